From an optimization exercise on the open Yosys and OpenROAD flow, aimed at small area and a short achievable clock period; shortcuts taken in it are not production practice.
In this exercise RTL edits were held to simulation tests only and were not proved equivalent to the original.
Runs are listed by start time; runs that overlapped did not see each other's results, and the first one shown may already differ from the original design.
Not every run is shown, and edits may drop behaviour that the tests do not exercise.
No activity file was given, so power comes from the tool's default toggle rates.

==> design.v <==
package regfile_pkg;
  localparam int unsigned XLEN_DEFAULT  = 32;
  localparam int unsigned NREGS_DEFAULT = 32;
  typedef logic [XLEN_DEFAULT-1:0]          reg_data_t;
  typedef logic [$clog2(NREGS_DEFAULT)-1:0] reg_addr_t;
  localparam int unsigned ZERO_REG = 0;
endpackage
import regfile_pkg::*;
module regfile_scoreboard
#(
  parameter int unsigned NREGS = NREGS_DEFAULT,
  parameter int unsigned AW    = $clog2(NREGS)
) (
  input  logic             clk_i,
  input  logic             reset_i,
  input  logic             issue_en_i,
  input  logic [AW-1:0]    issue_addr_i,
  input  logic             wrt_en_i,
  input  logic [AW-1:0]    wrt_addr_i,
  input  logic             flush_i,
  output logic [NREGS-1:0] pending_o,
  output logic             wb_unexp_o
);
  logic [NREGS-1:0] pending_q, pending_d;
  logic             wb_unexp_q, wb_unexp_d;
  logic             wrt_hit, issue_hit;
  assign wrt_hit   = wrt_en_i & (wrt_addr_i != AW'(ZERO_REG));
  assign issue_hit = issue_en_i & (issue_addr_i != AW'(ZERO_REG));
  always_comb begin
    pending_d = pending_q;
    if (wrt_hit) pending_d[wrt_addr_i] = 1'b0;
    if (flush_i) pending_d = '0;
    if (issue_hit) pending_d[issue_addr_i] = 1'b1;
    pending_d[ZERO_REG] = 1'b0;
    wb_unexp_d = wrt_hit & ~pending_q[wrt_addr_i];
  end
  always_ff @(posedge clk_i) begin
    if (reset_i) begin
      pending_q  <= '0;
      wb_unexp_q <= 1'b0;
    end else begin
      pending_q  <= pending_d;
      wb_unexp_q <= wb_unexp_d;
    end
  end
  assign pending_o  = pending_q;
  assign wb_unexp_o = wb_unexp_q;
endmodule
import regfile_pkg::*;
module regfile_sb
#(
  parameter int unsigned XLEN  = XLEN_DEFAULT,
  parameter int unsigned NREGS = NREGS_DEFAULT,
  parameter int unsigned AW    = $clog2(NREGS)
) (
  input  logic            clk,
  input  logic            reset,
  input  logic [AW-1:0]   rg_rd_addr1,
  input  logic [AW-1:0]   rg_rd_addr2,
  output logic [XLEN-1:0] rg_rd_data1,
  output logic [XLEN-1:0] rg_rd_data2,
  output logic            rg_rd_rdy1,
  output logic            rg_rd_rdy2,
  input  logic            issue_en,
  input  logic [AW-1:0]   issue_addr,
  output logic            issue_ok,
  input  logic            rg_wrt_en,
  input  logic [AW-1:0]   rg_wrt_addr,
  input  logic [XLEN-1:0] rg_wrt_data,
  input  logic            flush,
  output logic            wb_unexp
);
  logic [XLEN-1:0]  mem_q [NREGS];
  logic [NREGS-1:0] pending;
  logic             wrt_hit;
  assign wrt_hit = rg_wrt_en & (rg_wrt_addr != AW'(ZERO_REG));
  always_ff @(posedge clk) begin
    if (reset) begin
      for (int i = 0; i < int'(NREGS); i++) mem_q[i] <= '0;
    end else if (wrt_hit) begin
      mem_q[rg_wrt_addr] <= rg_wrt_data;
    end
  end
  regfile_scoreboard #(
    .NREGS (NREGS),
    .AW    (AW)
  ) u_scoreboard (
    .clk_i        (clk),
    .reset_i      (reset),
    .issue_en_i   (issue_en),
    .issue_addr_i (issue_addr),
    .wrt_en_i     (rg_wrt_en),
    .wrt_addr_i   (rg_wrt_addr),
    .flush_i      (flush),
    .pending_o    (pending),
    .wb_unexp_o   (wb_unexp)
  );
  logic byp_ok;
  assign byp_ok = wrt_hit & ~reset;
  always_comb begin
    rg_rd_data1 = mem_q[rg_rd_addr1];
    rg_rd_rdy1  = ~pending[rg_rd_addr1];
    rg_rd_data2 = mem_q[rg_rd_addr2];
    rg_rd_rdy2  = ~pending[rg_rd_addr2];
    issue_ok    = ~pending[issue_addr];
    if (byp_ok && (rg_wrt_addr == rg_rd_addr1)) begin
      rg_rd_data1 = rg_wrt_data;
      rg_rd_rdy1  = 1'b1;
    end
    if (byp_ok && (rg_wrt_addr == rg_rd_addr2)) begin
      rg_rd_data2 = rg_wrt_data;
      rg_rd_rdy2  = 1'b1;
    end
    if (byp_ok && (rg_wrt_addr == issue_addr)) issue_ok = 1'b1;
  end
endmodule
==> run.sh <==
#!/bin/bash
# synth_recipe.tcl (not shown) runs the flow's synth.tcl, then flattens the netlist and writes it again
# the make line also repeats each setting of config.mk as NAME=value (left out here)
make -C /OpenROAD-flow-scripts/flow DESIGN_CONFIG=/design/flow/config.mk WORK_HOME=/design/flow/orfs CLKGATE_MAP_FILE= SYNTH_SCRIPT=/design/flow/synth_recipe.tcl finish
==> config.mk <==
export PLATFORM = sky130hd
export DESIGN_NAME = regfile_sb
export DESIGN_NICKNAME = regfile_sb
export VERILOG_FILES = /design/flow/design.v
export SDC_FILE = /design/flow/constraint.sdc
export NUM_CORES = 4
export LEC_CHECK = 0
export CAP_MARGIN = 20
export CORE_MARGIN = 2
export CORE_UTILIZATION = 40
export SLEW_MARGIN = 20
==> constraint.sdc <==
create_clock -name core_clock -period 6.5 [get_ports {clk}]
set_input_delay 1.3000 -clock core_clock [delete_from_list [all_inputs] [get_ports {clk}]]
set_output_delay 1.3000 -clock core_clock [all_outputs]
set_load 0.01 [all_outputs]
==> results of run 1 <==
-- metal layers --
layer	share of wire, %	vias up	wire length (um)
met4	4.4	2	8220
met3	8.8	392	16600
li1	-	14700	-
met5	0.0037	-	7
met2	47	1892	88600
met1	40	18700	74100
-- how the worst min path moves through the flow --
stage	startpoint	cells past startpoint	to	slack (ns)
final	u_scoreboard.pending_q[3]	2	u_scoreboard.pending_q[3]	0.55
after global routing	u_scoreboard.pending_q[3]	2	u_scoreboard.pending_q[3]	0.57
after CTS	u_scoreboard.pending_q[3]	2	u_scoreboard.pending_q[3]	0.55
after detailed placement	u_scoreboard.pending_q[3]	2	u_scoreboard.pending_q[3]	0.54
after global placement	u_scoreboard.pending_q[3]	2	u_scoreboard.pending_q[3]	0.53
after floorplan	u_scoreboard.pending_q[19]	2	u_scoreboard.pending_q[19]	0.48
-- critical path, stage by stage --
cell             delay (ns)
clkdlybuf4s50_1        0.49
inv_1                  0.07
ha_1                   0.25
and2_1                 0.19
ha_1                   0.23
or3b_4                 0.43
nor4_2                 0.29
and2_2                 0.23
buf_4                  0.39
mux2_2                 0.39
clkdlybuf4s50_1        0.49
-- registers in the layout (all words and copies together), names as in the netlist --
| signal | count |
|---|---|
| mem_q | 1024 |
| u_scoreboard.pending_q | 31 |
| u_scoreboard.wb_unexp_q | 1 |
-- final cells by class --
| class | instances | area [sq um] |
|---|---|---|
| fill | 12200 | 77100 |
| sequential | 1056 | 31400 |
| multi-input combinational | 2294 | 23900 |
| timing repair buffer | 300 | 3190 |
| clock buffer | 145 | 2990 |
| tap | 1890 | 2360 |
| clock inverter | 57 | 394 |
| inverter | 20 | 75.1 |
| antenna | 5 | 12.5 |
-- cell families (layout without fill, tap and decap cells) --
kind of cell	after synthesis	count (layout)	share of synthesized area [%]
buffers and inverters	432	522	3.51
and+or+nand+nor	1290	1290	13.9
muxes	620	620	23.0
AOI/OAI and AO/OA	356	356	4.05
DFF	1056	1056	55.1
xor gates and xnor gates	19	19	0.292
adders and majority gates	9	9	0.198
other	0	5	0
-- per-stage QoR --
stage	power [mW]	worst slack [ns]	instance area (sq um)
6_report	16.1	0.420	64300
5_1_grt	16.6	0.248	64300
4_1_cts	16.2	0.396	64300
3_5_place_dp	10.2	0.413	60900
3_3_place_gp	10.2	0.417	60900
2_1_floorplan	9.32	1.31	57000
-- layout by cell type (no fill, tap or decap), drive strengths merged, types with 24 or more instances in the layout --
cell and n:
or2 34, dfxtp 32, nor2 42, mux2 71, clkinv 52, edfxtp 1024
a21oi 37, buf 191, nand2 52, o22ai 249, o311ai 24, mux4 535
clkbuf 145, clkdlybuf4s50 109, nor4 69, and2 1029
-- power breakdown --
part / internal, mW / switching, mW / total, mW
Clock: 3.34 / 2.74 / 6.09
Sequential: 7.82 / 0.164 / 7.98
Combinational: 0.964 / 1.10 / 2.07
Total: 12.1 / 4.01 / 16.1
==> flow_metrics.py, run 1 <==
metrics = {
    "clocking": {
        "cts_setup_buffers": 0,
        "cts.htree.levels": 3,
        "clk_pin_slew_worst_paths_ns": 0.06,
        "clock_sink_count": 1056,
        "cts_tree": "built",
        "postCtsResizedCells": 0,
        "clk_path_buf_depth": 3,
        "ctsRootBufferMaster": "clkbuf_16",
        "cts.hold.buffers_added": 0,
        "clock_insertion_delay_worst_skew_ns": 0.74,
        "cts-buffers-inserted": 110,
    },
    "setup_path": {
        "timing.critical_path.to": "rg_rd_data1[19]",
        "regToRegStartpoint": "u_scoreboard.pending_q[17]",
        "end_kind": "primary output",
        "critical_path.startpoint": "rg_wrt_addr[0]",
        "worstPathRequired_ns": 5.20,
        "reg2reg_to": "u_scoreboard.wb_unexp_q",
        "setup_slack_of_the_most_critical_reg_to_reg_path_ns": 4.72,
        "reg2reg_depth": 4,
        "worstSetupPathType": "input pin to primary output",
        "worstPathMaxFanout": 16,
        "worstSetupStartpointType": "input pin",
        "timing.critical_path.arrival_ns": 4.78,
    },
    "sta": {
        "achievable-frequency_mhz": 164,
        "worst_slew_margin_rel_pct": 27.1,
        "tightestPinTransition_ns": 1.09,
        "finClkSkew_ns": 0.0295,
        "grt_setup_unrepaired": "false",
        "report.final.hold_viol_count": 0,
        "finalWorstPathRequiredPeriod_ns": 6.08,
        "finalMaxSlewViolations": 0,
        "final-setup-viol-count": 0,
        "hold-worst-slack_ns": 0.549,
        "period_share_pct": 93.5,
        "fin_tns_setup_ns": 0,
    },
    "floorplanning": {
        "top_level_ports": 125,
        "std_cell_rows": 138,
        "design.die.area_sq_mm": 0.146,
        "die-width_um": 381,
        "die_y_um": 381,
        "area_of_the_core_sq_mm": 0.141,
        "initial_utilization_pct": 40.3,
    },
    "global_routing": {
        "grt_usage_pct": 25.7,
        "busiest_layer": "met2",
        "grt_use_met3_pct": 4.60,
        "grt_max_degree": 74,
        "use_met1_pct": 34.6,
        "grt_antenna_before_repair": 10,
        "global_route.usage.met2_pct": 40.8,
        "first_global_vias": 35900,
        "grt_pass1_wl_um": 267000,
        "grt_overflow": 0,
    },
    "finish": {
        "stdcell_count": 5767,
        "final_core_utilization_pct": 45.5,
        "layout-drive-gt1-share_pct": 26.4,
        "layout-area-overhead-vs-synth_pct": 12.8,
        "final_nets": 3848,
    },
    "detailed_routing": {
        "drt_first_pass_iters": 6,
        "wl_per_cell_um": 32.5,
        "detail_route.wirelength_um": 187000,
        "avgViaCountPerCell": 6.20,
        "antenna_left": 0,
        "dr.first_iter.drc_count": 4694,
        "routed-via-count": 35800,
        "drt_drc_violations_left": 0,
    },
    "synthesis": {
        "synth_cells": 3782,
        "synth-edff-count": 1024,
        "syn-cell-area_sq_mm": 0.0570,
        "synth.ff_latch_count": 1056,
        "netlist.area_leader.share_pct": 54.0,
        "synth_cell_types": 63,
        "synth_top_cells_by_area": "edfxtp_1 (54%), mux4_2 (21%), and2_1 (11%)",
        "ys_async_sr_fraction_pct": 0,
        "ys.flop_type": "edfxtp_1",
        "largest_area_contributor_in_the_netlist": "edfxtp_1",
        "synthesis.area_per_instance_sq_um": 15.1,
        "share_of_the_yosys_chip_area_belonging_to_registers_pct": 55.1,
        "synthTopCellsByCount": "and2_1 (1,028), edfxtp_1 (1,024), mux4_2 (535), clkbuf_1 (271), o22ai_1 (249)",
        "synth.yosys.warnings": 2,
        "synthMostInstantiatedCell": "and2_1",
    },
    "power": {
        "total_leakage_power_nw": 21.4,
        "cell_pwr_density_mw_per_mm2": 251,
        "max-vdd-ir-drop_mv": 0.226,
    },
    "worst_hold_path": {
        "hold_class": "flop to flop",
    },
    "placement": {
        "dp_hpwl_um": 112000,
        "gp_routability_congestion": 0.821,
        "number_of_placed_instances_with_taps_included": 5560,
        "io_buffers": 124,
    },
    "flow_run": {
        "drv_cap": 0,
    },
    "run_status": {
        "status": "timing/DRC/antenna clean",
    },
}
==> inputs of run 2 (changes only) <==
==> design.v (replaced) <==
package regfile_pkg;
  localparam int unsigned XLEN_DEFAULT  = 32;
  localparam int unsigned NREGS_DEFAULT = 32;
  typedef logic [XLEN_DEFAULT-1:0]          reg_data_t;
  typedef logic [$clog2(NREGS_DEFAULT)-1:0] reg_addr_t;
  localparam int unsigned ZERO_REG = 0;
endpackage
import regfile_pkg::*;
module regfile_scoreboard
#(
  parameter int unsigned NREGS = NREGS_DEFAULT
) (
  input  logic             clk_i,
  input  logic             reset_i,
  input  logic [NREGS-1:0] issue_dec_i,
  input  logic [NREGS-1:0] wrt_dec_i,
  input  logic             wrt_hit_i,
  input  logic             flush_i,
  output logic [NREGS-1:0] pending_o,
  output logic             wb_unexp_o
);
  logic [NREGS-1:1] pending_q;
  logic             wb_unexp_q;
  always_ff @(posedge clk_i) begin
    for (int i = 1; i < int'(NREGS); i++)
      pending_q[i] <= ~reset_i & (issue_dec_i[i] |
                                  (pending_q[i] & ~flush_i & ~wrt_dec_i[i]));
    wb_unexp_q <= ~reset_i & wrt_hit_i & ~|(wrt_dec_i[NREGS-1:1] & pending_q);
  end
  assign pending_o  = {pending_q, 1'b0};
  assign wb_unexp_o = wb_unexp_q;
endmodule
import regfile_pkg::*;
module regfile_sb
#(
  parameter int unsigned XLEN  = XLEN_DEFAULT,
  parameter int unsigned NREGS = NREGS_DEFAULT,
  parameter int unsigned AW    = $clog2(NREGS)
) (
  input  logic            clk,
  input  logic            reset,
  input  logic [AW-1:0]   rg_rd_addr1,
  input  logic [AW-1:0]   rg_rd_addr2,
  output logic [XLEN-1:0] rg_rd_data1,
  output logic [XLEN-1:0] rg_rd_data2,
  output logic            rg_rd_rdy1,
  output logic            rg_rd_rdy2,
  input  logic            issue_en,
  input  logic [AW-1:0]   issue_addr,
  output logic            issue_ok,
  input  logic            rg_wrt_en,
  input  logic [AW-1:0]   rg_wrt_addr,
  input  logic [XLEN-1:0] rg_wrt_data,
  input  logic            flush,
  output logic            wb_unexp
);
  logic [NREGS-1:0] rd1_dec, rd2_dec, iss_dec, wrt_dec, iss_q, wrt_q, byp_dec;
  logic [NREGS-1:0] rd1_sel, rd2_sel, pending;
  logic             wrt_hit, byp_ok, rd1_byp, rd2_byp, iss_byp;
  logic [XLEN-1:0]  wrt_data_r;
  logic [NREGS-1:1][XLEN-1:0] mem_q;
  always_comb begin
    for (int i = 0; i < int'(NREGS); i++) begin
      rd1_dec[i] = (rg_rd_addr1 == AW'(i));
      rd2_dec[i] = (rg_rd_addr2 == AW'(i));
      iss_dec[i] = (issue_addr  == AW'(i));
      wrt_dec[i] = (rg_wrt_addr == AW'(i));
    end
  end
  assign wrt_hit = rg_wrt_en & (rg_wrt_addr != AW'(ZERO_REG));
  assign byp_ok  = wrt_hit & ~reset;
  assign wrt_q   = wrt_dec & {NREGS{rg_wrt_en}};
  assign iss_q   = iss_dec & {NREGS{issue_en}};
  assign byp_dec = wrt_dec & {NREGS{byp_ok}};
  assign wrt_data_r = rg_wrt_data & {XLEN{~reset}};
  always_ff @(posedge clk) begin
    for (int i = 1; i < int'(NREGS); i++)
      if (reset | wrt_q[i]) mem_q[i] <= wrt_data_r;
  end
  regfile_scoreboard #(
    .NREGS (NREGS)
  ) u_scoreboard (
    .clk_i       (clk),
    .reset_i     (reset),
    .issue_dec_i (iss_q),
    .wrt_dec_i   (wrt_q),
    .wrt_hit_i   (wrt_hit),
    .flush_i     (flush),
    .pending_o   (pending),
    .wb_unexp_o  (wb_unexp)
  );
  assign rd1_byp = |(rd1_dec & byp_dec);
  assign rd2_byp = |(rd2_dec & byp_dec);
  assign iss_byp = |(iss_dec & byp_dec);
  assign rd1_sel = rd1_dec & ~byp_dec;
  assign rd2_sel = rd2_dec & ~byp_dec;
  logic [XLEN-1:0][NREGS-1:0] col;
  always_comb begin
    for (int b = 0; b < int'(XLEN); b++) begin
      col[b][0] = rg_wrt_data[b];
      for (int i = 1; i < int'(NREGS); i++) col[b][i] = mem_q[i][b];
    end
  end
  for (genvar b = 0; b < int'(XLEN); b++) begin : g_bit
    regfile_rdmux u_rd1 (
      .sel_i  ({rd1_sel[NREGS-1:1], rd1_byp}),
      .data_i (col[b]),
      .y_o    (rg_rd_data1[b])
    );
    regfile_rdmux u_rd2 (
      .sel_i  ({rd2_sel[NREGS-1:1], rd2_byp}),
      .data_i (col[b]),
      .y_o    (rg_rd_data2[b])
    );
  end
  regfile_rdmux #(.INV(1'b1)) u_rdy1 (
    .sel_i  ({rd1_sel[NREGS-1:1], rd1_byp}),
    .data_i ({pending[NREGS-1:1], 1'b0}),
    .y_o    (rg_rd_rdy1)
  );
  regfile_rdmux #(.INV(1'b1)) u_rdy2 (
    .sel_i  ({rd2_sel[NREGS-1:1], rd2_byp}),
    .data_i ({pending[NREGS-1:1], 1'b0}),
    .y_o    (rg_rd_rdy2)
  );
  assign issue_ok   = iss_byp | ~|(iss_dec & pending);
endmodule
module regfile_rdmux #(
  parameter bit INV = 1'b0
) (
  input  logic [31:0] sel_i,
  input  logic [31:0] data_i,
  output logic        y_o
);
  logic [10:0] n;
  logic [2:0]  g;
  for (genvar k = 0; k < 10; k++) begin : g_aoi
    regfile_aoi222 u_aoi (
      .a_i (sel_i[3*k +: 3]),
      .b_i (data_i[3*k +: 3]),
      .y_o (n[k])
    );
  end
  regfile_aoi22 u_aoi22 (.a_i(sel_i[31:30]), .b_i(data_i[31:30]), .y_o(n[10]));
  regfile_nand4 u_nand0 (.a_i(n[3:0]), .y_o(g[0]));
  regfile_nand4 u_nand1 (.a_i(n[7:4]), .y_o(g[1]));
  regfile_nand3 u_nand2 (.a_i(n[10:8]), .y_o(g[2]));
  if (INV) begin : g_inv
    regfile_nor3 u_nor (.a_i(g), .y_o(y_o));
  end else begin : g_pos
    regfile_or3  u_or  (.a_i(g), .y_o(y_o));
  end
endmodule
module regfile_aoi222 (
  input  logic [2:0] a_i,
  input  logic [2:0] b_i,
  output logic       y_o
);
  assign y_o = ~|(a_i & b_i);
endmodule
module regfile_aoi22 (
  input  logic [1:0] a_i,
  input  logic [1:0] b_i,
  output logic       y_o
);
  assign y_o = ~|(a_i & b_i);
endmodule
module regfile_nand4 (
  input  logic [3:0] a_i,
  output logic       y_o
);
  assign y_o = ~&a_i;
endmodule
module regfile_nand3 (
  input  logic [2:0] a_i,
  output logic       y_o
);
  assign y_o = ~&a_i;
endmodule
module regfile_or3 (
  input  logic [2:0] a_i,
  output logic       y_o
);
  assign y_o = |a_i;
endmodule
module regfile_nor3 (
  input  logic [2:0] a_i,
  output logic       y_o
);
  assign y_o = ~|a_i;
endmodule
--- a/config.mk
+++ b/config.mk
@@ -7,5 +7,8 @@
 export LEC_CHECK = 0
 export CAP_MARGIN = 20
 export CORE_MARGIN = 2
-export CORE_UTILIZATION = 40
+export CORE_UTILIZATION = 55
+export SETUP_SLACK_MARGIN = 2.0
 export SLEW_MARGIN = 20
+export SYNTH_HIERARCHICAL = 1
+export SYNTH_MINIMUM_KEEP_SIZE = 0
==> run 2 against run 1 <==
Wire length rose by 3.0%; critical endpoint is now rg_rd_data2[31]; die area fell by 44%; largest cell class unchanged; utilization rose by 25 points; global-route usage rose by 21 points.
==> flow_metrics.py, run 2 <==
metrics = {
    "floorplanning": {
        "design.die.area_sq_mm": 0.0809,
        "std_cell_rows": 102,
        "die-width_um": 284,
        "die_y_um": 284,
        "top_level_ports": 125,
        "initial_utilization_pct": 55.7,
        "area_of_the_core_sq_mm": 0.0777,
    },
    "global_routing": {
        "global_route.usage.met2_pct": 66.4,
        "grt_pass1_wl_um": 265000,
        "grt_use_met3_pct": 17.4,
        "grt_antenna_before_repair": 10,
        "first_global_vias": 35400,
        "grt_max_degree": 72,
        "grt_overflow": 0,
        "use_met1_pct": 60.3,
        "grt_usage_pct": 46.7,
        "busiest_layer": "met2",
    },
    "setup_path": {
        "end_kind": "primary output",
        "dominant_delay_contributor_by_cell_family_on_the_critical_path": "buffers and inverters",
        "worstPathRequired_ns": 5.20,
        "worstSetupPathType": "input pin to primary output",
        "worst_path_cell_with_the_longest_stage_delay": "nor4_4",
        "cpMostUsedCell": "buf_4",
        "timing.critical_path.arrival_ns": 4.36,
        "critical-path-max-stage-delay_ns": 0.75,
        "setup_slack_of_the_most_critical_reg_to_reg_path_ns": 4.72,
        "reg2reg_depth": 4,
        "reg2reg_to": "u_scoreboard.wb_unexp_q",
        "worstSetupStartpointType": "input pin",
        "worstPathBufferInverterCount": 7,
        "regToRegStartpoint": "u_scoreboard.pending_q[5]",
        "crit_path_cell_trace": "buf_12 -> buf_12 -> buf_4 -> nand4bb_4 -> buf_4 -> nor2_4 -> buf_4 -> nor4_4 -> buf_4 -> a222oi_1 -> nand4_1 -> or3_4 -> dlygate4sd2_1",
        "worstPathMaxFanout": 19,
    },
    "clocking": {
        "cts_tree": "built",
        "cts-buffers-inserted": 103,
        "clk_path_buf_depth": 3,
        "clk_pin_slew_worst_paths_ns": 0.06,
        "cts.htree.levels": 3,
        "clock_sink_count": 1024,
        "clock_insertion_delay_worst_skew_ns": 0.68,
        "ctsRootBufferMaster": "clkbuf_16",
    },
    "sta": {
        "grt_setup_unrepaired": "true",
        "period_share_pct": 87.1,
        "tightestPinTransition_ns": 1.31,
        "worst_slew_margin_rel_pct": 12.7,
        "finalWorstPathRequiredPeriod_ns": 5.66,
        "layout_setup_ws_ns": 0.837,
        "finalMaxSlewViolations": 0,
        "achievable-frequency_mhz": 177,
        "final-setup-viol-count": 0,
        "report.final.hold_viol_count": 0,
        "finClkSkew_ns": 0.0191,
    },
    "detailed_routing": {
        "dr.first_iter.drc_count": 10700,
        "detail_route.wirelength_um": 193000,
        "drt_drc_violations_left": 0,
        "drt_first_pass_iters": 14,
        "routed-via-count": 36700,
        "wl_per_cell_um": 44.3,
        "avgViaCountPerCell": 8.42,
        "antenna_left": 0,
    },
    "finish": {
        "final_nets": 3287,
        "layout-drive-gt1-share_pct": 27.1,
        "most-common-layout-cells": "edfxtp_1 (992), a222oi_1 (661), buf_4 (243)",
        "stdcell_count": 4362,
        "max_flop_register": "mem_q",
        "flip_flop_count_of_the_largest_register_after_layout": 992,
        "top_regs": "mem_q x992, u_scoreboard.pending_q x31, u_scoreboard.wb_unexp_q x1",
        "layout-area-overhead-vs-synth_pct": 25.9,
        "final_core_utilization_pct": 70.1,
        "mostFrequentLayoutCell": "edfxtp_1",
    },
    "power": {
        "total_leakage_power_nw": 17.8,
        "max-vdd-ir-drop_mv": 0.244,
        "cell_pwr_density_mw_per_mm2": 290,
    },
    "worst_hold_path": {
        "worst_case_hold_path_end_point": "u_scoreboard.pending_q[29]",
        "hold_path_startpoint": "u_scoreboard.pending_q[29]",
        "hold_class": "flop to flop",
        "hold-path-cell-count": 3,
    },
    "synthesis": {
        "synth_cells": 2697,
        "synth.yosys.warnings": 8,
        "syn-cell-area_sq_mm": 0.0433,
        "synthesis.area_per_instance_sq_um": 16.0,
    },
    "placement": {
        "dpl_worst_slack_ns": -0.190,
        "gp_routability_congestion": 1.00,
        "number_of_placed_instances_with_taps_included": 4069,
        "dp_hpwl_um": 115000,
        "io_buffers": 124,
    },
    "flow_run": {
        "drv_cap": 0,
    },
    "run_status": {
        "status": "timing/DRC/antenna clean",
    },
}
-- run 2: worst max-delay path by stage --
stage / cells past startpoint / start / slack, ns / end
after floorplan: 9 / rg_rd_addr1[3] / 1.21 / rg_rd_data1[0]
after global placement: 11 / rg_wrt_en / -0.20 / rg_rd_data1[0]
after detailed placement: 11 / rg_wrt_en / -0.19 / rg_rd_data1[0]
after CTS: 16 / rg_wrt_addr[2] / 0.94 / rg_rd_data2[25]
after global routing: 15 / rg_wrt_addr[2] / 0.87 / rg_rd_data2[14]
final: 13 / rg_wrt_addr[1] / 0.84 / rg_rd_data2[31]
-- run 2: final cells by class --
type | instances | area, sq um
Multi-Input combinational cell | 1602 | 13800
Fill cell | 5104 | 23200
Inverter | 2 | 7.51
Clock buffer | 123 | 2720
Tap cell | 1040 | 1300
Clock inverter | 70 | 671
Sequential cell | 1024 | 30400
Antenna cell | 4 | 10.0
Timing Repair Buffer | 497 | 5490
-- run 2: metrics by stage --
stage | TNS (ns) | hold WS (ns) | power (mW) | instance area, sq um
6_report | 0 | 0.687 | 15.8 | 54500
5_1_grt | 0 | 0.688 | 16.1 | 54500
4_1_cts | 0 | 0.668 | 15.7 | 54200
3_5_place_dp | -0.274 | 0.657 | 9.74 | 49400
3_3_place_gp | -0.275 | 0.635 | 9.68 | 49300
2_1_floorplan | 0 | 0.521 | 8.86 | 44000
-- run 2: tightest hold or removal path, stage by stage (launching register included) --
cell and delay [ns]:
dfxtp_1 0.36, nor3b_1 0.16, nor2_1 0.08, nor2_1 0.04
-- run 2: repair_timing --
item | in CTS | in global routing
hold buffers | 0 | 0
setup buffers | 65 | 11
pin swaps | 238 | 196
gates cloned | 16 | 4
resized for setup | 509 | 45
setup endpoints to repair | 67 | 67
-- run 2: power breakdown --
| part | internal (mW) | switching (mW) |
|---|---|---|
| Combinational | 0.608 | 1.02 |
| Sequential | 7.86 | 0.299 |
| Clock | 3.39 | 2.59 |
-- run 2: layer usage --
layer	vias up	share of wire, %
li1	13900	-
met1	17800	32
met2	4219	42
met3	845	18
met4	14	7.5
met5	-	0.053
==> inputs of run 3 (changes only) <==
==> design.v (replaced) <==
package regfile_pkg;
  localparam int unsigned XLEN_DEFAULT  = 32;
  localparam int unsigned NREGS_DEFAULT = 32;
  typedef logic [XLEN_DEFAULT-1:0]          reg_data_t;
  typedef logic [$clog2(NREGS_DEFAULT)-1:0] reg_addr_t;
  localparam int unsigned ZERO_REG = 0;
endpackage
import regfile_pkg::*;
module regfile_scoreboard
#(
  parameter int unsigned NREGS = NREGS_DEFAULT,
  parameter int unsigned AW    = $clog2(NREGS)
) (
  input  logic             clk_i,
  input  logic             reset_i,
  input  logic             issue_en_i,
  input  logic [AW-1:0]    issue_addr_i,
  input  logic             wrt_en_i,
  input  logic [AW-1:0]    wrt_addr_i,
  input  logic [NREGS-1:1] wrt_load_i,
  input  logic             flush_i,
  output logic [NREGS-1:0] pending_o,
  output logic             issue_ok_o,
  output logic             wb_unexp_o
);
  logic [NREGS-1:1] pending_q, iss_dec;
  logic             wb_unexp_q;
  logic             iss_set, keep, wrt_hit_ok, iss_byp;
  always_comb begin
    for (int i = 1; i < int'(NREGS); i++) iss_dec[i] = (issue_addr_i == AW'(i));
  end
  assign iss_set    = issue_en_i & ~reset_i;
  assign keep       = ~flush_i & ~reset_i;
  assign wrt_hit_ok = wrt_en_i & ~reset_i & (wrt_addr_i != AW'(ZERO_REG));
  assign iss_byp    = wrt_hit_ok & (wrt_addr_i == issue_addr_i);
  always_ff @(posedge clk_i) begin
    for (int i = 1; i < int'(NREGS); i++)
      pending_q[i] <= (iss_dec[i] & iss_set) | (pending_q[i] & keep & ~wrt_load_i[i]);
    wb_unexp_q <= wrt_hit_ok & ~|(wrt_load_i & pending_q);
  end
  assign issue_ok_o = iss_byp | ~|(iss_dec & pending_q);
  assign pending_o  = {pending_q, 1'b0};
  assign wb_unexp_o = wb_unexp_q;
endmodule
import regfile_pkg::*;
module regfile_sb
#(
  parameter int unsigned XLEN  = XLEN_DEFAULT,
  parameter int unsigned NREGS = NREGS_DEFAULT,
  parameter int unsigned AW    = $clog2(NREGS)
) (
  input  logic            clk,
  input  logic            reset,
  input  logic [AW-1:0]   rg_rd_addr1,
  input  logic [AW-1:0]   rg_rd_addr2,
  output logic [XLEN-1:0] rg_rd_data1,
  output logic [XLEN-1:0] rg_rd_data2,
  output logic            rg_rd_rdy1,
  output logic            rg_rd_rdy2,
  input  logic            issue_en,
  input  logic [AW-1:0]   issue_addr,
  output logic            issue_ok,
  input  logic            rg_wrt_en,
  input  logic [AW-1:0]   rg_wrt_addr,
  input  logic [XLEN-1:0] rg_wrt_data,
  input  logic            flush,
  output logic            wb_unexp
);
  logic [3:0]       rd1_lo, rd2_lo, wr_lo;
  logic [7:0]       rd1_hi, rd2_hi, wr_hi;
  logic             wr_ok;
  logic [NREGS-1:1] rd1_sel, rd2_sel, wr_dec_n, wr_en;
  logic             rd1_byp, rd2_byp;
  logic [NREGS-1:0] pending;
  logic [XLEN-1:0]  wrt_data_r;
  logic [NREGS-1:1][XLEN-1:0] mem_q;
  regfile_predec u_pd_rd1 (.addr_i(rg_rd_addr1), .lo_o(rd1_lo), .hi_o(rd1_hi));
  regfile_predec u_pd_rd2 (.addr_i(rg_rd_addr2), .lo_o(rd2_lo), .hi_o(rd2_hi));
  regfile_predec u_pd_wr (.addr_i(rg_wrt_addr), .lo_o(wr_lo), .hi_o(wr_hi));
  regfile_and2b u_wr_ok (.a_n_i(reset), .b_i(rg_wrt_en), .y_o(wr_ok));
  for (genvar i = 1; i < int'(NREGS); i++) begin : g_dec
    regfile_nand3 u_wdec (.a_i({wr_lo[i%4], wr_hi[i/4], wr_ok}), .y_o(wr_dec_n[i]));
    regfile_and3 u_sel1 (.a_i({rd1_lo[i%4], rd1_hi[i/4], wr_dec_n[i]}), .y_o(rd1_sel[i]));
    regfile_and3 u_sel2 (.a_i({rd2_lo[i%4], rd2_hi[i/4], wr_dec_n[i]}), .y_o(rd2_sel[i]));
    regfile_or2b u_wen (.a_i(reset), .b_n_i(wr_dec_n[i]), .y_o(wr_en[i]));
  end
  regfile_bypmatch u_byp1 (
    .rd_addr_i (rg_rd_addr1),
    .wr_addr_i (rg_wrt_addr),
    .wr_en_i   (rg_wrt_en),
    .reset_i   (reset),
    .byp_o     (rd1_byp)
  );
  regfile_bypmatch u_byp2 (
    .rd_addr_i (rg_rd_addr2),
    .wr_addr_i (rg_wrt_addr),
    .wr_en_i   (rg_wrt_en),
    .reset_i   (reset),
    .byp_o     (rd2_byp)
  );
  regfile_gate_data #(.XLEN(XLEN)) u_wdata (
    .data_i  (rg_wrt_data),
    .reset_i (reset),
    .data_o  (wrt_data_r)
  );
  always_ff @(posedge clk) begin
    for (int i = 1; i < int'(NREGS); i++)
      if (wr_en[i]) mem_q[i] <= wrt_data_r;
  end
  regfile_scoreboard #(
    .NREGS (NREGS),
    .AW    (AW)
  ) u_scoreboard (
    .clk_i        (clk),
    .reset_i      (reset),
    .issue_en_i   (issue_en),
    .issue_addr_i (issue_addr),
    .wrt_en_i     (rg_wrt_en),
    .wrt_addr_i   (rg_wrt_addr),
    .wrt_load_i   (wr_en),
    .flush_i      (flush),
    .pending_o    (pending),
    .issue_ok_o   (issue_ok),
    .wb_unexp_o   (wb_unexp)
  );
  logic [XLEN-1:0][NREGS-1:0] col;
  always_comb begin
    for (int b = 0; b < int'(XLEN); b++) begin
      col[b][0] = rg_wrt_data[b];
      for (int i = 1; i < int'(NREGS); i++) col[b][i] = mem_q[i][b];
    end
  end
  for (genvar b = 0; b < int'(XLEN); b++) begin : g_bit
    regfile_rdmux u_rd1 (
      .sel_i  ({rd1_sel, rd1_byp}),
      .data_i (col[b]),
      .y_o    (rg_rd_data1[b])
    );
    regfile_rdmux u_rd2 (
      .sel_i  ({rd2_sel, rd2_byp}),
      .data_i (col[b]),
      .y_o    (rg_rd_data2[b])
    );
  end
  regfile_rdmux #(.INV(1'b1)) u_rdy1 (
    .sel_i  ({rd1_sel, rd1_byp}),
    .data_i ({pending[NREGS-1:1], 1'b0}),
    .y_o    (rg_rd_rdy1)
  );
  regfile_rdmux #(.INV(1'b1)) u_rdy2 (
    .sel_i  ({rd2_sel, rd2_byp}),
    .data_i ({pending[NREGS-1:1], 1'b0}),
    .y_o    (rg_rd_rdy2)
  );
endmodule
module regfile_predec (
  input  logic [4:0] addr_i,
  output logic [3:0] lo_o,
  output logic [7:0] hi_o
);
  always_comb begin
    for (int k = 0; k < 4; k++) lo_o[k] = (addr_i[1:0] == 2'(k));
    for (int k = 0; k < 8; k++) hi_o[k] = (addr_i[4:2] == 3'(k));
  end
endmodule
module regfile_bypmatch (
  input  logic [4:0] rd_addr_i,
  input  logic [4:0] wr_addr_i,
  input  logic       wr_en_i,
  input  logic       reset_i,
  output logic       byp_o
);
  assign byp_o = wr_en_i & ~reset_i & (rd_addr_i == wr_addr_i) & (rd_addr_i != 5'd0);
endmodule
module regfile_gate_data #(
  parameter int unsigned XLEN = 32
) (
  input  logic [XLEN-1:0] data_i,
  input  logic            reset_i,
  output logic [XLEN-1:0] data_o
);
  assign data_o = data_i & {XLEN{~reset_i}};
endmodule
module regfile_rdmux #(
  parameter bit INV = 1'b0
) (
  input  logic [31:0] sel_i,
  input  logic [31:0] data_i,
  output logic        y_o
);
  logic [3:0] g;
  logic [1:0] h;
  for (genvar k = 0; k < 4; k++) begin : g_grp
    regfile_ao8 u_grp (.a_i(sel_i[8*k +: 8]), .b_i(data_i[8*k +: 8]), .y_o(g[k]));
  end
  regfile_nor2 u_nor0 (.a_i(g[1:0]), .y_o(h[0]));
  regfile_nor2 u_nor1 (.a_i(g[3:2]), .y_o(h[1]));
  if (INV) begin : g_inv
    regfile_and2  u_out (.a_i(h), .y_o(y_o));
  end else begin : g_pos
    regfile_nand2 u_out (.a_i(h), .y_o(y_o));
  end
endmodule
module regfile_ao8 (
  input  logic [7:0] a_i,
  input  logic [7:0] b_i,
  output logic       y_o
);
  assign y_o = |(a_i & b_i);
endmodule
module regfile_and3 (
  input  logic [2:0] a_i,
  output logic       y_o
);
  assign y_o = &a_i;
endmodule
module regfile_and2 (
  input  logic [1:0] a_i,
  output logic       y_o
);
  assign y_o = &a_i;
endmodule
module regfile_or2b (
  input  logic a_i,
  input  logic b_n_i,
  output logic y_o
);
  assign y_o = a_i | ~b_n_i;
endmodule
module regfile_nand4 (
  input  logic [3:0] a_i,
  output logic       y_o
);
  assign y_o = ~&a_i;
endmodule
module regfile_nor2 (
  input  logic [1:0] a_i,
  output logic       y_o
);
  assign y_o = ~|a_i;
endmodule
module regfile_nand3 (
  input  logic [2:0] a_i,
  output logic       y_o
);
  assign y_o = ~&a_i;
endmodule
module regfile_and2b (
  input  logic a_n_i,
  input  logic b_i,
  output logic y_o
);
  assign y_o = ~a_n_i & b_i;
endmodule
module regfile_nand2 (
  input  logic [1:0] a_i,
  output logic       y_o
);
  assign y_o = ~&a_i;
endmodule
--- a/config.mk
+++ b/config.mk
@@ -8,7 +8,10 @@
 export CAP_MARGIN = 20
 export CORE_MARGIN = 2
 export CORE_UTILIZATION = 55
-export SETUP_SLACK_MARGIN = 2.0
+export CTS_BUF_LIST = sky130_fd_sc_hd__clkbuf_4
+export CTS_CLUSTER_DIAMETER = 40
+export CTS_CLUSTER_SIZE = 8
+export SETUP_SLACK_MARGIN = 1.5
 export SLEW_MARGIN = 20
 export SYNTH_HIERARCHICAL = 1
 export SYNTH_MINIMUM_KEEP_SIZE = 0
==> run 3 against run 2 <==
Utilization is 3.3 points lower; die area hardly changed; wire length is 12% lower; critical endpoint is now rg_rd_data1[25]; highest routed layer unchanged.
==> flow_metrics.py, run 3 <==
metrics = {
    "sta": {
        "finalMaxSlewViolations": 0,
        "tightestPinTransition_ns": 0.845,
        "worst_slew_margin_rel_pct": 43.5,
        "finClkSkew_ns": 0.0741,
        "hold-worst-slack_ns": 0.578,
        "final-setup-viol-count": 0,
        "grt_setup_unrepaired": "true",
        "achievable-frequency_mhz": 195,
        "finalWorstPathRequiredPeriod_ns": 5.14,
        "layout_setup_ws_ns": 1.36,
        "report.final.hold_viol_count": 0,
        "period_share_pct": 79.0,
        "fin_tns_setup_ns": 0,
    },
    "clocking": {
        "clk_path_buf_depth": 3,
        "clock_sink_count": 1024,
        "clk_pin_slew_worst_paths_ns": 0.09,
        "ctsRootBufferMaster": "clkbuf_4",
        "cts-buffers-inserted": 156,
        "cts.hold.buffers_added": 0,
        "clock_insertion_delay_worst_skew_ns": 1.07,
        "cts_tree": "built",
        "cts.htree.levels": 4,
    },
    "detailed_routing": {
        "wl_per_cell_um": 36.8,
        "antenna_left": 0,
        "avgViaCountPerCell": 7.65,
        "dr.first_iter.drc_count": 6266,
        "routed-via-count": 35400,
        "detail_route.wirelength_um": 171000,
        "drt_first_pass_iters": 7,
        "drt_drc_violations_left": 0,
    },
    "worst_hold_path": {
        "hold-path-cell-count": 2,
        "worst_case_hold_path_end_point": "u_scoreboard.pending_q[11]",
        "hold_class": "flop to flop",
        "hold_path_startpoint": "u_scoreboard.pending_q[11]",
    },
    "setup_path": {
        "timing.critical_path.arrival_ns": 3.84,
        "worst_path_cell_with_the_longest_stage_delay": "clkdlybuf4s50_1",
        "crit_path_cell_trace": "buf_4 -> buf_4 -> and3b_2 -> nand3_1 -> and3_4 -> buf_12 -> buf_4 -> a22oi_1 -> nand4_1 -> nor2_4 -> nand2_1 -> clkdlybuf4s50_1",
        "end_kind": "primary output",
        "setup_slack_of_the_most_critical_reg_to_reg_path_ns": 4.94,
        "worstPathRequired_ns": 5.20,
        "critical-path-max-stage-delay_ns": 0.49,
        "cpMostUsedCell": "buf_4",
        "reg2reg_depth": 4,
        "regToRegStartpoint": "u_scoreboard.pending_q[4]",
        "worstPathBufferInverterCount": 5,
        "reg2reg_to": "u_scoreboard.wb_unexp_q",
        "worstSetupStartpointType": "input pin",
        "dominant_delay_contributor_by_cell_family_on_the_critical_path": "simple AND/OR/NAND/NOR gates",
        "worstPathMaxFanout": 14,
        "worstSetupPathType": "input pin to primary output",
    },
    "floorplanning": {
        "top_level_ports": 125,
        "area_of_the_core_sq_mm": 0.0777,
        "die-width_um": 285,
        "initial_utilization_pct": 55.7,
        "die_y_um": 285,
        "std_cell_rows": 102,
        "design.die.area_sq_mm": 0.0810,
    },
    "global_routing": {
        "grt_max_degree": 35,
        "first_global_vias": 34800,
        "grt_antenna_before_repair": 9,
        "grt_pass1_wl_um": 240000,
        "grt_overflow": 0,
        "grt_usage_pct": 41.4,
    },
    "finish": {
        "top_regs": "mem_q x992, u_scoreboard.pending_q x31, u_scoreboard.wb_unexp_q x1",
        "final_nets": 3583,
        "max_flop_register": "mem_q",
        "flip_flop_count_of_the_largest_register_after_layout": 992,
        "stdcell_count": 4636,
        "final_core_utilization_pct": 66.8,
        "layout-area-overhead-vs-synth_pct": 19.8,
        "layout-drive-gt1-share_pct": 22.0,
        "post-route-cell-area_sq_mm": 0.0519,
        "most-common-layout-cells": "a22oi_1 (1,030), edfxtp_1 (992), nand4_1 (267)",
        "mostFrequentLayoutCell": "a22oi_1",
    },
    "power": {
        "max-vdd-ir-drop_mv": 0.184,
        "total_leakage_power_nw": 17.1,
        "p_total_mw": 13.4,
        "cell_pwr_density_mw_per_mm2": 257,
    },
    "flow_run": {
        "drv_cap": 0,
    },
    "synthesis": {
        "synth_cells": 2936,
        "synthesis.area_per_instance_sq_um": 14.7,
        "syn-cell-area_sq_mm": 0.0433,
        "synth.yosys.warnings": 9,
    },
    "placement": {
        "placed_cell_area_sq_mm": 0.0480,
        "io_buffers": 124,
        "dp_hpwl_um": 99900,
        "dpl_worst_slack_ns": 0.244,
        "number_of_placed_instances_with_taps_included": 4323,
        "gp_routability_congestion": 0.963,
    },
    "run_status": {
        "status": "timing/DRC/antenna clean",
    },
}
==> run 3: worst max path at each step <==
| stage | from | end | slack (ns) | cells past startpoint |
|---|---|---|---|---|
| floorplan | rg_wrt_en | rg_rd_rdy1 | 2.23 | 7 |
| global placement | rg_wrt_addr[1] | rg_rd_data2[14] | 0.24 | 10 |
| detailed placement | rg_wrt_addr[4] | rg_rd_data2[14] | 0.24 | 10 |
| CTS | rg_rd_addr1[1] | rg_rd_data1[29] | 1.43 | 11 |
| global route | rg_wrt_addr[3] | rg_rd_data1[25] | 1.31 | 12 |
| finish | rg_wrt_addr[3] | rg_rd_data1[25] | 1.36 | 12 |
==> run 3: final cells by class <==
type / instances / area [sq um]
Inverter: 35 / 131
Antenna cell: 7 / 17.5
Multi-Input combinational cell: 1868 / 13800
Tap cell: 1040 / 1300
Clock inverter: 38 / 348
Fill cell: 5599 / 25800
Clock buffer: 183 / 1370
Timing Repair Buffer: 441 / 4470
Sequential cell: 1024 / 30400
==> run 3: where the power goes <==
group	leakage [nW]	switching (mW)	internal [mW]	total, mW
Sequential	9.83	0.281	7.83	8.12
Clock	1.01	2.27	1.53	3.81
Combinational	6.24	0.963	0.467	1.43
==> run 3: what timing repair did <==
| action | CTS | global route |
|---|---|---|
| setup buffers | 46 | 24 |
| setup endpoints to repair | 67 | 52 |
| pin swaps | 69 | 70 |
| gates cloned | 13 | 2 |
| gates resized for setup | 351 | 92 |
==> run 3: per-layer routing <==
metal  up-vias  routed length, um  track usage, %
met2      3314              75400            61.7
met1     17300              60200            54.9
met4         2               9640            21.8
met3       688              25400            12.7
met5         -                 13               0
li1      14100                  -               -
==> run 3: worst min-delay path, stage by stage (launching register included) <==
cell	delay (ns)
dfxtp_1	0.38
inv_1	0.08
o32ai_1	0.08
==> inputs of run 4 (changes only) <==
==> flow/run.sh (new file) <==
#!/bin/bash
# Layout flow: the standard ORFS flow (standard.sh) from synthesis to the
# final layout, with one change: the port buffers that placement inserts on
# every input and output are buf_2 cells instead of the resizer's default pick
# (clkdlybuf4s50_1, a delay cell). The full make output goes to flow.log here;
# ORFS writes each step's log under orfs/logs.
set -euo pipefail
bash standard.sh "BUFFER_PORTS_ARGS=-buffer_cell sky130_fd_sc_hd__buf_2" finish > flow.log 2>&1
==> standard.sh (new file) <==
#!/bin/bash
# synth_recipe.tcl (not shown) runs the flow's synth.tcl, then flattens the netlist and writes it again
# the make line also repeats each setting of config.mk as NAME=value (left out here)
make -C /OpenROAD-flow-scripts/flow DESIGN_CONFIG=/design/flow/config.mk WORK_HOME=/design/flow/orfs CLKGATE_MAP_FILE= SYNTH_SCRIPT=/design/flow/synth_recipe.tcl "${@:-finish}"
removed: run.sh
==> run 4 against run 3 <==
Combinational power is 13% lower; first-iteration DRC count is essentially flat; register-to-register slack better by 0.14 ns; utilization down 4.0 points; critical path depth shrank 2; non-clock buffer count fell by 165; largest cell class unchanged; largest power group unchanged; highest routed layer unchanged.
==> flow_metrics.py, run 4 <==
metrics = {
    "finish": {
        "top_regs": "mem_q x992, u_scoreboard.pending_q x31, u_scoreboard.wb_unexp_q x1",
        "layout-area-overhead-vs-synth_pct": 12.7,
        "final_nets": 3412,
        "stdcell_count": 4457,
        "mostFrequentLayoutCell": "a22oi_1",
        "most-common-layout-cells": "a22oi_1 (1,058), edfxtp_1 (992), nand4_1 (267)",
        "layout-drive-gt1-share_pct": 18.3,
        "flip_flop_count_of_the_largest_register_after_layout": 992,
        "max_flop_register": "mem_q",
        "post-route-cell-area_sq_mm": 0.0488,
    },
    "setup_path": {
        "reg2reg_depth": 4,
        "timing.critical_path.arrival_ns": 3.81,
        "worstPathMaxFanout": 19,
        "critical-path-max-stage-delay_ns": 0.41,
        "worstSetupStartpointType": "input pin",
        "worstPathRequired_ns": 5.20,
        "crit_path_cell_trace": "clkbuf_4 -> nor3b_4 -> nand3_2 -> and3_4 -> buf_4 -> a22oi_1 -> nand4_1 -> nor2_4 -> nand2_1 -> buf_2",
        "worst_path_cell_with_the_longest_stage_delay": "nor3b_4",
        "end_kind": "primary output",
        "worstPathBufferInverterCount": 3,
        "worstSetupPathType": "input pin to primary output",
        "dominant_delay_contributor_by_cell_family_on_the_critical_path": "simple AND/OR/NAND/NOR gates",
        "timing.critical_path.depth": 10,
    },
    "placement": {
        "gp_routability_congestion": 0.940,
        "dp_hpwl_um": 105000,
        "number_of_placed_instances_with_taps_included": 4218,
        "io_buffers": 124,
        "placed_cell_area_sq_mm": 0.0464,
    },
    "floorplanning": {
        "die_y_um": 285,
        "area_of_the_core_sq_mm": 0.0777,
        "initial_utilization_pct": 55.7,
        "design.die.area_sq_mm": 0.0810,
        "die-width_um": 285,
        "top_level_ports": 125,
        "std_cell_rows": 102,
    },
    "clocking": {
        "clock_sink_count": 1024,
        "clk_pin_slew_worst_paths_ns": 0.09,
        "cts-buffers-inserted": 157,
        "cts.htree.levels": 4,
        "cts_tree": "built",
        "clk_path_buf_depth": 3,
        "clock_insertion_delay_worst_skew_ns": 1.03,
        "ctsRootBufferMaster": "clkbuf_4",
    },
    "detailed_routing": {
        "wl_per_cell_um": 39.4,
        "avgViaCountPerCell": 7.85,
        "detail_route.wirelength_um": 176000,
        "antenna_left": 0,
        "dr.first_iter.drc_count": 6260,
        "drt_first_pass_iters": 9,
        "routed-via-count": 35000,
        "drt_drc_violations_left": 0,
    },
    "global_routing": {
        "grt_antenna_before_repair": 7,
        "grt_usage_pct": 42.6,
        "grt_max_degree": 44,
        "grt_pass1_wl_um": 243000,
        "first_global_vias": 34100,
        "grt_overflow": 0,
    },
    "power": {
        "cell_pwr_density_mw_per_mm2": 271,
        "max-vdd-ir-drop_mv": 0.196,
        "p_total_mw": 13.2,
        "total_leakage_power_nw": 15.8,
    },
    "sta": {
        "hold-worst-slack_ns": 0.549,
        "tightestPinTransition_ns": 1.09,
        "finClkSkew_ns": 0.0289,
        "final-setup-viol-count": 0,
        "period_share_pct": 78.5,
        "finalMaxSlewViolations": 0,
        "grt_setup_unrepaired": "true",
        "report.final.hold_viol_count": 0,
        "fin_tns_setup_ns": 0,
        "worst_slew_margin_rel_pct": 27.2,
        "finalWorstPathRequiredPeriod_ns": 5.11,
        "achievable-frequency_mhz": 196,
    },
    "worst_hold_path": {
        "hold_class": "flop to flop",
        "hold-path-cell-count": 2,
    },
    "synthesis": {
        "syn-cell-area_sq_mm": 0.0433,
        "synth_cells": 2936,
        "synthesis.area_per_instance_sq_um": 14.7,
        "synth.yosys.warnings": 9,
    },
    "run_status": {
        "status": "timing/DRC/antenna clean",
    },
    "flow_run": {
        "drv_cap": 0,
    },
}
[run 4: power breakdown]
group	internal [mW]	leakage [nW]	switching [mW]
Combinational	0.317	4.97	0.926
Sequential	7.84	9.83	0.279
Clock	1.60	1.00	2.27
[run 4: stage by stage]
stage               utilization [%]  worst slack, ns
global route                   62.8             1.45
CTS                            62.2             1.41
global placement               59.6            0.847
finish                         62.8             1.39
detailed placement             59.7            0.899
floorplan                         -             2.23
[run 4: repair_timing]
action	CTS	global route
gates resized for setup	66	93
setup buffers	1	16
hold buffers	0	0
endpoints found under the setup margin	66	66
pin swaps	5	12
cloned	1	0
[run 4: cell type report]
class / count / area [sq um]
diodes: 2 / 5.00
clock buffers: 177 / 1330
clock inverters: 42 / 418
fillers: 5896 / 28900
inverters: 35 / 131
multi-input cells: 1861 / 13300
flip-flops and latches: 1024 / 30400
well taps: 1040 / 1300
repair buffers: 276 / 1950
[run 4: worst paths after layout]
check	endpoint	from	slack, ns
worst max-delay path	rg_rd_data1[17]	rg_wrt_addr[4]	1.39
worst min-delay path	u_scoreboard.pending_q[10]	u_scoreboard.pending_q[10]	0.55
worst max register to register	u_scoreboard.wb_unexp_q	u_scoreboard.pending_q[9]	5.08
worst min register to register	u_scoreboard.pending_q[10]	u_scoreboard.pending_q[10]	0.55
[run 4: layer usage]
metal,share of wire (%),GRT usage (%),up-vias
met2,43,62.4,3377
met5,0.020,0,-
li1,-,-,13700
met4,6.4,25.4,4
met3,16,15.4,755
met1,35,54.6,17100
[run 4: worst register-to-register path, delay by kind of cell (launching register included)]
family,cells,cell delay [ns]
DFF,1,0.38
and+or+nand+nor,2,0.50
AOI/OAI and AO/OA,2,0.47
==> inputs of run 5 (changes only) <==
--- a/design.v
+++ b/design.v
@@ -17,30 +17,80 @@
   input  logic [AW-1:0]    issue_addr_i,
   input  logic             wrt_en_i,
   input  logic [AW-1:0]    wrt_addr_i,
-  input  logic [NREGS-1:1] wrt_load_i,
+  input  logic [NREGS-1:1] wrt_dec_n_i,
   input  logic             flush_i,
   output logic [NREGS-1:0] pending_o,
   output logic             issue_ok_o,
   output logic             wb_unexp_o
 );
-  logic [NREGS-1:1] pending_q, iss_dec;
-  logic             wb_unexp_q;
-  logic             iss_set, keep, wrt_hit_ok, iss_byp;
-  always_comb begin
-    for (int i = 1; i < int'(NREGS); i++) iss_dec[i] = (issue_addr_i == AW'(i));
-  end
-  assign iss_set    = issue_en_i & ~reset_i;
-  assign keep       = ~flush_i & ~reset_i;
-  assign wrt_hit_ok = wrt_en_i & ~reset_i & (wrt_addr_i != AW'(ZERO_REG));
-  assign iss_byp    = wrt_hit_ok & (wrt_addr_i == issue_addr_i);
+  logic [NREGS-1:1] pending_q, pending_d;
+  logic             wb_unexp_q, wb_unexp_d;
+  logic [3:0]       iss_lo, iss_lo_set;
+  logic [7:0]       iss_hi, grp;
+  logic             iss_set, keep, iss_byp, iss_pend;
+  regfile_predec u_pd_iss (.addr_i(issue_addr_i), .lo_o(iss_lo), .hi_o(iss_hi));
+  regfile_and2b u_iss_set (.a_n_i(reset_i), .b_i(issue_en_i), .y_o(iss_set));
+  regfile_nor2  u_keep (.a_i({flush_i, reset_i}), .y_o(keep));
+  for (genvar k = 0; k < 4; k++) begin : g_set
+    regfile_and2 u_and (.a_i({iss_lo[k], iss_set}), .y_o(iss_lo_set[k]));
+  end
+  for (genvar i = 1; i < int'(NREGS); i++) begin : g_next
+    regfile_ao32 u_next (
+      .a_i ({pending_q[i], keep, wrt_dec_n_i[i]}),
+      .b_i ({iss_lo_set[i%4], iss_hi[i/4]}),
+      .y_o (pending_d[i])
+    );
+  end
+  regfile_wb_unexp #(.N(NREGS-1)) u_wbu (
+    .dec_n_i  (wrt_dec_n_i),
+    .pend_i   (pending_q),
+    .unexp_o  (wb_unexp_d)
+  );
   always_ff @(posedge clk_i) begin
-    for (int i = 1; i < int'(NREGS); i++)
-      pending_q[i] <= (iss_dec[i] & iss_set) | (pending_q[i] & keep & ~wrt_load_i[i]);
-    wb_unexp_q <= wrt_hit_ok & ~|(wrt_load_i & pending_q);
-  end
-  assign issue_ok_o = iss_byp | ~|(iss_dec & pending_q);
+    pending_q  <= pending_d;
+    wb_unexp_q <= wb_unexp_d;
+  end
+  for (genvar h = 0; h < 8; h++) begin : g_grp
+    regfile_ao4 u_ao (
+      .a_i (iss_lo),
+      .b_i ((h == 0) ? {pending_q[3:1], 1'b0} : pending_q[4*h +: 4]),
+      .y_o (grp[h])
+    );
+  end
+  regfile_ao8 u_iss_pend (.a_i(iss_hi), .b_i(grp), .y_o(iss_pend));
+  regfile_bypmatch u_iss_byp (
+    .rd_addr_i (issue_addr_i),
+    .wr_addr_i (wrt_addr_i),
+    .wr_en_i   (wrt_en_i),
+    .reset_i   (reset_i),
+    .byp_o     (iss_byp)
+  );
+  regfile_or2b u_iss_ok (.a_i(iss_byp), .b_n_i(iss_pend), .y_o(issue_ok_o));
   assign pending_o  = {pending_q, 1'b0};
   assign wb_unexp_o = wb_unexp_q;
+endmodule
+module regfile_ao32 (
+  input  logic [2:0] a_i,
+  input  logic [1:0] b_i,
+  output logic       y_o
+);
+  assign y_o = &a_i | &b_i;
+endmodule
+module regfile_ao4 (
+  input  logic [3:0] a_i,
+  input  logic [3:0] b_i,
+  output logic       y_o
+);
+  assign y_o = |(a_i & b_i);
+endmodule
+module regfile_wb_unexp #(
+  parameter int unsigned N = 31
+) (
+  input  logic [N-1:0] dec_n_i,
+  input  logic [N-1:0] pend_i,
+  output logic         unexp_o
+);
+  assign unexp_o = |(~dec_n_i & ~pend_i);
 endmodule
 import regfile_pkg::*;
 module regfile_sb
@@ -117,7 +167,7 @@
     .issue_addr_i (issue_addr),
     .wrt_en_i     (rg_wrt_en),
     .wrt_addr_i   (rg_wrt_addr),
-    .wrt_load_i   (wr_en),
+    .wrt_dec_n_i  (wr_dec_n),
     .flush_i      (flush),
     .pending_o    (pending),
     .issue_ok_o   (issue_ok),
==> run 5 against run 4 <==
Via count increased by 5.1%; power increased by 2.2%; still clean on timing, DRC and antenna; largest cell class unchanged; global-route usage decreased by 1.1 points; setup slack improved by 0.0073 ns; critical path depth decreased by 1; utilization increased by 2.2 points; wire length increased by 9.9%; hold slack improved by 0.058 ns; combinational power increased by 12%; largest power group unchanged.
==> flow_metrics.py, run 5 <==
metrics = {
    "run_status": {
        "status": "timing/DRC/antenna clean",
    },
    "global_routing": {
        "grt_pass1_wl_um": 237000,
        "grt_max_degree": 50,
        "grt_usage_pct": 41.5,
        "grt_overflow": 0,
        "first_global_vias": 33200,
        "grt_antenna_before_repair": 8,
    },
    "synthesis": {
        "synthesis.area_per_instance_sq_um": 15.0,
        "synth.yosys.warnings": 9,
        "syn-cell-area_sq_mm": 0.0431,
        "synth_cells": 2873,
    },
    "finish": {
        "layout-area-overhead-vs-synth_pct": 16.9,
        "sequential_cell_area_sq_mm": 0.0304,
        "max_flop_register": "mem_q",
        "post-route-cell-area_sq_mm": 0.0504,
        "final_nets": 3457,
        "fill_cells": 5707,
        "top_regs": "mem_q x992, u_scoreboard.pending_q x31, u_scoreboard.wb_unexp_q x1",
        "multiInputGateArea_sq_mm": 0.0145,
        "flip_flop_count_of_the_largest_register_after_layout": 992,
        "most-common-layout-cells": "a22oi_1 (1,074), edfxtp_1 (992), nand4_1 (266)",
        "layout-drive-gt1-share_pct": 24.6,
        "mostFrequentLayoutCell": "a22oi_1",
    },
    "sta": {
        "period_share_pct": 78.4,
        "final-setup-viol-count": 0,
        "finalWorstPathRequiredPeriod_ns": 5.10,
        "report.final.hold_viol_count": 0,
        "worst_slew_margin_rel_pct": 21.5,
        "finalMaxSlewViolations": 0,
        "layout_setup_ws_ns": 1.40,
        "finClkSkew_ns": 0.0117,
        "achievable-frequency_mhz": 196,
        "tightestPinTransition_ns": 1.18,
        "grt_setup_unrepaired": "true",
        "hold-worst-slack_ns": 0.607,
        "fin_tns_setup_ns": 0,
    },
    "setup_path": {
        "critical_path.startpoint": "rg_rd_addr1[4]",
        "worstSetupPathType": "input pin to primary output",
        "regToRegStartpoint": "u_scoreboard.pending_q[5]",
        "worstPathRequired_ns": 5.20,
        "end_kind": "primary output",
        "timing.critical_path.arrival_ns": 3.80,
        "worstSetupStartpointType": "input pin",
        "worstPathMaxFanout": 10,
    },
    "detailed_routing": {
        "drt_first_pass_iters": 8,
        "dr.first_iter.drc_count": 7133,
        "antenna_left": 0,
        "wl_per_cell_um": 42.8,
        "detail_route.wirelength_um": 193000,
        "routed-via-count": 36800,
        "drt_drc_violations_left": 0,
        "avgViaCountPerCell": 8.15,
    },
    "clocking": {
        "clk_pin_slew_worst_paths_ns": 0.08,
        "cts.hold.buffers_added": 0,
        "clock_insertion_delay_worst_skew_ns": 1.05,
        "clock_sink_count": 1024,
        "cts-buffers-inserted": 161,
        "cts_tree": "built",
        "ctsRootBufferMaster": "clkbuf_4",
        "clk_path_buf_depth": 3,
        "cts.htree.levels": 4,
    },
    "floorplanning": {
        "std_cell_rows": 102,
        "area_of_the_core_sq_mm": 0.0775,
        "design.die.area_sq_mm": 0.0806,
        "die-width_um": 284,
        "top_level_ports": 125,
        "initial_utilization_pct": 55.6,
        "die_y_um": 284,
    },
    "placement": {
        "placed_cell_area_sq_mm": 0.0460,
        "gp_routability_congestion": 0.968,
        "io_buffers": 124,
        "dp_hpwl_um": 99900,
        "dpl_worst_slack_ns": 0.829,
    },
    "power": {
        "cell_pwr_density_mw_per_mm2": 268,
        "max-vdd-ir-drop_mv": 0.175,
        "total_leakage_power_nw": 16.4,
        "p_total_mw": 13.5,
    },
    "worst_hold_path": {
        "hold_class": "flop to flop",
        "hold_path_startpoint": "u_scoreboard.pending_q[10]",
    },
    "flow_run": {
        "drv_cap": 0,
    },
}
run 5: final cells by class:
type / instances / share of cell area, %
flip-flops and latches: 1024 / 60.4
clock buffers: 179 / 2.67
well taps: 1040 / 2.58
inverters: 6 / 0.0447
multi-input cells: 1904 / 28.8
diodes: 9 / 0.0447
repair buffers: 303 / 4.44
clock inverters: 49 / 0.979
run 5: through the flow:
step | util (%) | instances
after detailed placement | 59.4 | 4137
after global placement | 59.4 | 4137
final | 65.0 | 4514
after global routing | 65.0 | 4510
after floorplan | - | 2874
after CTS | 62.5 | 4384
run 5: report_power, final:
group / internal [mW] / leakage, nW / switching, mW
Clock: 1.67 / 1.06 / 2.33
Combinational: 0.355 / 5.52 / 1.04
Sequential: 7.84 / 9.83 / 0.279
run 5: repair_timing:
item                                    4_1_cts  5_1_grt
cloned                                        7       58
pin swaps                                     6       51
endpoints found under the setup margin       66       66
resized for setup                           131      159
setup buffers                                12       62
run 5: final timing paths:
kind                                 to  slack [ns]  depth (start not counted)
max                          rg_rd_rdy1        1.40                          9
min          u_scoreboard.pending_q[10]        0.61                          1
max reg2reg     u_scoreboard.wb_unexp_q        5.00                          3
min reg2reg  u_scoreboard.pending_q[10]        0.61                          1
run 5: per-layer routing:
layer  routed length [um]  part of all wire, %  up-vias  track usage (%)
met1                61900                   32    17900             53.3
li1                     -                    -    13900                -
met5                  136                0.070        -                0
met4                16400                  8.5        9             22.9
met3                32300                   17      967             12.7
met2                82300                   43     3976             63.2
run 5: critical path, cell delays in order:
cell and delay [ns]:
buf_2 0.24, nor3_2 0.77, and3_4 0.49, buf_6 0.24, a22oi_1 0.13, nand4_1 0.17, nor2_1 0.10, and2_1 0.20
buf_2 0.15
==> inputs of run 6 (changes only) <==
--- a/design.v
+++ b/design.v
@@ -126,7 +126,17 @@
   logic [NREGS-1:1][XLEN-1:0] mem_q;
   regfile_predec u_pd_rd1 (.addr_i(rg_rd_addr1), .lo_o(rd1_lo), .hi_o(rd1_hi));
   regfile_predec u_pd_rd2 (.addr_i(rg_rd_addr2), .lo_o(rd2_lo), .hi_o(rd2_hi));
-  regfile_predec u_pd_wr (.addr_i(rg_wrt_addr), .lo_o(wr_lo), .hi_o(wr_hi));
+  logic [4:0] wr_a_n;
+  regfile_inv5 u_inv_wr (.a_i(rg_wrt_addr), .y_o(wr_a_n));
+  for (genvar k = 0; k < 4; k++) begin : g_wr_lo
+    regfile_nor2 u_lo (.a_i({k[1] ? wr_a_n[1] : rg_wrt_addr[1],
+                             k[0] ? wr_a_n[0] : rg_wrt_addr[0]}), .y_o(wr_lo[k]));
+  end
+  for (genvar m = 0; m < 8; m++) begin : g_wr_hi
+    regfile_and3 u_hi (.a_i({m[2] ? rg_wrt_addr[4] : wr_a_n[4],
+                             m[1] ? rg_wrt_addr[3] : wr_a_n[3],
+                             m[0] ? rg_wrt_addr[2] : wr_a_n[2]}), .y_o(wr_hi[m]));
+  end
   regfile_and2b u_wr_ok (.a_n_i(reset), .b_i(rg_wrt_en), .y_o(wr_ok));
   for (genvar i = 1; i < int'(NREGS); i++) begin : g_dec
     regfile_nand3 u_wdec (.a_i({wr_lo[i%4], wr_hi[i/4], wr_ok}), .y_o(wr_dec_n[i]));
@@ -258,6 +268,12 @@
 );
   assign y_o = |(a_i & b_i);
 endmodule
+module regfile_inv5 (
+  input  logic [4:0] a_i,
+  output logic [4:0] y_o
+);
+  assign y_o = ~a_i;
+endmodule
 module regfile_and3 (
   input  logic [2:0] a_i,
   output logic       y_o
--- a/config.mk
+++ b/config.mk
@@ -7,7 +7,7 @@
 export LEC_CHECK = 0
 export CAP_MARGIN = 20
 export CORE_MARGIN = 2
-export CORE_UTILIZATION = 55
+export CORE_UTILIZATION = 65
 export CTS_BUF_LIST = sky130_fd_sc_hd__clkbuf_4
 export CTS_CLUSTER_DIAMETER = 40
 export CTS_CLUSTER_SIZE = 8
==> run 6 against run 5 <==
Still clean on timing, DRC and antenna; first-iteration DRC count up 5.1%; power down 3.3%; clock-buffer cell count down 6; cell area down 3.3%; sequential share of layout area up 2.1 points; synthesized area about the same; wire length down 15%; utilization up 9.2 points; fmax down 1.1%; hold slack better by 0.018 ns; largest cell class unchanged.
==> flow_metrics.py, run 6 <==
metrics = {
    "run_status": {
        "status": "timing/DRC/antenna clean",
    },
    "setup_path": {
        "worstPathRequired_ns": 5.20,
        "critical_path.startpoint": "rg_rd_addr1[1]",
        "worstPathMaxFanout": 33,
        "timing.critical_path.arrival_ns": 3.85,
        "end_kind": "primary output",
        "worstSetupStartpointType": "input pin",
        "worstSetupPathType": "input pin to primary output",
        "regToRegStartpoint": "u_scoreboard.pending_q[22]",
    },
    "power": {
        "max-vdd-ir-drop_mv": 0.262,
        "total_leakage_power_nw": 16.0,
        "cell_pwr_density_mw_per_mm2": 268,
    },
    "clocking": {
        "clock_sink_count": 1024,
        "cts.hold.buffers_added": 0,
        "clk_path_buf_depth": 3,
        "cts.htree.levels": 4,
        "clk_pin_slew_worst_paths_ns": 0.08,
        "cts_tree": "built",
        "ctsRootBufferMaster": "clkbuf_4",
        "clock_insertion_delay_worst_skew_ns": 1.05,
        "cts-buffers-inserted": 155,
    },
    "finish": {
        "layout-area-overhead-vs-synth_pct": 13.1,
        "final_core_utilization_pct": 74.2,
        "mostFrequentLayoutCell": "a22oi_1",
        "fill_cells": 4143,
        "flip_flop_count_of_the_largest_register_after_layout": 992,
        "layout-drive-gt1-share_pct": 20.7,
        "top_regs": "mem_q x992, u_scoreboard.pending_q x31, u_scoreboard.wb_unexp_q x1",
        "most-common-layout-cells": "a22oi_1 (1,068), edfxtp_1 (992), nand4_1 (266)",
        "post-route-cell-area_sq_mm": 0.0487,
        "final_nets": 3375,
        "multiInputGateArea_sq_mm": 0.0136,
        "max_flop_register": "mem_q",
        "sequential_cell_area_sq_mm": 0.0304,
    },
    "placement": {
        "gp_routability_congestion": 0.976,
        "dp_hpwl_um": 96000,
        "io_buffers": 124,
        "placed_cell_area_sq_mm": 0.0460,
    },
    "floorplanning": {
        "design.die.area_sq_mm": 0.0683,
        "area_of_the_core_sq_mm": 0.0656,
        "std_cell_rows": 94,
        "die_y_um": 261,
        "top_level_ports": 125,
        "die-width_um": 261,
        "initial_utilization_pct": 65.6,
    },
    "detailed_routing": {
        "detail_route.wirelength_um": 164000,
        "wl_per_cell_um": 38.7,
        "drt_drc_violations_left": 0,
        "avgViaCountPerCell": 8.32,
        "drt_first_pass_iters": 10,
        "routed-via-count": 35200,
        "dr.first_iter.drc_count": 7500,
        "antenna_left": 0,
    },
    "synthesis": {
        "synth_cells": 2878,
        "synthesis.area_per_instance_sq_um": 15.0,
        "synth.yosys.warnings": 9,
        "syn-cell-area_sq_mm": 0.0431,
    },
    "sta": {
        "grt_setup_unrepaired": "true",
        "worst_slew_margin_rel_pct": 19.0,
        "finClkSkew_ns": 0.0610,
        "achievable-frequency_mhz": 194,
        "finalMaxSlewViolations": 0,
        "period_share_pct": 79.3,
        "final-setup-viol-count": 0,
        "tightestPinTransition_ns": 1.22,
        "report.final.hold_viol_count": 0,
        "finalWorstPathRequiredPeriod_ns": 5.15,
        "fin_tns_setup_ns": 0,
    },
    "global_routing": {
        "first_global_vias": 34200,
        "grt_use_met3_pct": 19.2,
        "grt_antenna_before_repair": 8,
        "use_met1_pct": 61.0,
        "grt_pass1_wl_um": 228000,
        "grt_usage_pct": 47.3,
        "grt_overflow": 0,
        "busiest_layer": "met2",
        "global_route.usage.met2_pct": 69.1,
        "grt_max_degree": 69,
    },
    "worst_hold_path": {
        "hold_path_startpoint": "u_scoreboard.pending_q[20]",
        "hold_class": "flop to flop",
    },
    "flow_run": {
        "drv_cap": 0,
    },
}
-- run 6: final cells by class --
type | count | area share [%]
Antenna cell | 3 | 0.0154
Clock buffer | 173 | 2.67
Clock inverter | 27 | 0.593
Inverter | 11 | 0.0848
Multi-Input combinational cell | 1846 | 27.9
Sequential cell | 1024 | 62.5
Tap cell | 864 | 2.22
Timing Repair Buffer | 280 | 4.02
-- run 6: power breakdown --
group	internal [mW]	switching, mW	leakage (nW)
Sequential	7.84	0.286	9.83
Combinational	0.333	0.946	5.20
Clock	1.48	2.18	0.928
Total	9.65	3.41	16.0
-- run 6: what timing repair did --
action | 4_1_cts | 5_1_grt
cloned | 0 | 5
pin swaps | 8 | 37
resized for setup | 146 | 92
setup buffers | 3 | 17
setup endpoints to repair | 66 | 66
-- run 6: routing by layer --
| metal | part of all wire [%] | routed length (um) |
|---|---|---|
| met1 | 32 | 52100 |
| met2 | 44 | 71200 |
| met3 | 18 | 29400 |
| met4 | 6.5 | 10700 |
| met5 | 0.12 | 201 |
-- run 6: worst max-delay path, cell delays in order --
cell	delay [ns]
buf_2	0.15
nor2_1	0.84
and3_1	0.26
buf_4	0.46
a22oi_1	0.18
nand4_1	0.21
nor2_4	0.08
nand2_1	0.17
buf_2	0.17
-- run 6: path summary, 6_finish.rpt --
kind | to | slack [ns] | cells after the start
max | rg_rd_data1[14] | 1.35 | 9
min | u_scoreboard.pending_q[20] | 0.62 | 1
max reg2reg | u_scoreboard.wb_unexp_q | 5.08 | 4
min reg2reg | u_scoreboard.pending_q[20] | 0.62 | 1
-- run 6: per-stage QoR --
stage                     worst slack (ns)  total power, mW  cells  hold WS (ns)
after CTS                             1.47             12.9   4202         0.618
after detailed placement             0.771             9.38   3999         0.598
after global routing                  1.43             13.4   4227         0.648
final                                 1.35             13.1   4228         0.625
after floorplan                       2.13             8.70   2879         0.545
after global placement               0.830             9.31   3998         0.585
==> inputs of run 7 (changes only) <==
--- a/design.v
+++ b/design.v
@@ -124,8 +124,23 @@
   logic [NREGS-1:0] pending;
   logic [XLEN-1:0]  wrt_data_r;
   logic [NREGS-1:1][XLEN-1:0] mem_q;
-  regfile_predec u_pd_rd1 (.addr_i(rg_rd_addr1), .lo_o(rd1_lo), .hi_o(rd1_hi));
-  regfile_predec u_pd_rd2 (.addr_i(rg_rd_addr2), .lo_o(rd2_lo), .hi_o(rd2_hi));
+  logic [4:0] rd1_a_n, rd2_a_n;
+  regfile_inv5 u_inv_rd1 (.a_i(rg_rd_addr1), .y_o(rd1_a_n));
+  regfile_inv5 u_inv_rd2 (.a_i(rg_rd_addr2), .y_o(rd2_a_n));
+  for (genvar k = 0; k < 4; k++) begin : g_rd_lo
+    regfile_nor2 u_lo1 (.a_i({k[1] ? rd1_a_n[1] : rg_rd_addr1[1],
+                              k[0] ? rd1_a_n[0] : rg_rd_addr1[0]}), .y_o(rd1_lo[k]));
+    regfile_nor2 u_lo2 (.a_i({k[1] ? rd2_a_n[1] : rg_rd_addr2[1],
+                              k[0] ? rd2_a_n[0] : rg_rd_addr2[0]}), .y_o(rd2_lo[k]));
+  end
+  for (genvar m = 0; m < 8; m++) begin : g_rd_hi
+    regfile_and3 u_hi1 (.a_i({m[2] ? rg_rd_addr1[4] : rd1_a_n[4],
+                              m[1] ? rg_rd_addr1[3] : rd1_a_n[3],
+                              m[0] ? rg_rd_addr1[2] : rd1_a_n[2]}), .y_o(rd1_hi[m]));
+    regfile_and3 u_hi2 (.a_i({m[2] ? rg_rd_addr2[4] : rd2_a_n[4],
+                              m[1] ? rg_rd_addr2[3] : rd2_a_n[3],
+                              m[0] ? rg_rd_addr2[2] : rd2_a_n[2]}), .y_o(rd2_hi[m]));
+  end
   logic [4:0] wr_a_n;
   regfile_inv5 u_inv_wr (.a_i(rg_wrt_addr), .y_o(wr_a_n));
   for (genvar k = 0; k < 4; k++) begin : g_wr_lo
--- a/config.mk
+++ b/config.mk
@@ -7,7 +7,7 @@
 export LEC_CHECK = 0
 export CAP_MARGIN = 20
 export CORE_MARGIN = 2
-export CORE_UTILIZATION = 65
+export CORE_UTILIZATION = 55
 export CTS_BUF_LIST = sky130_fd_sc_hd__clkbuf_4
 export CTS_CLUSTER_DIAMETER = 40
 export CTS_CLUSTER_SIZE = 8
==> run 7 against run 6 <==
Clock power increased by 9.3%; first-iteration DRC count decreased by 12%; fmax increased by 2.0%; critical endpoint is now rg_rd_data2[31]; register-to-register slack about the same; largest power group unchanged; global-route usage decreased by 6.2 points; synthesized cell count increased by 0.35%; still clean; cell count increased by 6.5%; die area increased by 18%.
==> flow_metrics.py, run 7 <==
metrics = {
    "clocking": {
        "clk_pin_slew_worst_paths_ns": 0.08,
        "clk_path_buf_depth": 3,
        "cts_tree": "built",
        "clock_insertion_delay_worst_skew_ns": 1.09,
        "cts.hold.buffers_added": 0,
        "cts-buffers-inserted": 164,
        "ctsRootBufferMaster": "clkbuf_4",
        "cts.htree.levels": 4,
        "clock_sink_count": 1024,
    },
    "detailed_routing": {
        "detail_route.wirelength_um": 176000,
        "routed-via-count": 35100,
        "antenna_left": 0,
        "wl_per_cell_um": 39.2,
        "dr.first_iter.drc_count": 6620,
        "avgViaCountPerCell": 7.80,
        "drt_drc_violations_left": 0,
        "drt_first_pass_iters": 10,
    },
    "run_status": {
        "status": "timing/DRC/antenna clean",
    },
    "worst_hold_path": {
        "hold-path-cell-count": 1,
        "worst_case_hold_path_end_point": "u_scoreboard.pending_q[25]",
        "hold_class": "flop to flop",
        "hold_path_startpoint": "u_scoreboard.pending_q[25]",
    },
    "sta": {
        "achievable-frequency_mhz": 198,
        "finalWorstPathRequiredPeriod_ns": 5.05,
        "period_share_pct": 77.7,
        "report.final.hold_viol_count": 0,
        "layout_setup_ws_ns": 1.45,
        "final-setup-viol-count": 0,
        "grt_setup_unrepaired": "true",
        "tightestPinTransition_ns": 1.03,
        "finalMaxSlewViolations": 0,
        "worst_slew_margin_rel_pct": 31.4,
        "finClkSkew_ns": 0.0409,
        "fin_tns_setup_ns": 0,
    },
    "synthesis": {
        "syn-cell-area_sq_mm": 0.0431,
        "synth_cells": 2888,
        "synthesis.area_per_instance_sq_um": 14.9,
        "synth.yosys.warnings": 9,
    },
    "finish": {
        "most-common-layout-cells": "a22oi_1 (1,072), edfxtp_1 (992), nand4_1 (266)",
        "mostFrequentLayoutCell": "a22oi_1",
        "layout-area-overhead-vs-synth_pct": 15.7,
        "flip_flop_count_of_the_largest_register_after_layout": 992,
        "final_nets": 3428,
        "max_flop_register": "mem_q",
        "layout-drive-gt1-share_pct": 22.8,
        "top_regs": "mem_q x992, u_scoreboard.pending_q x31, u_scoreboard.wb_unexp_q x1",
    },
    "setup_path": {
        "worstSetupStartpointType": "input pin",
        "worstPathRequired_ns": 5.20,
        "critical_path.startpoint": "rg_wrt_addr[3]",
        "reg2reg_to": "u_scoreboard.wb_unexp_q",
        "timing.critical_path.arrival_ns": 3.75,
        "regToRegStartpoint": "u_scoreboard.pending_q[1]",
        "setup_slack_of_the_most_critical_reg_to_reg_path_ns": 5.08,
        "worstPathMaxFanout": 23,
        "end_kind": "primary output",
        "reg2reg_depth": 4,
        "worstSetupPathType": "input pin to primary output",
    },
    "power": {
        "p_total_mw": 13.4,
        "max-vdd-ir-drop_mv": 0.160,
        "total_leakage_power_nw": 16.3,
        "cell_pwr_density_mw_per_mm2": 270,
    },
    "floorplanning": {
        "design.die.area_sq_mm": 0.0805,
        "area_of_the_core_sq_mm": 0.0775,
        "std_cell_rows": 102,
        "top_level_ports": 125,
        "initial_utilization_pct": 55.6,
        "die-width_um": 284,
        "die_y_um": 284,
    },
    "placement": {
        "dpl_worst_slack_ns": 0.665,
        "io_buffers": 124,
        "gp_routability_congestion": 0.999,
        "dp_hpwl_um": 97800,
    },
    "flow_run": {
        "drv_cap": 0,
    },
    "global_routing": {
        "grt_antenna_before_repair": 10,
        "grt_usage_pct": 41.1,
        "grt_max_degree": 50,
        "grt_overflow": 0,
        "first_global_vias": 34100,
        "grt_pass1_wl_um": 236000,
    },
}
[run 7: power by group]
group          total (mW)  switching, mW  internal, mW
Clock                4.00           2.34          1.67
Sequential           8.12          0.284          7.84
Combinational        1.31          0.966         0.344
Total                13.4           3.59          9.85
[run 7: how the worst max path moves through the flow]
stage	endpoint	slack, ns	cells after the start
after floorplan	rg_rd_rdy1	2.13	7
after global placement	rg_rd_data1[27]	0.62	9
after detailed placement	rg_rd_data2[4]	0.67	11
after CTS	rg_rd_data2[4]	1.43	12
after global routing	rg_rd_rdy1	1.47	12
final	rg_rd_data2[31]	1.45	10
[run 7: worst max-delay path, stage by stage]
cell and delay (ns):
buf_2 0.18, inv_1 0.12, and3_2 0.33, nand3_2 0.29, and3_4 0.43, a22oi_1 0.24
nand4_1 0.12, nor2_1 0.28, nand2_1 0.22, buf_2 0.19
[run 7: timing repair]
action	CTS	global route
cloned	6	17
resized for setup	159	130
pin swaps	12	24
setup endpoints to repair	66	66
setup buffers	14	21
[run 7: cell type report]
class                      instances  area (sq um)
clock inverter                    59           473
antenna                            5          12.5
sequential                      1024         30400
multi-input combinational       1864         13900
timing repair buffer             296          2150
fill                            5810         27600
clock buffer                     194          1460
tap                             1040          1300
inverter                          21          78.8
[run 7: through the flow]
stage	hold slack [ns]	cell area (sq um)	util [%]	instances
floorplan	0.545	43100	-	2889
global placement	0.578	46200	59.7	4186
detailed placement	0.589	46300	59.7	4187
CTS	0.607	48900	63.1	4460
global route	0.634	49800	64.3	4500
finish	0.619	49800	64.3	4503
[run 7: routing by layer]
layer | global-route usage, % | up-vias | share of wire [%]
li1 | - | 13800 | -
met1 | 54.6 | 17200 | 34
met2 | 61.0 | 3398 | 44
met3 | 12.7 | 755 | 16
met4 | 22.2 | 6 | 6.5
met5 | 0 | - | 0.022
==> inputs of run 8 (changes only) <==
--- a/design.v
+++ b/design.v
@@ -119,8 +119,9 @@
   logic [3:0]       rd1_lo, rd2_lo, wr_lo;
   logic [7:0]       rd1_hi, rd2_hi, wr_hi;
   logic             wr_ok;
-  logic [NREGS-1:1] rd1_sel, rd2_sel, wr_dec_n, wr_en;
-  logic             rd1_byp, rd2_byp;
+  logic [1:0][NREGS-1:1] rd1_sel, rd2_sel;
+  logic [NREGS-1:1] wr_dec_n, wr_en;
+  logic [1:0]       rd1_byp, rd2_byp;
   logic [NREGS-1:0] pending;
   logic [XLEN-1:0]  wrt_data_r;
   logic [NREGS-1:1][XLEN-1:0] mem_q;
@@ -155,24 +156,28 @@
   regfile_and2b u_wr_ok (.a_n_i(reset), .b_i(rg_wrt_en), .y_o(wr_ok));
   for (genvar i = 1; i < int'(NREGS); i++) begin : g_dec
     regfile_nand3 u_wdec (.a_i({wr_lo[i%4], wr_hi[i/4], wr_ok}), .y_o(wr_dec_n[i]));
-    regfile_and3 u_sel1 (.a_i({rd1_lo[i%4], rd1_hi[i/4], wr_dec_n[i]}), .y_o(rd1_sel[i]));
-    regfile_and3 u_sel2 (.a_i({rd2_lo[i%4], rd2_hi[i/4], wr_dec_n[i]}), .y_o(rd2_sel[i]));
+    for (genvar c = 0; c < 2; c++) begin : g_cp
+      regfile_and3 u_sel1 (.a_i({rd1_lo[i%4], rd1_hi[i/4], wr_dec_n[i]}), .y_o(rd1_sel[c][i]));
+      regfile_and3 u_sel2 (.a_i({rd2_lo[i%4], rd2_hi[i/4], wr_dec_n[i]}), .y_o(rd2_sel[c][i]));
+    end
     regfile_or2b u_wen (.a_i(reset), .b_n_i(wr_dec_n[i]), .y_o(wr_en[i]));
   end
-  regfile_bypmatch u_byp1 (
-    .rd_addr_i (rg_rd_addr1),
-    .wr_addr_i (rg_wrt_addr),
-    .wr_en_i   (rg_wrt_en),
-    .reset_i   (reset),
-    .byp_o     (rd1_byp)
-  );
-  regfile_bypmatch u_byp2 (
-    .rd_addr_i (rg_rd_addr2),
-    .wr_addr_i (rg_wrt_addr),
-    .wr_en_i   (rg_wrt_en),
-    .reset_i   (reset),
-    .byp_o     (rd2_byp)
-  );
+  for (genvar c = 0; c < 2; c++) begin : g_byp
+    regfile_bypmatch u_byp1 (
+      .rd_addr_i (rg_rd_addr1),
+      .wr_addr_i (rg_wrt_addr),
+      .wr_en_i   (rg_wrt_en),
+      .reset_i   (reset),
+      .byp_o     (rd1_byp[c])
+    );
+    regfile_bypmatch u_byp2 (
+      .rd_addr_i (rg_rd_addr2),
+      .wr_addr_i (rg_wrt_addr),
+      .wr_en_i   (rg_wrt_en),
+      .reset_i   (reset),
+      .byp_o     (rd2_byp[c])
+    );
+  end
   regfile_gate_data #(.XLEN(XLEN)) u_wdata (
     .data_i  (rg_wrt_data),
     .reset_i (reset),
@@ -207,23 +212,23 @@
   end
   for (genvar b = 0; b < int'(XLEN); b++) begin : g_bit
     regfile_rdmux u_rd1 (
-      .sel_i  ({rd1_sel, rd1_byp}),
+      .sel_i  ({rd1_sel[b/16], rd1_byp[b/16]}),
       .data_i (col[b]),
       .y_o    (rg_rd_data1[b])
     );
     regfile_rdmux u_rd2 (
-      .sel_i  ({rd2_sel, rd2_byp}),
+      .sel_i  ({rd2_sel[b/16], rd2_byp[b/16]}),
       .data_i (col[b]),
       .y_o    (rg_rd_data2[b])
     );
   end
   regfile_rdmux #(.INV(1'b1)) u_rdy1 (
-    .sel_i  ({rd1_sel, rd1_byp}),
+    .sel_i  ({rd1_sel[0], rd1_byp[0]}),
     .data_i ({pending[NREGS-1:1], 1'b0}),
     .y_o    (rg_rd_rdy1)
   );
   regfile_rdmux #(.INV(1'b1)) u_rdy2 (
-    .sel_i  ({rd2_sel, rd2_byp}),
+    .sel_i  ({rd2_sel[0], rd2_byp[0]}),
     .data_i ({pending[NREGS-1:1], 1'b0}),
     .y_o    (rg_rd_rdy2)
   );
==> run 8 against run 7 <==
Register-to-register slack worse by 0.37 ns; power is 2.0% higher; largest power group unchanged; setup slack worse by 0.046 ns; critical path depth is 1 higher; combinational power hardly changed; critical endpoint is now rg_rd_rdy2; flip-flop and latch count stayed put; first-iteration DRC count is 0.77% higher; utilization is 0.68 points lower; hold slack better by 0.019 ns; highest routed layer unchanged; die area is 1.3% higher; sequential share of layout area is 0.35 points lower.
==> flow_metrics.py, run 8 <==
metrics = {
    "sta": {
        "worst_slew_margin_rel_pct": 20.9,
        "achievable-frequency_mhz": 196,
        "grt_setup_unrepaired": "true",
        "report.final.hold_viol_count": 0,
        "fin_tns_setup_ns": 0,
        "finalWorstPathRequiredPeriod_ns": 5.10,
        "finalMaxSlewViolations": 0,
        "tightestPinTransition_ns": 1.19,
        "period_share_pct": 78.4,
        "final-setup-viol-count": 0,
        "finClkSkew_ns": 0.0236,
    },
    "global_routing": {
        "grt_overflow": 0,
        "grt_usage_pct": 40.3,
        "grt_pass1_wl_um": 235000,
        "grt_max_degree": 71,
        "first_global_vias": 33100,
        "grt_antenna_before_repair": 21,
    },
    "finish": {
        "layout-area-overhead-vs-synth_pct": 14.8,
        "fill_cells": 5867,
        "max_flop_register": "mem_q",
        "final_nets": 3441,
        "top_regs": "mem_q x992, u_scoreboard.pending_q x31, u_scoreboard.wb_unexp_q x1",
        "flip_flop_count_of_the_largest_register_after_layout": 992,
        "layout-drive-gt1-share_pct": 22.5,
        "mostFrequentLayoutCell": "a22oi_1",
        "most-common-layout-cells": "a22oi_1 (1,076), edfxtp_1 (992), nand4_1 (266)",
        "stdcell_count": 4526,
    },
    "setup_path": {
        "worstSetupStartpointType": "input pin",
        "worstSetupPathType": "input pin to primary output",
        "timing.critical_path.arrival_ns": 3.80,
        "worstPathRequired_ns": 5.20,
        "worst_path_cell_with_the_longest_stage_delay": "and3_2",
        "setup_slack_of_the_most_critical_reg_to_reg_path_ns": 4.71,
        "end_kind": "primary output",
        "regToRegStartpoint": "u_scoreboard.pending_q[18]",
        "reg2reg_depth": 3,
        "dominant_delay_contributor_by_cell_family_on_the_critical_path": "simple AND/OR/NAND/NOR gates",
        "reg2reg_to": "u_scoreboard.wb_unexp_q",
        "worstPathBufferInverterCount": 4,
        "critical-path-max-stage-delay_ns": 0.38,
        "crit_path_cell_trace": "buf_2 -> nor2b_4 -> buf_4 -> nand3_1 -> buf_4 -> and3_2 -> a22oi_1 -> nand4_1 -> nor2_2 -> and2_1 -> buf_2",
        "worstPathMaxFanout": 17,
    },
    "clocking": {
        "cts.htree.levels": 4,
        "clock_sink_count": 1024,
        "clk_pin_slew_worst_paths_ns": 0.08,
        "clk_path_buf_depth": 3,
        "cts_tree": "built",
        "cts-buffers-inserted": 160,
        "clock_insertion_delay_worst_skew_ns": 1.06,
        "cts.hold.buffers_added": 0,
        "ctsRootBufferMaster": "clkbuf_4",
    },
    "synthesis": {
        "syn-cell-area_sq_mm": 0.0436,
        "synth_cells": 2972,
        "synth.yosys.warnings": 9,
        "synthesis.area_per_instance_sq_um": 14.7,
    },
    "run_status": {
        "status": "timing/DRC/antenna clean",
    },
    "worst_hold_path": {
        "worst_case_hold_path_end_point": "u_scoreboard.pending_q[1]",
        "hold_path_startpoint": "u_scoreboard.pending_q[1]",
        "hold_class": "flop to flop",
        "hold-path-cell-count": 1,
    },
    "power": {
        "max-vdd-ir-drop_mv": 0.155,
        "switching_power_mw": 3.55,
        "total_leakage_power_nw": 16.3,
        "pwr-share-seq_pct": 59.3,
        "internal-power_mw": 10.1,
        "pwr-share-comb_pct": 9.4,
        "power.share.clock_pct": 31.3,
        "cell_pwr_density_mw_per_mm2": 273,
        "sw_frac_of_total_pct": 25.9,
    },
    "placement": {
        "number_of_placed_instances_with_taps_included": 4222,
        "gp_routability_congestion": 0.987,
        "dp_hpwl_um": 103000,
        "io_buffers": 124,
    },
    "floorplanning": {
        "die-width_um": 286,
        "area_of_the_core_sq_mm": 0.0787,
        "std_cell_rows": 103,
        "initial_utilization_pct": 55.4,
        "top_level_ports": 125,
        "die_y_um": 286,
        "design.die.area_sq_mm": 0.0816,
    },
    "detailed_routing": {
        "detail_route.wirelength_um": 168000,
        "avgViaCountPerCell": 7.76,
        "wl_per_cell_um": 37.2,
        "routed-via-count": 35100,
        "antenna_left": 0,
        "drt_first_pass_iters": 9,
        "dr.first_iter.drc_count": 6671,
        "drt_drc_violations_left": 0,
    },
    "flow_run": {
        "drv_cap": 0,
    },
}
run 8: stage by stage:
step | cell area [sq um] | total power [mW] | util, % | hold WS [ns] | worst slack (ns)
final | 50100 | 13.7 | 63.6 | 0.639 | 1.40
after detailed placement | 46400 | 9.41 | 58.9 | 0.594 | 0.635
after CTS | 49500 | 13.6 | 62.8 | 0.592 | 1.48
after global placement | 46300 | 9.37 | 58.8 | 0.588 | 0.698
after floorplan | 43600 | 8.71 | - | 0.545 | 2.27
after global routing | 50100 | 14.1 | 63.6 | 0.627 | 1.37
run 8: worst max-delay path by stage:
stage	start	end	slack, ns	cells after the start
after floorplan	rg_wrt_en	rg_rd_rdy1	2.27	7
after global placement	rg_wrt_en	rg_rd_data1[19]	0.70	9
after detailed placement	rg_wrt_en	rg_rd_data1[19]	0.63	9
after CTS	rg_wrt_addr[0]	rg_rd_data1[19]	1.48	12
after global routing	rg_wrt_addr[0]	rg_rd_data1[12]	1.37	11
final	rg_wrt_en	rg_rd_rdy2	1.40	11
run 8: cell type report:
type | count | area [sq um] | area share [%]
Tap cell | 1050 | 1310 | 2.62
Sequential cell | 1024 | 30400 | 60.7
Multi-Input combinational cell | 1923 | 14500 | 28.9
Antenna cell | 18 | 45.0 | 0.0899
Clock buffer | 189 | 1420 | 2.83
Timing Repair Buffer | 250 | 1700 | 3.40
Clock inverter | 47 | 624 | 1.25
Inverter | 25 | 93.8 | 0.187
run 8: repair_timing:
item	in CTS	in global routing
endpoints found under the setup margin	66	66
hold endpoints to repair	0	0
setup buffers	23	24
gates resized for setup	302	75
cloned	1	1
pin swaps	8	25
run 8: metal layers:
metal | wire length [um] | part of all wire [%] | GRT usage [%] | up-vias
met5 | 65 | 0.039 | 0 | -
met3 | 28800 | 17 | 14.1 | 518
met4 | 6450 | 3.8 | 13.7 | 10
met1 | 60800 | 36 | 57.3 | 17300
li1 | - | - | - | 14000
met2 | 72300 | 43 | 58.2 | 3346
run 8: power groups by stage:
stage	Sequential, mW	Clock, mW	Combinational (mW)
2_1_floorplan	8.17	0	0.540
5_1_grt	8.18	4.58	1.32
4_1_cts	8.11	4.31	1.20
3_3_place_gp	8.24	0	1.14
6_report	8.13	4.28	1.29
3_5_place_dp	8.26	0	1.15
==> inputs of run 9 (changes only) <==
==> design.v: back to that of run 3 <==
--- a/config.mk
+++ b/config.mk
@@ -7,7 +7,7 @@
 export LEC_CHECK = 0
 export CAP_MARGIN = 20
 export CORE_MARGIN = 2
-export CORE_UTILIZATION = 55
+export CORE_UTILIZATION = 65
 export CTS_BUF_LIST = sky130_fd_sc_hd__clkbuf_4
 export CTS_CLUSTER_DIAMETER = 40
 export CTS_CLUSTER_SIZE = 8
==> run 9 against run 8 <==
Clock-buffer cell count decreased by 15; clock power fell by 12%; cell area decreased by 3.2%; largest power group unchanged; synthesized area is 0.77% lower.
==> flow_metrics.py, run 9 <==
metrics = {
    "floorplanning": {
        "die_y_um": 262,
        "std_cell_rows": 94,
        "design.die.area_sq_mm": 0.0687,
        "die-width_um": 262,
        "initial_utilization_pct": 65.7,
        "top_level_ports": 125,
        "area_of_the_core_sq_mm": 0.0659,
    },
    "finish": {
        "max_flop_register": "mem_q",
        "mostFrequentLayoutCell": "a22oi_1",
        "final_core_utilization_pct": 73.7,
        "stdcell_count": 4249,
        "layout-drive-gt1-share_pct": 18.5,
        "most-common-layout-cells": "a22oi_1 (1,057), edfxtp_1 (992), nand4_1 (267)",
        "fill_cells": 4246,
        "multiInputGateArea_sq_mm": 0.0134,
        "final_nets": 3388,
        "top_regs": "mem_q x992, u_scoreboard.pending_q x31, u_scoreboard.wb_unexp_q x1",
        "post-route-cell-area_sq_mm": 0.0485,
        "sequential_cell_area_sq_mm": 0.0304,
        "layout-area-overhead-vs-synth_pct": 12.0,
        "flip_flop_count_of_the_largest_register_after_layout": 992,
    },
    "setup_path": {
        "worstPathMaxFanout": 33,
        "critical-path-max-stage-delay_ns": 0.49,
        "dominant_delay_contributor_by_cell_family_on_the_critical_path": "simple AND/OR/NAND/NOR gates",
        "worst_path_cell_with_the_longest_stage_delay": "nor2_1",
        "end_kind": "primary output",
        "timing.critical_path.arrival_ns": 3.74,
        "worstSetupStartpointType": "input pin",
        "crit_path_cell_trace": "clkbuf_4 -> and2_2 -> nand3_1 -> and3_1 -> buf_4 -> a22oi_1 -> nand4_1 -> nor2_1 -> nand2_1 -> buf_2",
        "worstPathBufferInverterCount": 3,
        "worstSetupPathType": "input pin to primary output",
        "worstPathRequired_ns": 5.20,
    },
    "worst_hold_path": {
        "hold_class": "flop to flop",
    },
    "power": {
        "total_leakage_power_nw": 15.7,
        "cell_pwr_density_mw_per_mm2": 271,
        "max-vdd-ir-drop_mv": 0.236,
        "p_total_mw": 13.1,
    },
    "sta": {
        "achievable-frequency_mhz": 199,
        "finalWorstPathRequiredPeriod_ns": 5.04,
        "fin_tns_setup_ns": 0,
        "grt_setup_unrepaired": "true",
        "period_share_pct": 77.5,
        "tightestPinTransition_ns": 1.08,
        "final-setup-viol-count": 0,
        "finalMaxSlewViolations": 0,
        "finClkSkew_ns": 0.0103,
        "layout_setup_ws_ns": 1.46,
        "hold-worst-slack_ns": 0.548,
        "report.final.hold_viol_count": 0,
        "worst_slew_margin_rel_pct": 28.0,
    },
    "detailed_routing": {
        "dr.first_iter.drc_count": 6934,
        "drt_first_pass_iters": 10,
        "detail_route.wirelength_um": 159000,
        "drt_drc_violations_left": 0,
        "avgViaCountPerCell": 8.20,
        "antenna_left": 0,
        "routed-via-count": 34800,
        "wl_per_cell_um": 37.4,
    },
    "clocking": {
        "cts_tree": "built",
        "ctsRootBufferMaster": "clkbuf_4",
        "clock_sink_count": 1024,
        "cts.htree.levels": 4,
        "cts.hold.buffers_added": 0,
        "cts-buffers-inserted": 153,
        "clk_path_buf_depth": 3,
        "clock_insertion_delay_worst_skew_ns": 1.02,
        "clk_pin_slew_worst_paths_ns": 0.07,
    },
    "placement": {
        "dp_hpwl_um": 91800,
        "dpl_worst_slack_ns": 0.828,
        "number_of_placed_instances_with_taps_included": 4022,
        "gp_routability_congestion": 0.986,
        "placed_cell_area_sq_mm": 0.0460,
        "io_buffers": 124,
    },
    "global_routing": {
        "grt_usage_pct": 45.9,
        "grt_pass1_wl_um": 223000,
        "grt_max_degree": 42,
        "grt_antenna_before_repair": 5,
        "grt_overflow": 0,
        "first_global_vias": 34200,
    },
    "flow_run": {
        "drv_cap": 0,
    },
    "synthesis": {
        "synth.yosys.warnings": 9,
        "synthesis.area_per_instance_sq_um": 14.7,
        "synth_cells": 2936,
        "syn-cell-area_sq_mm": 0.0433,
    },
    "run_status": {
        "status": "timing/DRC/antenna clean",
    },
}
[run 9: final timing paths]
path	startpoint	to	slack [ns]	cells past startpoint
max	rg_wrt_addr[1]	rg_rd_data2[10]	1.46	10
min	u_scoreboard.pending_q[27]	u_scoreboard.pending_q[27]	0.55	2
max reg2reg	u_scoreboard.pending_q[7]	u_scoreboard.wb_unexp_q	4.94	4
min reg2reg	u_scoreboard.pending_q[27]	u_scoreboard.pending_q[27]	0.55	2
[run 9: final cells by class]
class / count / area share [%]
Tap cell: 864 / 2.23
Multi-Input combinational cell: 1861 / 27.7
Inverter: 35 / 0.271
Sequential cell: 1024 / 62.7
Clock inverter: 31 / 0.776
Antenna cell: 4 / 0.0206
Timing Repair Buffer: 256 / 3.63
Clock buffer: 174 / 2.69
[run 9: worst reg2reg max path, cell delays in order (launching register included)]
cell	delay, ns
dfxtp_1	0.44
a22o_1	0.28
a221oi_1	0.29
nand4_1	0.22
nor3_1	0.25
[run 9: per-layer routing]
| metal | GRT usage, % | vias to the layer above | wire length [um] |
|---|---|---|---|
| met3 | 17.9 | 810 | 28300 |
| met4 | 26.2 | 6 | 9920 |
| li1 | - | 13700 | - |
| met2 | 67.1 | 3651 | 69100 |
| met1 | 59.1 | 16700 | 51300 |
| met5 | 0 | - | 292 |
[run 9: timing repair]
action / 4_1_cts / 5_1_grt
gates resized for setup: 120 / 76
cloned: 1 / 0
setup endpoints to repair: 66 / 66
pin swaps: 0 / 5
setup buffers: 3 / 14
[run 9: power breakdown]
group	leakage, nW	internal (mW)	switching (mW)
logic	4.88	0.326	0.916
registers	9.83	7.83	0.285
clock network	0.981	1.61	2.16
total	15.7	9.77	3.36
==> inputs of run 10 (changes only) <==
--- a/config.mk
+++ b/config.mk
@@ -7,11 +7,11 @@
 export LEC_CHECK = 0
 export CAP_MARGIN = 20
 export CORE_MARGIN = 2
-export CORE_UTILIZATION = 65
+export CORE_UTILIZATION = 55
 export CTS_BUF_LIST = sky130_fd_sc_hd__clkbuf_4
 export CTS_CLUSTER_DIAMETER = 40
 export CTS_CLUSTER_SIZE = 8
-export SETUP_SLACK_MARGIN = 1.5
+export SETUP_SLACK_MARGIN = 1.7
 export SLEW_MARGIN = 20
 export SYNTH_HIERARCHICAL = 1
 export SYNTH_MINIMUM_KEEP_SIZE = 0
==> run 10 against run 9 <==
Still clean; non-clock buffer count is 94 higher; synthesized cell count stayed put; die area is 18% higher; clock-buffer cell count is 3 higher; flip-flop and latch count stayed put; sequential power hardly changed; utilization is 9.0 points lower; largest cell class unchanged.
==> flow_metrics.py, run 10 <==
metrics = {
    "run_status": {
        "status": "timing/DRC/antenna clean",
    },
    "sta": {
        "tightestPinTransition_ns": 1.05,
        "report.final.hold_viol_count": 0,
        "period_share_pct": 75.6,
        "finalMaxSlewViolations": 0,
        "finClkSkew_ns": 0.0262,
        "grt_setup_unrepaired": "true",
        "final-setup-viol-count": 0,
        "fin_tns_setup_ns": 0,
        "achievable-frequency_mhz": 204,
        "finalWorstPathRequiredPeriod_ns": 4.91,
        "worst_slew_margin_rel_pct": 30.1,
        "hold-worst-slack_ns": 0.545,
    },
    "detailed_routing": {
        "antenna_left": 0,
        "dr.first_iter.drc_count": 7012,
        "avgViaCountPerCell": 7.86,
        "drt_first_pass_iters": 9,
        "wl_per_cell_um": 40.4,
        "detail_route.wirelength_um": 184000,
        "drt_drc_violations_left": 0,
        "routed-via-count": 35700,
    },
    "finish": {
        "multiInputGateArea_sq_mm": 0.0137,
        "layout-area-overhead-vs-synth_pct": 16.1,
        "layout-drive-gt1-share_pct": 22.2,
        "sequential_cell_area_sq_mm": 0.0304,
        "max_flop_register": "mem_q",
        "final_nets": 3492,
        "fill_cells": 5742,
        "most-common-layout-cells": "a22oi_1 (1,028), edfxtp_1 (992), nand4_1 (267)",
        "mostFrequentLayoutCell": "a22oi_1",
        "flip_flop_count_of_the_largest_register_after_layout": 992,
        "top_regs": "mem_q x992, u_scoreboard.pending_q x31, u_scoreboard.wb_unexp_q x1",
    },
    "setup_path": {
        "worstPathRequired_ns": 5.20,
        "worstPathMaxFanout": 19,
        "regToRegStartpoint": "u_scoreboard.pending_q[9]",
        "worstSetupPathType": "input pin to primary output",
        "timing.critical_path.to": "rg_rd_data2[16]",
        "reg2reg_to": "u_scoreboard.wb_unexp_q",
        "reg2reg_depth": 4,
        "worstSetupStartpointType": "input pin",
        "setup_slack_of_the_most_critical_reg_to_reg_path_ns": 5.06,
        "timing.critical_path.arrival_ns": 3.61,
        "end_kind": "primary output",
        "critical_path.startpoint": "rg_wrt_addr[4]",
    },
    "floorplanning": {
        "std_cell_rows": 102,
        "area_of_the_core_sq_mm": 0.0777,
        "top_level_ports": 125,
        "die-width_um": 285,
        "design.die.area_sq_mm": 0.0810,
        "initial_utilization_pct": 55.7,
        "die_y_um": 285,
    },
    "power": {
        "cell_pwr_density_mw_per_mm2": 265,
        "max-vdd-ir-drop_mv": 0.200,
        "total_leakage_power_nw": 16.4,
    },
    "global_routing": {
        "grt_pass1_wl_um": 246000,
        "first_global_vias": 34400,
        "grt_usage_pct": 43.2,
        "grt_max_degree": 44,
        "grt_overflow": 0,
        "grt_antenna_before_repair": 15,
    },
    "clocking": {
        "clock_sink_count": 1024,
        "cts.htree.levels": 4,
        "clock_insertion_delay_worst_skew_ns": 1.05,
        "cts-buffers-inserted": 157,
        "clk_path_buf_depth": 3,
        "ctsRootBufferMaster": "clkbuf_4",
        "cts.hold.buffers_added": 0,
        "clk_pin_slew_worst_paths_ns": 0.09,
        "cts_tree": "built",
    },
    "placement": {
        "io_buffers": 124,
        "gp_routability_congestion": 0.940,
        "dp_hpwl_um": 105000,
    },
    "synthesis": {
        "syn-cell-area_sq_mm": 0.0433,
        "synth.yosys.warnings": 9,
        "synth_cells": 2936,
        "synthesis.area_per_instance_sq_um": 14.7,
    },
    "worst_hold_path": {
        "hold_class": "flop to flop",
    },
    "flow_run": {
        "drv_cap": 0,
    },
}
-- run 10: power by group --
part	total, mW	internal, mW	leakage [nW]	switching (mW)
registers	8.12	7.84	9.83	0.285
logic	1.31	0.350	5.54	0.962
clock network	3.88	1.60	1.00	2.28
-- run 10: metrics by stage --
step	utilization (%)	total power [mW]	instance area (sq um)	worst slack (ns)	instances
after floorplan	-	8.71	43300	2.23	2937
after global placement	59.6	9.35	46300	0.847	4217
after detailed placement	59.7	9.40	46400	0.899	4218
after CTS	62.9	13.2	48900	1.66	4459
after global routing	64.6	13.7	50200	1.62	4536
final	64.7	13.3	50300	1.59	4543
-- run 10: critical path, stage by stage --
cell and delay (ns):
buf_6 0.15, nor3b_4 0.41, nand3_2 0.18, and3_4 0.27, buf_8 0.19, a22oi_1 0.21, nand4_1 0.32, nor2_2 0.31
nand2_1 0.09, buf_2 0.15
-- run 10: timing repair --
item                       in CTS  in global routing
gates cloned                    5                 11
setup endpoints to repair      66                 66
pin swaps                      21                 68
resized for setup             155                138
setup buffers                  17                 65
-- run 10: how the worst min path moves through the flow --
stage	cells past startpoint	to	from	slack [ns]
6_report	2	u_scoreboard.pending_q[10]	u_scoreboard.pending_q[10]	0.55
5_1_grt	2	u_scoreboard.pending_q[10]	u_scoreboard.pending_q[10]	0.57
4_1_cts	2	u_scoreboard.pending_q[10]	u_scoreboard.pending_q[10]	0.54
3_5_place_dp	2	u_scoreboard.pending_q[10]	u_scoreboard.pending_q[10]	0.52
3_3_place_gp	2	u_scoreboard.pending_q[10]	u_scoreboard.pending_q[10]	0.50
2_1_floorplan	2	u_scoreboard.pending_q[22]	u_scoreboard.pending_q[22]	0.48
-- run 10: final cells by class --
type / instances / area share [%]
flip-flops and latches: 1024 / 60.5
repair buffers: 350 / 5.84
clock buffers: 177 / 2.64
clock inverters: 42 / 0.832
well taps: 1040 / 2.59
multi-input cells: 1867 / 27.2
inverters: 35 / 0.261
diodes: 8 / 0.0398
-- run 10: layer usage --
layer	vias up	routed length [um]	GRT usage (%)
met3	836	30100	16.1
li1	13900	-	-
met5	-	129	0
met4	8	12900	26.4
met2	3525	78800	63.5
met1	17400	61600	54.6
==> inputs of run 11 (changes only) <==
--- a/config.mk
+++ b/config.mk
@@ -7,7 +7,7 @@
 export LEC_CHECK = 0
 export CAP_MARGIN = 20
 export CORE_MARGIN = 2
-export CORE_UTILIZATION = 55
+export CORE_UTILIZATION = 65
 export CTS_BUF_LIST = sky130_fd_sc_hd__clkbuf_4
 export CTS_CLUSTER_DIAMETER = 40
 export CTS_CLUSTER_SIZE = 8
==> run 11 against run 10 <==
Still clean on timing, DRC and antenna; hold slack improved by 0.0078 ns; sequential power about the same; via count decreased by 0.93%; largest power group unchanged; highest routed layer unchanged.
==> flow_metrics.py, run 11 <==
metrics = {
    "sta": {
        "achievable-frequency_mhz": 205,
        "finalWorstPathRequiredPeriod_ns": 4.87,
        "finClkSkew_ns": 0.0264,
        "worst_slew_margin_rel_pct": 27.4,
        "grt_setup_unrepaired": "true",
        "final-setup-viol-count": 0,
        "finalMaxSlewViolations": 0,
        "report.final.hold_viol_count": 0,
        "period_share_pct": 74.9,
        "fin_tns_setup_ns": 0,
        "tightestPinTransition_ns": 1.09,
    },
    "placement": {
        "gp_routability_congestion": 0.986,
        "dp_hpwl_um": 91800,
        "io_buffers": 124,
        "number_of_placed_instances_with_taps_included": 4022,
    },
    "synthesis": {
        "synth.yosys.warnings": 9,
        "syn-cell-area_sq_mm": 0.0433,
        "synth_cells": 2936,
        "synthesis.area_per_instance_sq_um": 14.7,
    },
    "floorplanning": {
        "std_cell_rows": 94,
        "top_level_ports": 125,
        "die_y_um": 262,
        "design.die.area_sq_mm": 0.0687,
        "die-width_um": 262,
        "area_of_the_core_sq_mm": 0.0659,
        "initial_utilization_pct": 65.7,
    },
    "power": {
        "cell_pwr_density_mw_per_mm2": 266,
        "p_total_mw": 13.2,
        "total_leakage_power_nw": 16.1,
        "max-vdd-ir-drop_mv": 0.236,
    },
    "clocking": {
        "clk_pin_slew_worst_paths_ns": 0.07,
        "cts.htree.levels": 4,
        "ctsRootBufferMaster": "clkbuf_4",
        "clk_path_buf_depth": 3,
        "cts-buffers-inserted": 153,
        "clock_insertion_delay_worst_skew_ns": 1.02,
        "clock_sink_count": 1024,
        "cts_tree": "built",
        "cts.hold.buffers_added": 0,
    },
    "run_status": {
        "status": "timing/DRC/antenna clean",
    },
    "detailed_routing": {
        "dr.first_iter.drc_count": 7334,
        "wl_per_cell_um": 37.8,
        "detail_route.wirelength_um": 163000,
        "drt_drc_violations_left": 0,
        "avgViaCountPerCell": 8.22,
        "antenna_left": 0,
        "drt_first_pass_iters": 8,
        "routed-via-count": 35400,
    },
    "finish": {
        "sequential_cell_area_sq_mm": 0.0304,
        "final_nets": 3442,
        "layout-area-overhead-vs-synth_pct": 14.5,
        "top_regs": "mem_q x992, u_scoreboard.pending_q x31, u_scoreboard.wb_unexp_q x1",
        "flip_flop_count_of_the_largest_register_after_layout": 992,
        "fill_cells": 4138,
        "max_flop_register": "mem_q",
        "multiInputGateArea_sq_mm": 0.0139,
        "layout-drive-gt1-share_pct": 21.2,
        "final_core_utilization_pct": 75.2,
        "most-common-layout-cells": "a22oi_1 (1,033), edfxtp_1 (992), nand4_1 (267)",
        "mostFrequentLayoutCell": "a22oi_1",
        "stdcell_count": 4303,
    },
    "global_routing": {
        "grt_usage_pct": 46.1,
        "first_global_vias": 34300,
        "grt_pass1_wl_um": 224000,
        "grt_max_degree": 42,
        "grt_overflow": 0,
        "grt_antenna_before_repair": 6,
    },
    "setup_path": {
        "worstSetupStartpointType": "input pin",
        "worstPathRequired_ns": 5.20,
        "worstPathMaxFanout": 19,
        "worstSetupPathType": "input pin to primary output",
        "timing.critical_path.arrival_ns": 3.57,
        "end_kind": "primary output",
    },
    "worst_hold_path": {
        "hold_class": "flop to flop",
    },
    "flow_run": {
        "drv_cap": 0,
    },
}
-- run 11: power by group --
part           internal (mW)  total, mW  switching [mW]
Sequential              7.84       8.12           0.289
Combinational          0.352       1.30           0.947
Clock                   1.61       3.77            2.16
Total                   9.80       13.2            3.40
-- run 11: cell type report --
type,count,share of cell area (%)
Clock inverter,31,0.760
Antenna cell,4,0.0202
Timing Repair Buffer,304,4.74
Sequential cell,1024,61.4
Clock buffer,174,2.64
Inverter,35,0.265
Multi-Input combinational cell,1867,28.0
Tap cell,864,2.18
-- run 11: metrics by stage --
| stage | setup WS (ns) | instance area, sq um | hold slack, ns |
|---|---|---|---|
| floorplan | 2.23 | 43300 | 0.485 |
| global placement | 0.867 | 45900 | 0.514 |
| detailed placement | 0.828 | 46000 | 0.531 |
| CTS | 1.70 | 48400 | 0.544 |
| global route | 1.64 | 49500 | 0.571 |
| finish | 1.63 | 49600 | 0.553 |
-- run 11: layer usage --
layer  vias up  wire length, um  GRT usage, %
met3       815            29600          17.8
met2      3752            70400          67.4
met5         -               27             0
li1      13800                -             -
met4         4            10600          27.2
met1     17000            52100          58.9
-- run 11: critical path, cell delays in order --
cell and delay, ns:
buf_2 0.15, nor2b_4 0.19, buf_12 0.18, nand3_1 0.20, and3_4 0.29, buf_4 0.27
a22oi_1 0.20, nand4_1 0.19, nor2_2 0.32, nand2_1 0.10, buf_2 0.16
-- run 11: final timing paths --
path	from	end	slack [ns]	cells past startpoint
max	rg_wrt_en	rg_rd_data2[22]	1.63	11
min	u_scoreboard.pending_q[27]	u_scoreboard.pending_q[27]	0.55	2
max reg2reg	u_scoreboard.pending_q[7]	u_scoreboard.wb_unexp_q	4.97	4
min reg2reg	u_scoreboard.pending_q[27]	u_scoreboard.pending_q[27]	0.55	2
-- run 11: what timing repair did --
item                       CTS  global route
setup endpoints to repair   66            66
pin swaps                    7            49
setup buffers               15            50
gates resized for setup    192           163
cloned                       1             6
==> inputs of run 12 (changes only) <==
==> design.v: back to that of run 6 <==
==> run 12 against run 11 <==
Critical path type unchanged; non-clock buffer count increased by 49; sequential power about the same; flip-flop and latch count unchanged; power about the same; cell count increased by 0.12%; register-to-register slack improved by 0.11 ns; synthesized area decreased by 0.52%; clock-buffer cell count decreased by 1; cell area increased by 2.2%; still clean on timing, DRC and antenna; via count increased by 2.1%; largest cell class unchanged; combinational power increased by 5%; fmax decreased by 0.95%.
==> flow_metrics.py, run 12 <==
metrics = {
    "synthesis": {
        "syn-cell-area_sq_mm": 0.0431,
        "synth_cells": 2878,
        "synth.yosys.warnings": 9,
        "synthesis.area_per_instance_sq_um": 15.0,
    },
    "power": {
        "p_total_mw": 13.2,
        "cell_pwr_density_mw_per_mm2": 260,
        "max-vdd-ir-drop_mv": 0.261,
        "total_leakage_power_nw": 16.5,
    },
    "placement": {
        "gp_routability_congestion": 0.976,
        "number_of_placed_instances_with_taps_included": 3999,
        "io_buffers": 124,
        "dpl_worst_slack_ns": 0.771,
        "placed_cell_area_sq_mm": 0.0460,
        "dp_hpwl_um": 96000,
    },
    "sta": {
        "achievable-frequency_mhz": 203,
        "fin_tns_setup_ns": 0,
        "final-setup-viol-count": 0,
        "tightestPinTransition_ns": 1.22,
        "layout_setup_ws_ns": 1.58,
        "report.final.hold_viol_count": 0,
        "finClkSkew_ns": 0.0626,
        "finalWorstPathRequiredPeriod_ns": 4.92,
        "grt_setup_unrepaired": "true",
        "hold-worst-slack_ns": 0.632,
        "worst_slew_margin_rel_pct": 18.5,
        "finalMaxSlewViolations": 0,
        "period_share_pct": 75.7,
    },
    "finish": {
        "final_nets": 3452,
        "top_regs": "mem_q x992, u_scoreboard.pending_q x31, u_scoreboard.wb_unexp_q x1",
        "max_flop_register": "mem_q",
        "fill_cells": 3872,
        "most-common-layout-cells": "a22oi_1 (995), edfxtp_1 (992), nand4_1 (266)",
        "stdcell_count": 4308,
        "final_core_utilization_pct": 77.2,
        "layout-area-overhead-vs-synth_pct": 17.6,
        "layout-drive-gt1-share_pct": 26.5,
        "flip_flop_count_of_the_largest_register_after_layout": 992,
        "post-route-cell-area_sq_mm": 0.0507,
        "mostFrequentLayoutCell": "a22oi_1",
    },
    "setup_path": {
        "worstSetupPathType": "input pin to primary output",
        "worstSetupStartpointType": "input pin",
        "timing.critical_path.arrival_ns": 3.62,
        "worstPathMaxFanout": 19,
        "regToRegStartpoint": "u_scoreboard.pending_q[22]",
        "worstPathRequired_ns": 5.20,
        "critical_path.startpoint": "rg_rd_addr2[0]",
        "end_kind": "primary output",
    },
    "detailed_routing": {
        "wl_per_cell_um": 38.9,
        "antenna_left": 0,
        "detail_route.wirelength_um": 168000,
        "avgViaCountPerCell": 8.38,
        "routed-via-count": 36100,
        "drt_drc_violations_left": 0,
        "drt_first_pass_iters": 12,
        "dr.first_iter.drc_count": 7651,
    },
    "global_routing": {
        "grt_usage_pct": 47.7,
        "grt_overflow": 0,
        "grt_antenna_before_repair": 7,
        "grt_max_degree": 69,
        "grt_pass1_wl_um": 231000,
        "first_global_vias": 34600,
    },
    "floorplanning": {
        "design.die.area_sq_mm": 0.0683,
        "top_level_ports": 125,
        "initial_utilization_pct": 65.6,
        "area_of_the_core_sq_mm": 0.0656,
        "die_y_um": 261,
        "die-width_um": 261,
        "std_cell_rows": 94,
    },
    "clocking": {
        "clk_pin_slew_worst_paths_ns": 0.08,
        "cts-buffers-inserted": 155,
        "clock_sink_count": 1024,
        "clock_insertion_delay_worst_skew_ns": 1.07,
        "cts.htree.levels": 4,
        "ctsRootBufferMaster": "clkbuf_4",
        "cts_tree": "built",
        "clk_path_buf_depth": 3,
    },
    "worst_hold_path": {
        "hold_class": "flop to flop",
        "hold_path_startpoint": "u_scoreboard.pending_q[25]",
    },
    "run_status": {
        "status": "timing/DRC/antenna clean",
    },
    "flow_run": {
        "drv_cap": 0,
    },
}
## run 12: layout make-up
class / instances / area (sq um) / area share [%]
multi-input combinational: 1850 / 14500 / 28.6
sequential: 1024 / 30400 / 60.1
tap: 864 / 1080 / 2.13
clock buffer: 173 / 1300 / 2.56
timing repair buffer: 353 / 3000 / 5.92
clock inverter: 27 / 289 / 0.571
antenna: 6 / 15.0 / 0.0296
inverter: 11 / 41.3 / 0.0815
## run 12: worst max-delay path: stages
cell and delay [ns]:
buf_2 0.18, and2_1 0.66, and3_4 0.34, buf_4 0.39, a22oi_1 0.12, nand4_1 0.26
nor2_4 0.11, nand2_1 0.09, buf_2 0.14
## run 12: routing by layer
metal	up-vias	GRT usage [%]	part of all wire (%)
met1	17300	60.5	31
met5	-	1.53	0.13
met3	1009	20.4	18
met4	10	27.4	7.2
met2	3999	69.1	43
li1	13800	-	-
## run 12: repair_timing
item / in CTS / in global routing
pin swaps: 38 / 103
hold buffers: 0 / 0
resized for setup: 251 / 284
gates cloned: 2 / 10
setup endpoints to repair: 66 / 66
setup buffers: 17 / 73
## run 12: final timing paths
path,endpoint,cells after the start,slack [ns]
min,u_scoreboard.pending_q[25],1,0.63
min reg2reg,u_scoreboard.pending_q[25],1,0.63
max reg2reg,u_scoreboard.wb_unexp_q,4,5.08
max,rg_rd_data2[17],9,1.58
## run 12: where the power goes
group | internal, mW | total [mW] | switching [mW]
sequential | 7.84 | 8.14 | 0.301
combinational | 0.381 | 1.37 | 0.988
clock | 1.48 | 3.68 | 2.20

what the ideal ports hide:
The flow's constraints put no driver on any port. The routed layouts listed below were extracted and timed again, unchanged, in two steps. Step 1 sets driving cells, clkbuf_16 on the clock port and buf_2 on the other inputs (assumed; they add their load-dependent delay and slew). Step 2 also shifts input and output timing later by t, the mid clock arrival at the registers, as if the neighbouring blocks saw the same clock. Three values: ideal, step 1, step 2; two values: the first two.
run | t, ns | setup WS [ns] | worst register clock-pin slew, ns | worst data-port slew with drivers (ns) | pins driven straight from the clock port
run 1 | 0.799 | 0.420 / 0.387 / 0.387 | 0.06 / 0.06 | 0.12 | 1
run 2 | 0.740 | 0.837 / 0.784 / 0.784 | 0.07 / 0.07 | 0.18 | 1
run 3 | 1.111 | 1.363 / 1.334 / 1.334 | 0.10 / 0.10 | 0.09 | 1
run 4 | 1.087 | 1.395 / 1.366 / 1.366 | 0.10 / 0.10 | 0.06 | 1
run 5 | 1.147 | 1.402 / 1.381 / 1.381 | 0.10 / 0.10 | 0.04 | 1
run 6 | 1.096 | 1.348 / 1.328 / 1.328 | 0.10 / 0.10 | 0.06 | 1
run 7 | 1.136 | 1.448 / 1.424 / 1.424 | 0.10 / 0.10 | 0.14 | 1
run 8 | 1.120 | 1.402 / 1.288 / 1.288 | 0.10 / 0.10 | 0.20 | 1
run 9 | 1.093 | 1.465 / 1.438 / 1.438 | 0.10 / 0.10 | 0.12 | 1
run 10 | 1.096 | 1.587 / 1.546 / 1.546 | 0.10 / 0.10 | 0.06 | 1
run 11 | 1.086 | 1.629 / 1.606 / 1.606 | 0.10 / 0.10 | 0.12 | 1
run 12 | 1.107 | 1.583 / 1.541 / 1.541 | 0.10 / 0.10 | 0.08 | 1
After both steps every run listed still meets setup and hold. The setup slack of run 8, which loses most, moves by -0.114 ns with the drivers and by -0.114 ns with both steps.
